Background: an optimization exercise with open tools, aiming at a short achievable clock period and few clock cycles. Do not read the settings as production practice.
In this exercise RTL edits were held to simulation tests only and were not proved equivalent to the original.
The runs stand in the order in which they began. Some may have run side by side, so a run need not build on the results above it, and the first need not be the original design.
Not every run is shown, and edits may drop behaviour that the tests do not exercise.
No activity file was given, so power comes from the tool's default toggle rates.

`flow/config.mk`:
```
export PLATFORM = sky130hd
export DESIGN_NAME = arm_mc_core
export DESIGN_NICKNAME = arm_mc_core
export VERILOG_FILES = /design/flow/design.v
export SDC_FILE = /design/flow/constraint.sdc
export NUM_CORES = 4
export LEC_CHECK = 0
export CAP_MARGIN = 20
export CORE_MARGIN = 2
export CORE_UTILIZATION = 25
export SLEW_MARGIN = 20
```
`flow/constraint.sdc`:
```
create_clock -name core_clock -period 12.0 [get_ports {clk}]
set_input_delay 2.4000 -clock core_clock [delete_from_list [all_inputs] [get_ports {clk}]]
set_output_delay 2.4000 -clock core_clock [all_outputs]
set_load 0.01 [all_outputs]
```
`flow/design.v`:
```
package arm_pkg;
   localparam logic [3:0] COND_EQ = 4'h0, COND_NE = 4'h1, COND_CS = 4'h2, COND_CC = 4'h3,
                          COND_MI = 4'h4, COND_PL = 4'h5, COND_VS = 4'h6, COND_VC = 4'h7,
                          COND_HI = 4'h8, COND_LS = 4'h9, COND_GE = 4'hA, COND_LT = 4'hB,
                          COND_GT = 4'hC, COND_LE = 4'hD, COND_AL = 4'hE, COND_NV = 4'hF;
   localparam logic [3:0] OP_AND = 4'h0, OP_EOR = 4'h1, OP_SUB = 4'h2, OP_RSB = 4'h3,
                          OP_ADD = 4'h4, OP_ADC = 4'h5, OP_SBC = 4'h6, OP_RSC = 4'h7,
                          OP_TST = 4'h8, OP_TEQ = 4'h9, OP_CMP = 4'hA, OP_CMN = 4'hB,
                          OP_ORR = 4'hC, OP_MOV = 4'hD, OP_BIC = 4'hE, OP_MVN = 4'hF;
   localparam logic [1:0] SH_LSL = 2'd0, SH_LSR = 2'd1, SH_ASR = 2'd2, SH_ROR = 2'd3;
   localparam logic [1:0] FETCH = 2'd0, EXEC = 2'd1, MEM = 2'd2, HALT = 2'd3;
   localparam int F_COND = 28;
   localparam int F_RN   = 16;
   localparam int F_RD   = 12;
   localparam int F_RM   = 0;
   localparam int B_I    = 25;
   localparam int B_P    = 24;
   localparam int B_U    = 23;
   localparam int B_B    = 22;
   localparam int B_W    = 21;
   localparam int B_L    = 20;
   localparam int B_S    = 20;
   localparam int B_LINK = 24;
   localparam int B_REGSH = 4;
endpackage
import arm_pkg::*;
module arm_alu
(
   input  logic [3:0]  opcode,
   input  logic        imm_op,
   input  logic [7:0]  imm8,
   input  logic [6:0]  shift_field,    
   input  logic [31:0] rn_val,
   input  logic [31:0] rm_val,
   input  logic        c_in,
   input  logic        v_in,
   output logic [31:0] result,
   output logic [3:0]  nzcv_out
);
   function automatic logic [31:0] ror32(input logic [31:0] x, input logic [4:0] k);
      ror32 = (x >> k) | (x << (6'd32 - {1'b0, k}));
   endfunction
   logic [3:0]  rot;
   logic [4:0]  amt;
   logic [1:0]  sh_type;
   logic [31:0] sh_val;
   logic        sh_c;
   logic [32:0] tmp33;
   logic [31:0] a, b;
   logic        cin, arith;
   logic [32:0] sum;
   assign rot     = shift_field[6:3];
   assign amt     = shift_field[6:2];
   assign sh_type = shift_field[1:0];
   always_comb begin
      sh_val = rm_val;
      sh_c   = c_in;
      tmp33  = '0;
      if (imm_op) begin
         sh_val = ror32({24'd0, imm8}, {rot, 1'b0});
         if (rot != 4'd0) sh_c = sh_val[31];
      end else begin
         case (sh_type)
            SH_LSL: begin
               if (amt != 5'd0) begin
                  tmp33  = {1'b0, rm_val} << amt;
                  sh_val = tmp33[31:0];
                  sh_c   = tmp33[32];
               end
            end
            SH_LSR: begin
               if (amt == 5'd0) begin
                  sh_val = '0;
                  sh_c   = rm_val[31];
               end else begin
                  tmp33  = {rm_val, 1'b0} >> amt;
                  sh_val = tmp33[32:1];
                  sh_c   = tmp33[0];
               end
            end
            SH_ASR: begin
               if (amt == 5'd0) begin
                  sh_val = {32{rm_val[31]}};
                  sh_c   = rm_val[31];
               end else begin
                  tmp33  = $signed({rm_val, 1'b0}) >>> amt;
                  sh_val = tmp33[32:1];
                  sh_c   = tmp33[0];
               end
            end
            default: begin
               if (amt == 5'd0) begin
                  sh_val = {c_in, rm_val[31:1]};
                  sh_c   = rm_val[0];
               end else begin
                  sh_val = ror32(rm_val, amt);
                  sh_c   = sh_val[31];
               end
            end
         endcase
      end
   end
   always_comb begin
      a     = rn_val;
      b     = sh_val;
      cin   = 1'b0;
      arith = 1'b1;
      case (opcode)
         OP_SUB, OP_CMP: begin b = ~sh_val; cin = 1'b1; end
         OP_RSB:         begin a = sh_val; b = ~rn_val; cin = 1'b1; end
         OP_ADD, OP_CMN: ;
         OP_ADC:         cin = c_in;
         OP_SBC:         begin b = ~sh_val; cin = c_in; end
         OP_RSC:         begin a = sh_val; b = ~rn_val; cin = c_in; end
         default:        arith = 1'b0;
      endcase
      sum = {1'b0, a} + {1'b0, b} + {32'd0, cin};
      case (opcode)
         OP_AND, OP_TST: result = rn_val & sh_val;
         OP_EOR, OP_TEQ: result = rn_val ^ sh_val;
         OP_ORR:         result = rn_val | sh_val;
         OP_MOV:         result = sh_val;
         OP_BIC:         result = rn_val & ~sh_val;
         OP_MVN:         result = ~sh_val;
         default:        result = sum[31:0];
      endcase
      nzcv_out[3] = result[31];
      nzcv_out[2] = (result == 32'd0);
      nzcv_out[1] = arith ? sum[32] : sh_c;
      nzcv_out[0] = arith ? ((a[31] == b[31]) && (sum[31] != a[31])) : v_in;
   end
endmodule
import arm_pkg::*;
module arm_mc_core
#(
   parameter int          ARCH          = 32,
   parameter logic [31:0] RESET_PC      = 32'h0,
   parameter bit          HALT_ON_UNDEF = 1'b1
) (
   input  logic        clk,
   input  logic        reset_n,
   input  logic [31:0] inst,
   input  logic        inst_valid,
   output logic [31:0] pc,
   input  logic [31:0] inM,
   input  logic        mem_ready,
   output logic [31:0] outM,
   output logic        writeM,
   output logic        readM,
   output logic [31:0] addressM,
   output logic        halted
);
   function automatic logic cond_pass(input logic [3:0] cond, input logic [3:0] nzcv);
      logic n, z, c, v, r;
      {n, z, c, v} = nzcv;
      case (cond)
         COND_EQ: r = z;
         COND_NE: r = !z;
         COND_CS: r = c;
         COND_CC: r = !c;
         COND_MI: r = n;
         COND_PL: r = !n;
         COND_VS: r = v;
         COND_VC: r = !v;
         COND_HI: r = c && !z;
         COND_LS: r = !c || z;
         COND_GE: r = (n == v);
         COND_LT: r = (n != v);
         COND_GT: r = !z && (n == v);
         COND_LE: r = z || (n != v);
         COND_AL: r = 1'b1;
         default: r = 1'b0;
      endcase
      cond_pass = r;
   endfunction
   if (ARCH != 32) begin : g_bad_arch
      $fatal(1, "arm_mc_core: ARCH must be 32");
   end
   logic [1:0]  state_q, state_d;
   logic [31:0] pc_q, pc_d, ir_q, ir_d, addr_q, addr_d, outm_q, outm_d;
   logic [3:0]  nzcv_q, nzcv_d;
   logic [31:0] regs_q [0:14];
   logic        rf_we;
   logic [3:0]  rf_waddr;
   logic [31:0] rf_wdata;
   logic [3:0]  rn_idx, rd_idx, rm_idx;
   logic [31:0] rn_val, rd_val, rm_val, pc_plus4, pc_plus8;
   logic [31:0] alu_result;
   logic [3:0]  alu_nzcv;
   logic        is_dp, is_ls, is_br, is_undef, is_test;
   assign rn_idx   = ir_q[F_RN +: 4];
   assign rd_idx   = ir_q[F_RD +: 4];
   assign rm_idx   = ir_q[F_RM +: 4];
   assign pc_plus4 = pc_q + 32'd4;
   assign pc_plus8 = pc_q + 32'd8;
   assign rn_val   = (rn_idx == 4'd15) ? pc_plus8 : regs_q[rn_idx];
   assign rd_val   = (rd_idx == 4'd15) ? pc_plus8 : regs_q[rd_idx];
   assign rm_val   = (rm_idx == 4'd15) ? pc_plus8 : regs_q[rm_idx];
   assign is_dp    = (ir_q[27:26] == 2'b00) && (ir_q[B_I] || !ir_q[B_REGSH]);
   assign is_ls    = (ir_q[27:26] == 2'b01) && !ir_q[B_I] && ir_q[B_P] && !ir_q[B_B] && !ir_q[B_W];
   assign is_br    = (ir_q[27:25] == 3'b101);
   assign is_undef = (ir_q[F_COND +: 4] == COND_NV) || !(is_dp || is_ls || is_br);
   assign is_test  = (ir_q[24:23] == 2'b10);
   arm_alu u_alu (
      .opcode      (ir_q[24:21]),
      .imm_op      (ir_q[B_I]),
      .imm8        (ir_q[7:0]),
      .shift_field (ir_q[11:5]),
      .rn_val      (rn_val),
      .rm_val      (rm_val),
      .c_in        (nzcv_q[1]),
      .v_in        (nzcv_q[0]),
      .result      (alu_result),
      .nzcv_out    (alu_nzcv)
   );
   always_comb begin
      state_d  = state_q;
      pc_d     = pc_q;
      ir_d     = ir_q;
      addr_d   = addr_q;
      outm_d   = outm_q;
      nzcv_d   = nzcv_q;
      rf_we    = 1'b0;
      rf_waddr = rd_idx;
      rf_wdata = alu_result;
      case (state_q)
         FETCH: begin
            if (inst_valid) begin
               ir_d    = inst;
               state_d = EXEC;
            end
         end
         EXEC: begin
            state_d = FETCH;
            pc_d    = pc_plus4;
            if (is_undef) begin
               if (HALT_ON_UNDEF) begin
                  state_d = HALT;
                  pc_d    = pc_q;
               end
            end else if (!cond_pass(ir_q[F_COND +: 4], nzcv_q)) begin
               pc_d = pc_plus4;
            end else if (is_dp) begin
               if (ir_q[B_S] || is_test) nzcv_d = alu_nzcv;
               if (!is_test) begin
                  if (rd_idx == 4'd15) pc_d = {alu_result[31:2], 2'b00};
                  else                 rf_we = 1'b1;
               end
            end else if (is_ls) begin
               addr_d  = ir_q[B_U] ? rn_val + {20'd0, ir_q[11:0]} : rn_val - {20'd0, ir_q[11:0]};
               outm_d  = rd_val;
               pc_d    = pc_q;
               state_d = MEM;
            end else begin
               pc_d = pc_plus8 + {{6{ir_q[23]}}, ir_q[23:0], 2'b00};
               if (ir_q[B_LINK]) begin
                  rf_we    = 1'b1;
                  rf_waddr = 4'd14;
                  rf_wdata = pc_plus4;
               end
            end
         end
         MEM: begin
            if (mem_ready) begin
               state_d = FETCH;
               pc_d    = pc_plus4;
               if (ir_q[B_L]) begin
                  if (rd_idx == 4'd15) begin
                     pc_d = {inM[31:2], 2'b00};
                  end else begin
                     rf_we    = 1'b1;
                     rf_wdata = inM;
                  end
               end
            end
         end
         HALT: ;
         default: state_d = FETCH;
      endcase
   end
   always_ff @(posedge clk or negedge reset_n) begin
      if (!reset_n) begin
         state_q <= FETCH;
         pc_q    <= RESET_PC;
         ir_q    <= '0;
         addr_q  <= '0;
         outm_q  <= '0;
         nzcv_q  <= '0;
      end else begin
         state_q <= state_d;
         pc_q    <= pc_d;
         ir_q    <= ir_d;
         addr_q  <= addr_d;
         outm_q  <= outm_d;
         nzcv_q  <= nzcv_d;
      end
   end
   always_ff @(posedge clk or negedge reset_n) begin
      if (!reset_n) begin
         for (int i = 0; i < 15; i++) regs_q[i] <= '0;
      end else if (rf_we) begin
         regs_q[rf_waddr] <= rf_wdata;
      end
   end
   assign pc       = pc_q;
   assign readM    = (state_q == MEM) && ir_q[B_L];
   assign writeM   = (state_q == MEM) && !ir_q[B_L];
   assign addressM = addr_q;
   assign outM     = outm_q;
   assign halted   = (state_q == HALT);
endmodule
```
`flow/run.sh`:
```
#!/bin/bash
# synth_recipe.tcl (not shown) runs the flow's synth.tcl, then flattens the netlist and writes it again
# the make line also repeats each setting of config.mk as NAME=value (left out here)
make -C /OpenROAD-flow-scripts/flow DESIGN_CONFIG=/design/flow/config.mk WORK_HOME=/design/flow/orfs CLKGATE_MAP_FILE= SYNTH_SCRIPT=/design/flow/synth_recipe.tcl finish
```
==> run_results.csv, run 1 <==
group,metric,value,unit
drt,drc,0,
timing,min_period,11.27,ns
timing,period_share,93.9,%
drt,dr.pass1.iters,11,
drt,antenna_left,0,
worst_setup_path,regToRegStartpoint,"ir_q[2]$_DFFE_PN0P_",
worst_setup_path,arrival,11.84,ns
timing,tightest_slew,1.30,ns
hold_path,worstHoldPathType,"reg2reg",
global_route,first_global_vias,58201,
floorplanning,pin_count,167,
floorplanning,die_x,462,um
timing,max_clock_freq,88.7,MHz
yosys,yosysUniqueCellTypes,122,
worst_setup_path,path_buf_inv,7,
cts,cts_max_level,3,
yosys,ys_ff_latch,612,
worst_setup_path,path_max_fanout,46,
timing,slew_headroom,13.4,%
floorplanning,core_area,209000,um^2
placed_design,hpwlAfterDp,283000,um
global_route,met2_usage,49.6,%
drt,drt-wirelength-per-cell,39.6,um
cts,clk_path_buf_depth,3,
run,cap_violations,0,
floorplanning,start_util,25.1,%
worst_setup_path,rrSetupSlack,0.73,ns
global_route,grt-ovfl-total,0,
worst_setup_path,r2r_cells,36,
drt,drt_iter0_drc,11394,
timing,rsz0062_at_grt,"false",
cts,clkSlewWorstSetupHoldPaths,0.06,ns
yosys,synth_enable_flop_cells,0,
yosys,synth_seq_area_share,29.2,%
finish,mostFrequentLayoutCells,"a21oi_1, nor2_1, dfrtp_1",
cts,cts_num_sinks,612,
global_route,grt_max_degree,168,
cts,clock_tree.root_cell,"clkbuf_16",
yosys,syn_area,52400,um^2
worst_setup_path,crit_top_cell,"o21ai_0",
timing,clock_skew,0.0595,ns
cts,hold_buffers,0,
worst_setup_path,r2r-end,"regs_q[10][28]$_DFFE_PN0P_",
worst_setup_path,slowest_delay,1.00,ns
timing,setup_slack,0.730,ns
global_route,gr-usage-met1,43.4,%
placed_design,gp_congestion,1.04,
worst_setup_path,crit_path_end,"regs_q[10][28]$_DFFE_PN0P_",
cts,clkLatencyLatePin,0.75,ns
worst_setup_path,cp-start-kind,"flop",
placed_design,placed_cells,9476,
worst_setup_path,crit_required,12.57,ns
cts,cts_setup_buffers,0,
worst_setup_path,crit_family,"compound AO/OA/AOI/OAI gates",
placed_design,dp_slack,1.10,ns
floorplanning,die-area,213000,um^2
worst_setup_path,path_class,"reg2reg",
finish,layout-area-overhead-vs-synth,17.6,%
yosys,syn_area_per_cell,7.84,um^2
cts,cts_tree,"done",
yosys,synth_flop_cell,"dfrtp_1",
timing,finalSetupViolCount,0,
drt,drt_wl_total,381000,um
floorplanning,die-height,462,um
worst_setup_path,critPathSlowestCell,"nor2b_1",
global_route,grt_pass1_wl,513000,um
placed_design,io_buffers,164,
worst_setup_path,path_depth,36,
timing,slew_viol_final,0,
global_route,grt_use_total,34.5,%
finish,final_common_cell,"a21oi_1",
finish,fin_cells,9629,
timing,finalHoldViolations,0,
worst_setup_path,crit_path_start,"ir_q[2]$_DFFE_PN0P_",
finish,drive_gt1_share,13.0,%
drt,num_vias,63495,
yosys,ys_warn_count,3,
yosys,netlist_instances,6692,
floorplanning,rows,168,
cts,cts_resized,0,
cts,cts_buffers,76,
timing,tns,0,ns
global_route,gr-usage-met3,10.5,%
worst_setup_path,end_kind,"flop",
global_route,antenna_found_initial,27,
yosys,async_flop_share,100,%
global_route,busiest_layer,"met2",
drt,vias_per_cell,6.59,
status,status,"finished clean",
timing,hold_ws,0.476,ns
finish,layout.nets,6960,
-- worst min path at each step --
stage	cells after the start	endpoint	slack (ns)	startpoint
final	2	addr_q[10]$_DFFE_PN0P_	0.48	addr_q[10]$_DFFE_PN0P_
after global routing	1	outm_q[20]$_DFFE_PN0P_	0.49	outm_q[20]$_DFFE_PN0P_
after CTS	2	addr_q[10]$_DFFE_PN0P_	0.48	addr_q[10]$_DFFE_PN0P_
after detailed placement	2	addr_q[10]$_DFFE_PN0P_	0.47	addr_q[10]$_DFFE_PN0P_
after global placement	2	addr_q[11]$_DFFE_PN0P_	0.46	addr_q[11]$_DFFE_PN0P_
after floorplan	1	nzcv_q[2]$_DFFE_PN0P_	0.48	nzcv_q[2]$_DFFE_PN0P_
-- cell type report --
type | count | area [um^2]
Fill cell | 22473 | 147000
Sequential cell | 612 | 15300
Tap cell | 2805 | 3510
Clock buffer | 107 | 2220
Multi-Input combinational cell | 5343 | 34700
Timing Repair Buffer | 586 | 5010
Clock inverter | 26 | 379
Inverter | 131 | 492
Antenna cell | 19 | 47.5
-- flip-flops by register name, indices dropped and copies added (netlist names) --
register / cells
addr_q: 32
regs_q: 480
outm_q: 32
state_q: 2
nzcv_q: 4
pc_q: 30
ir_q: 32
-- cells in the mapped netlist, types with 30 or more instances --
master	number	share of area, %
nand4_1	97	1.2
a22oi_1	403	5.8
buf_1	69	0.49
o21a_1	33	0.47
nor2b_1	30	0.36
and3_1	51	0.61
nor4_1	32	0.38
xor2_1	56	0.94
a31oi_1	66	0.79
xnor2_1	87	1.5
a221oi_1	89	1.5
nand2_1	497	3.6
nor2_1	853	6.1
ha_1	138	3.3
mux2i_1	156	3.0
a222oi_1	79	1.5
o211ai_1	74	1.1
and2_1	34	0.41
nor3_1	126	1.2
a211oi_1	70	1.0
o22ai_1	126	1.5
nand2b_1	39	0.47
clkbuf_1	439	3.1
mux2_2	84	1.8
a21oi_1	907	8.7
buf_2	67	0.64
mux4_2	53	2.3
o21ai_0	389	3.7
inv_1	124	0.89
nand3_1	163	1.6
a21o_1	43	0.62
o221ai_1	65	1.1
dfrtp_1	612	29
a22o_1	46	0.77
-- cells by family after synthesis --
family | synth area share [%]
AND/OR/NAND/NOR | 17.6
other | 0.00715
AO/OA/AOI/OAI | 34.0
XOR/XNOR | 2.44
multiplexers | 7.38
buffers and inverters | 5.94
flip-flops | 29.2
adder cells (fa/ha/maj) | 3.44
-- worst min-delay path, delay by kind of cell (launching register included) --
kind | cells | cell delay (ns)
flip-flops | 1 | 0.34
AND/OR/NAND/NOR | 1 | 0.05
AO/OA/AOI/OAI | 1 | 0.05
-- through the flow --
| step | utilization (%) | cell area (um^2) |
|---|---|---|
| final | 29.5 | 61700 |
| after global routing | 29.5 | 61600 |
| after CTS | 29.4 | 61600 |
| after detailed placement | 28.2 | 59000 |
| after global placement | 28.2 | 58900 |
| after floorplan | - | 52500 |
-- routing by layer --
layer  part of all wire (%)  routed length, um
met1                     38             146000
met4                    9.2              35000
met5                  0.049                188
met3                     12              44800
met2                     41             156000
Testbench counts, summed over its fixed seeds: cycles 47,411.
Power of run 1 is left out: the tool's default activity adds up to more than one toggle a clock period on the data nets, which glitch-free logic cannot reach.
==> run 2: changes to the inputs <==
--- a/flow/design.v
+++ b/flow/design.v
@@ -177,24 +177,24 @@
       $fatal(1, "arm_mc_core: ARCH must be 32");
    end
-   logic [1:0]  state_q, state_d;
-   logic [31:0] pc_q, pc_d, ir_q, ir_d, addr_q, addr_d, outm_q, outm_d;
-   logic [3:0]  nzcv_q, nzcv_d;
+   logic [31:0] pc_q, ir_q, ir_pc8_q;
+   logic        ir_v_q;
+   logic        halted_q;
+   logic        wait_pc_q;                 
+   logic [3:0]  nzcv_q;
    logic [31:0] regs_q [0:14];
-   logic        rf_we;
-   logic [3:0]  rf_waddr;
-   logic [31:0] rf_wdata;
+   logic        rd_q, wr_q, m_pc_q;
+   logic [3:0]  m_rd_q;
+   logic [31:0] addr_q, outm_q;
    logic [3:0]  rn_idx, rd_idx, rm_idx;
-   logic [31:0] rn_val, rd_val, rm_val, pc_plus4, pc_plus8;
+   logic [31:0] rn_val, rd_val, rm_val;
    logic [31:0] alu_result;
    logic [3:0]  alu_nzcv;
-   logic        is_dp, is_ls, is_br, is_undef, is_test;
-   assign rn_idx   = ir_q[F_RN +: 4];
-   assign rd_idx   = ir_q[F_RD +: 4];
-   assign rm_idx   = ir_q[F_RM +: 4];
-   assign pc_plus4 = pc_q + 32'd4;
-   assign pc_plus8 = pc_q + 32'd8;
-   assign rn_val   = (rn_idx == 4'd15) ? pc_plus8 : regs_q[rn_idx];
-   assign rd_val   = (rd_idx == 4'd15) ? pc_plus8 : regs_q[rd_idx];
-   assign rm_val   = (rm_idx == 4'd15) ? pc_plus8 : regs_q[rm_idx];
+   logic        is_dp, is_ls, is_br, is_undef, is_test, cond_ok;
+   assign rn_idx = ir_q[F_RN +: 4];
+   assign rd_idx = ir_q[F_RD +: 4];
+   assign rm_idx = ir_q[F_RM +: 4];
+   assign rn_val = (rn_idx == 4'd15) ? ir_pc8_q : regs_q[rn_idx];
+   assign rd_val = (rd_idx == 4'd15) ? ir_pc8_q : regs_q[rd_idx];
+   assign rm_val = (rm_idx == 4'd15) ? ir_pc8_q : regs_q[rm_idx];
    assign is_dp    = (ir_q[27:26] == 2'b00) && (ir_q[B_I] || !ir_q[B_REGSH]);
    assign is_ls    = (ir_q[27:26] == 2'b01) && !ir_q[B_I] && ir_q[B_P] && !ir_q[B_B] && !ir_q[B_W];
@@ -202,4 +202,5 @@
    assign is_undef = (ir_q[F_COND +: 4] == COND_NV) || !(is_dp || is_ls || is_br);
    assign is_test  = (ir_q[24:23] == 2'b10);
+   assign cond_ok  = cond_pass(ir_q[F_COND +: 4], nzcv_q);
    arm_alu u_alu (
       .opcode      (ir_q[24:21]),
@@ -214,84 +215,124 @@
       .nzcv_out    (alu_nzcv)
    );
+   logic m_busy, m_done, m_free, m_ld;
+   assign m_busy = rd_q | wr_q;
+   assign m_done = m_busy & mem_ready;
+   assign m_free = !m_busy | mem_ready;
+   assign m_ld   = rd_q & !m_pc_q;
+   logic ld_hz;
+   assign ld_hz = m_ld && ((m_rd_q == rn_idx) || (m_rd_q == rm_idx) || (m_rd_q == rd_idx) ||
+                           (is_br && ir_q[B_LINK] && m_rd_q == 4'd14));
+   logic        x_v, x_go, x_redirect, x_halt, x_issue;
+   logic [31:0] x_target, br_target, ls_addr;
+   logic        rf_we;
+   logic [3:0]  rf_waddr;
+   logic [31:0] rf_wdata;
+   logic [3:0]  nzcv_d;
+   assign br_target = ir_pc8_q + {{6{ir_q[23]}}, ir_q[23:0], 2'b00};
+   assign ls_addr   = ir_q[B_U] ? rn_val + {20'd0, ir_q[11:0]} : rn_val - {20'd0, ir_q[11:0]};
    always_comb begin
-      state_d  = state_q;
-      pc_d     = pc_q;
-      ir_d     = ir_q;
-      addr_d   = addr_q;
-      outm_d   = outm_q;
-      nzcv_d   = nzcv_q;
-      rf_we    = 1'b0;
-      rf_waddr = rd_idx;
-      rf_wdata = alu_result;
-      case (state_q)
-         FETCH: begin
-            if (inst_valid) begin
-               ir_d    = inst;
-               state_d = EXEC;
+      x_v        = ir_v_q && !halted_q;
+      x_go       = 1'b0;
+      x_redirect = 1'b0;
+      x_halt     = 1'b0;
+      x_issue    = 1'b0;
+      x_target   = br_target;
+      rf_we      = 1'b0;
+      rf_waddr   = rd_idx;
+      rf_wdata   = alu_result;
+      nzcv_d     = nzcv_q;
+      if (x_v) begin
+         if (is_undef) begin
+            if (!m_busy) begin
+               x_go   = 1'b1;
+               x_halt = HALT_ON_UNDEF;
             end
-         end
-         EXEC: begin
-            state_d = FETCH;
-            pc_d    = pc_plus4;
-            if (is_undef) begin
-               if (HALT_ON_UNDEF) begin
-                  state_d = HALT;
-                  pc_d    = pc_q;
-               end
-            end else if (!cond_pass(ir_q[F_COND +: 4], nzcv_q)) begin
-               pc_d = pc_plus4;
-            end else if (is_dp) begin
-               if (ir_q[B_S] || is_test) nzcv_d = alu_nzcv;
-               if (!is_test) begin
-                  if (rd_idx == 4'd15) pc_d = {alu_result[31:2], 2'b00};
-                  else                 rf_we = 1'b1;
-               end
-            end else if (is_ls) begin
-               addr_d  = ir_q[B_U] ? rn_val + {20'd0, ir_q[11:0]} : rn_val - {20'd0, ir_q[11:0]};
-               outm_d  = rd_val;
-               pc_d    = pc_q;
-               state_d = MEM;
-            end else begin
-               pc_d = pc_plus8 + {{6{ir_q[23]}}, ir_q[23:0], 2'b00};
-               if (ir_q[B_LINK]) begin
-                  rf_we    = 1'b1;
-                  rf_waddr = 4'd14;
-                  rf_wdata = pc_plus4;
+         end else if (!cond_ok) begin
+            x_go = 1'b1;
+         end else if (ld_hz) begin
+            x_go = 1'b0;
+         end else if (is_dp) begin
+            x_go = 1'b1;
+            if (ir_q[B_S] || is_test) nzcv_d = alu_nzcv;
+            if (!is_test) begin
+               if (rd_idx == 4'd15) begin
+                  x_redirect = 1'b1;
+                  x_target   = {alu_result[31:2], 2'b00};
+               end else begin
+                  rf_we = 1'b1;
                end
             end
+         end else if (is_ls) begin
+            if (m_free) begin
+               x_go    = 1'b1;
+               x_issue = 1'b1;
+            end
+         end else begin
+            x_go       = 1'b1;
+            x_redirect = 1'b1;
+            if (ir_q[B_LINK]) begin
+               rf_we    = 1'b1;
+               rf_waddr = 4'd14;
+               rf_wdata = ir_pc8_q - 32'd4;
+            end
          end
-         MEM: begin
-            if (mem_ready) begin
-               state_d = FETCH;
-               pc_d    = pc_plus4;
-               if (ir_q[B_L]) begin
-                  if (rd_idx == 4'd15) begin
-                     pc_d = {inM[31:2], 2'b00};
-                  end else begin
-                     rf_we    = 1'b1;
-                     rf_wdata = inM;
-                  end
-               end
+      end
+   end
+   always_ff @(posedge clk or negedge reset_n) begin
+      if (!reset_n) begin
+         pc_q      <= RESET_PC;
+         ir_q      <= '0;
+         ir_v_q    <= 1'b0;
+         ir_pc8_q  <= '0;
+         halted_q  <= 1'b0;
+         wait_pc_q <= 1'b0;
+         nzcv_q    <= '0;
+      end else begin
+         nzcv_q <= nzcv_d;
+         if (x_halt) begin
+            halted_q <= 1'b1;
+            ir_v_q   <= 1'b0;
+            pc_q     <= ir_pc8_q - 32'd8;
+         end else if (x_redirect) begin
+            ir_v_q <= 1'b0;
+            pc_q   <= x_target;
+         end else if (x_issue && ir_q[B_L] && rd_idx == 4'd15) begin
+            ir_v_q    <= 1'b0;
+            wait_pc_q <= 1'b1;
+         end else if (wait_pc_q) begin
+            if (m_done) begin
+               wait_pc_q <= 1'b0;
+               pc_q      <= {inM[31:2], 2'b00};
+            end
+         end else if (!halted_q && (!ir_v_q || x_go)) begin
+            ir_v_q <= inst_valid;
+            if (inst_valid) begin
+               ir_q     <= inst;
+               ir_pc8_q <= pc_q + 32'd8;
+               pc_q     <= pc_q + 32'd4;
             end
          end
-         HALT: ;
-         default: state_d = FETCH;
-      endcase
+      end
    end
    always_ff @(posedge clk or negedge reset_n) begin
       if (!reset_n) begin
-         state_q <= FETCH;
-         pc_q    <= RESET_PC;
-         ir_q    <= '0;
-         addr_q  <= '0;
-         outm_q  <= '0;
-         nzcv_q  <= '0;
+         rd_q   <= 1'b0;
+         wr_q   <= 1'b0;
+         m_pc_q <= 1'b0;
+         m_rd_q <= '0;
+         addr_q <= '0;
+         outm_q <= '0;
       end else begin
-         state_q <= state_d;
-         pc_q    <= pc_d;
-         ir_q    <= ir_d;
-         addr_q  <= addr_d;
-         outm_q  <= outm_d;
-         nzcv_q  <= nzcv_d;
+         if (x_issue) begin
+            rd_q   <= ir_q[B_L];
+            wr_q   <= !ir_q[B_L];
+            m_pc_q <= (rd_idx == 4'd15);
+            m_rd_q <= rd_idx;
+            addr_q <= ls_addr;
+            outm_q <= rd_val;
+         end else if (mem_ready) begin
+            rd_q <= 1'b0;
+            wr_q <= 1'b0;
+         end
       end
    end
@@ -299,13 +340,18 @@
       if (!reset_n) begin
          for (int i = 0; i < 15; i++) regs_q[i] <= '0;
-      end else if (rf_we) begin
-         regs_q[rf_waddr] <= rf_wdata;
+      end else begin
+         for (int i = 0; i < 15; i++) begin
+            if (rf_we && rf_waddr == 4'(i))
+               regs_q[i] <= rf_wdata;
+            else if (m_done && m_ld && m_rd_q == 4'(i))
+               regs_q[i] <= inM;
+         end
       end
    end
    assign pc       = pc_q;
-   assign readM    = (state_q == MEM) && ir_q[B_L];
-   assign writeM   = (state_q == MEM) && !ir_q[B_L];
+   assign readM    = rd_q;
+   assign writeM   = wr_q;
    assign addressM = addr_q;
    assign outM     = outm_q;
-   assign halted   = (state_q == HALT);
+   assign halted   = halted_q;
 endmodule
==> run_results.csv, run 2 <==
group,metric,value,unit
yosys,syn_area,60000,um^2
finish,layout.nets,7741,
finish,largest_reg_flops,480,
worst_setup_path,arrival,11.51,ns
global_route,grt-ovfl-total,0,
placed_design,io_buffers,166,
timing,slew_headroom,10.1,%
timing,clock_skew,0.116,ns
yosys,syn_area_per_cell,7.88,um^2
yosys,netlist_instances,7617,
yosys,synth_flop_cell,"dfrtp_1",
floorplanning,start_util,25.2,%
finish,final_common_cell,"nand2_1",
yosys,synth-compound-area-share,30.5,%
drt,drt_wl_total,417000,um
finish,top_register,"regs_q",
yosys,async_flop_share,100,%
cts,clkLatencyLatePin,0.82,ns
finish,layout-area-overhead-vs-synth,15.2,%
placed_design,gp_congestion,1.09,
hold_path,whs_endpoint,"addr_q[30]$_DFFE_PN0P_",
cts,cts_buffers,80,
global_route,grt_pass1_wl,560000,um
floorplanning,rows,179,
yosys,synth_area_leaders,"dfrtp_1, mux2i_1, a21oi_1, nor2_1, nand2_1",
worst_setup_path,r2r-end,"regs_q[11][31]$_DFFE_PN0P_",
hold_path,worstHoldPathType,"reg2reg",
worst_setup_path,path_class,"reg2reg",
cts,cts_max_level,3,
global_route,grt_max_degree,172,
yosys,synthSimpleGateAreaFrac,17.4,%
floorplanning,core_area,238000,um^2
cts,cts_setup_buffers,0,
drt,vias_per_cell,6.58,
worst_setup_path,rrSetupSlack,1.15,ns
yosys,synth_seq_area_share,27.3,%
timing,finalHoldViolations,0,
timing,slew_viol_final,0,
drt,drc,0,
floorplanning,die_x,494,um
timing,min_period,10.85,ns
hold_path,min_path_cells,2,
drt,dr.pass1.iters,14,
run,cap_violations,0,
worst_setup_path,end_kind,"flop",
worst_setup_path,path_max_fanout,45,
worst_setup_path,critPathSlowestCell,"o311ai_0",
yosys,ys_warn_count,3,
worst_setup_path,crit_family,"compound AO/OA/AOI/OAI gates",
drt,drt_iter0_drc,14254,
yosys,synth_enable_flop_cells,0,
hold_path,min_from,"addr_q[30]$_DFFE_PN0P_",
timing,finalSetupViolCount,0,
worst_setup_path,crit_required,12.66,ns
yosys,yosys.area_share.adder,3.01,%
global_route,antenna_found_initial,40,
cts,cts_tree,"done",
finish,drive_gt1_share,12.7,%
timing,tns,0,ns
timing,max_clock_freq,92.1,MHz
cts,cts_resized,0,
yosys,synth_mux_area_share,12.9,%
timing,period_share,90.5,%
yosys,synth_xor_area_share,3.14,%
cts,clock_tree.root_cell,"clkbuf_16",
finish,mostFrequentLayoutCells,"nand2_1, nor2_1, a21oi_1",
yosys,synth_comb_area_leader,"compound AO/OA/AOI/OAI gates",
yosys,yosysUniqueCellTypes,118,
worst_setup_path,slowest_delay,1.14,ns
worst_setup_path,cp-start-kind,"flop",
yosys,yosys-top-cells-count,"nor2_1, nand2_1, a21oi_1",
status,status,"finished clean",
floorplanning,die-height,494,um
yosys,synth.most_common_cell,"nor2_1",
drt,drt-wirelength-per-cell,38.6,um
cts,cts_num_sinks,654,
timing,rsz0062_at_grt,"false",
cts,clk_path_buf_depth,3,
worst_setup_path,crit_path_start,"ir_q[1]$_DFFE_PN0P_",
finish,n_fill_cell,25471,
worst_setup_path,path_buf_inv,5,
worst_setup_path,regToRegStartpoint,"ir_q[1]$_DFFE_PN0P_",
drt,num_vias,70988,
drt,antenna_left,0,
timing,tightest_slew,1.34,ns
yosys,synth_top_area_share,27.3,%
placed_design,hpwlAfterDp,297000,um
worst_setup_path,r2r_cells,32,
floorplanning,pin_count,167,
yosys,synth_largest_area_cell,"dfrtp_1",
floorplanning,die-area,244000,um^2
cts,hold_buffers,0,
global_route,grt_use_total,32.6,%
cts,clkSlewWorstSetupHoldPaths,0.06,ns
global_route,first_global_vias,65003,
yosys,ys_ff_latch,654,
[run 2: cell families (layout without fill, tap and decap cells)]
logic type | Yosys count | in the layout
AO/OA/AOI/OAI | 2737 | 2737
AND/OR/NAND/NOR | 2329 | 2329
buffers and inverters | 830 | 810
multiplexers | 710 | 710
flip-flops | 654 | 654
XOR/XNOR | 215 | 215
adder cells (fa/ha/maj) | 142 | 142
other | 0 | 24
[run 2: area by class of cell]
| cell class | count | area [um^2] | area share (%) |
|---|---|---|---|
| inverters | 112 | 420 | 0.608 |
| flip-flops and latches | 654 | 16400 | 23.7 |
| clock inverters | 32 | 547 | 0.791 |
| well taps | 3167 | 3960 | 5.73 |
| multi-input cells | 6133 | 40800 | 59.0 |
| repair buffers | 551 | 4690 | 6.79 |
| diodes | 24 | 60.1 | 0.0869 |
| clock buffers | 115 | 2280 | 3.30 |
[run 2: worst max path at each step]
| stage | to | slack, ns | cells past startpoint |
|---|---|---|---|
| 2_1_floorplan | regs_q[4][30]$_DFFE_PN0P_ | 2.81 | 41 |
| 3_3_place_gp | regs_q[0][30]$_DFFE_PN0P_ | 1.68 | 34 |
| 3_5_place_dp | regs_q[0][30]$_DFFE_PN0P_ | 1.62 | 32 |
| 4_1_cts | regs_q[0][30]$_DFFE_PN0P_ | 1.56 | 32 |
| 5_1_grt | regs_q[11][31]$_DFFE_PN0P_ | 0.81 | 33 |
| 6_report | regs_q[11][31]$_DFFE_PN0P_ | 1.15 | 32 |
[run 2: layer usage]
metal | track usage, % | vias up | part of all wire, %
met5 | 0.274 | - | 0.089
met4 | 25.7 | 40 | 10
met3 | 12.7 | 1825 | 14
met2 | 45.9 | 6187 | 40
met1 | 39.5 | 34402 | 36
li1 | - | 28534 | -
[run 2: worst register-to-register path, delay by kind of cell, from the launching register on]
kind / cells / cell delay, ns
compound gates: 16 / 5.19
xor+xnor: 1 / 0.14
fa+ha+maj: 2 / 1.04
buf+inv: 5 / 1.60
flops: 1 / 0.57
mux: 2 / 0.88
simple gates: 6 / 1.39
[run 2: through the flow]
stage | cell area [um^2] | cells | utilization (%) | setup slack [ns] | hold slack, ns
floorplan | 60000 | 7617 | - | 2.81 | 0.450
global placement | 66200 | 10615 | 27.8 | 1.68 | 0.464
detailed placement | 66200 | 10615 | 27.8 | 1.62 | 0.472
CTS | 69000 | 10762 | 29.0 | 1.56 | 0.484
global route | 69000 | 10765 | 29.0 | 0.812 | 0.506
finish | 69100 | 10788 | 29.0 | 1.15 | 0.481
Testbench counts for the RTL of run 2, summed over its fixed seeds: cycles 26,411.
Power of run 2 is not shown: the default activity estimate is doubtful for this run.
==> run 3: changes to the inputs <==
==> flow/design.v (replaced) <==
package arm_pkg;
   localparam logic [3:0] COND_EQ = 4'h0, COND_NE = 4'h1, COND_CS = 4'h2, COND_CC = 4'h3,
                          COND_MI = 4'h4, COND_PL = 4'h5, COND_VS = 4'h6, COND_VC = 4'h7,
                          COND_HI = 4'h8, COND_LS = 4'h9, COND_GE = 4'hA, COND_LT = 4'hB,
                          COND_GT = 4'hC, COND_LE = 4'hD, COND_AL = 4'hE, COND_NV = 4'hF;
   localparam logic [3:0] OP_AND = 4'h0, OP_EOR = 4'h1, OP_SUB = 4'h2, OP_RSB = 4'h3,
                          OP_ADD = 4'h4, OP_ADC = 4'h5, OP_SBC = 4'h6, OP_RSC = 4'h7,
                          OP_TST = 4'h8, OP_TEQ = 4'h9, OP_CMP = 4'hA, OP_CMN = 4'hB,
                          OP_ORR = 4'hC, OP_MOV = 4'hD, OP_BIC = 4'hE, OP_MVN = 4'hF;
   localparam logic [1:0] SH_LSL = 2'd0, SH_LSR = 2'd1, SH_ASR = 2'd2, SH_ROR = 2'd3;
   localparam logic [1:0] FETCH = 2'd0, EXEC = 2'd1, MEM = 2'd2, HALT = 2'd3;
   localparam int F_COND = 28;
   localparam int F_RN   = 16;
   localparam int F_RD   = 12;
   localparam int F_RM   = 0;
   localparam int B_I    = 25;
   localparam int B_P    = 24;
   localparam int B_U    = 23;
   localparam int B_B    = 22;
   localparam int B_W    = 21;
   localparam int B_L    = 20;
   localparam int B_S    = 20;
   localparam int B_LINK = 24;
   localparam int B_REGSH = 4;
endpackage
import arm_pkg::*;
module arm_add32
(
   input  logic [31:0] a,
   input  logic [31:0] b,
   input  logic        cin,
   output logic [31:0] sum,
   output logic        cout
);
   logic [32:0] g [0:6];
   logic [32:0] p [0:6];
   logic [32:0] c;
   always_comb begin
      g[0][0] = cin;
      p[0][0] = 1'b0;
      for (int i = 0; i < 32; i++) begin
         g[0][i+1] = a[i] & b[i];
         p[0][i+1] = a[i] ^ b[i];
      end
      for (int l = 0; l < 6; l++) begin
         for (int i = 0; i < 33; i++) begin
            if (i >= (1 << l)) begin
               g[l+1][i] = g[l][i] | (p[l][i] & g[l][i - (1 << l)]);
               p[l+1][i] = p[l][i] & p[l][i - (1 << l)];
            end else begin
               g[l+1][i] = g[l][i];
               p[l+1][i] = p[l][i];
            end
         end
      end
      c = g[6];                        
      for (int i = 0; i < 32; i++) sum[i] = p[0][i+1] ^ c[i];
      cout = c[32];
   end
endmodule
module arm_shifter
(
   input  logic        imm_op,
   input  logic [31:0] imm_val,        
   input  logic [6:0]  shift_field,    
   input  logic [31:0] rm_val,
   output logic [31:0] sh_val,
   output logic        sh_c,
   output logic        sh_keep,
   output logic        sh_rrx
);
   function automatic logic [31:0] ror32(input logic [31:0] x, input logic [4:0] k);
      ror32 = (x >> k) | (x << (6'd32 - {1'b0, k}));
   endfunction
   logic [3:0]  rot;
   logic [4:0]  amt;
   logic [1:0]  sh_type;
   logic [32:0] tmp33;
   assign rot     = shift_field[6:3];
   assign amt     = shift_field[6:2];
   assign sh_type = shift_field[1:0];
   always_comb begin
      sh_val  = rm_val;
      sh_c    = 1'b0;
      sh_keep = 1'b0;
      sh_rrx  = 1'b0;
      tmp33   = '0;
      if (imm_op) begin
         sh_val  = imm_val;
         sh_c    = imm_val[31];
         sh_keep = (rot == 4'd0);
      end else begin
         case (sh_type)
            SH_LSL: begin
               if (amt != 5'd0) begin
                  tmp33  = {1'b0, rm_val} << amt;
                  sh_val = tmp33[31:0];
                  sh_c   = tmp33[32];
               end else begin
                  sh_keep = 1'b1;
               end
            end
            SH_LSR: begin
               if (amt == 5'd0) begin
                  sh_val = '0;
                  sh_c   = rm_val[31];
               end else begin
                  tmp33  = {rm_val, 1'b0} >> amt;
                  sh_val = tmp33[32:1];
                  sh_c   = tmp33[0];
               end
            end
            SH_ASR: begin
               if (amt == 5'd0) begin
                  sh_val = {32{rm_val[31]}};
                  sh_c   = rm_val[31];
               end else begin
                  tmp33  = $signed({rm_val, 1'b0}) >>> amt;
                  sh_val = tmp33[32:1];
                  sh_c   = tmp33[0];
               end
            end
            default: begin
               if (amt == 5'd0) begin
                  sh_val = {1'b0, rm_val[31:1]};
                  sh_c   = rm_val[0];
                  sh_rrx = 1'b1;
               end else begin
                  sh_val = ror32(rm_val, amt);
                  sh_c   = sh_val[31];
               end
            end
         endcase
      end
   end
endmodule
module arm_alu
(
   input  logic        arith,
   input  logic [2:0]  lop,
   input  logic [31:0] p,
   input  logic [31:0] q,
   input  logic        cin,
   input  logic        c_logic,
   input  logic        v_in,
   output logic [31:0] result,
   output logic [31:0] sum,
   output logic [3:0]  nzcv_out
);
   logic cout;
   arm_add32 u_add (.a(p), .b(q), .cin(cin), .sum(sum), .cout(cout));
   always_comb begin
      if (arith) result = sum;
      else begin
         case (lop)
            3'd0:    result = p & q;
            3'd1:    result = p ^ q;
            3'd2:    result = p | q;
            3'd3:    result = q;
            3'd4:    result = p & ~q;
            default: result = ~q;
         endcase
      end
      nzcv_out[3] = result[31];
      if (arith) nzcv_out[2] = ((p ^ q) == {p[30:0] | q[30:0], cin});
      else       nzcv_out[2] = (result == 32'd0);
      nzcv_out[1] = arith ? cout : c_logic;
      nzcv_out[0] = arith ? ((p[31] == q[31]) && (sum[31] != p[31])) : v_in;
   end
endmodule
import arm_pkg::*;
module arm_mc_core
#(
   parameter int          ARCH          = 32,
   parameter logic [31:0] RESET_PC      = 32'h0,
   parameter bit          HALT_ON_UNDEF = 1'b1
) (
   input  logic        clk,
   input  logic        reset_n,
   input  logic [31:0] inst,
   input  logic        inst_valid,
   output logic [31:0] pc,
   input  logic [31:0] inM,
   input  logic        mem_ready,
   output logic [31:0] outM,
   output logic        writeM,
   output logic        readM,
   output logic [31:0] addressM,
   output logic        halted
);
   function automatic logic cond_pass(input logic [3:0] cond, input logic [3:0] nzcv);
      logic n, z, c, v, r;
      {n, z, c, v} = nzcv;
      case (cond)
         COND_EQ: r = z;
         COND_NE: r = !z;
         COND_CS: r = c;
         COND_CC: r = !c;
         COND_MI: r = n;
         COND_PL: r = !n;
         COND_VS: r = v;
         COND_VC: r = !v;
         COND_HI: r = c && !z;
         COND_LS: r = !c || z;
         COND_GE: r = (n == v);
         COND_LT: r = (n != v);
         COND_GT: r = !z && (n == v);
         COND_LE: r = z || (n != v);
         COND_AL: r = 1'b1;
         default: r = 1'b0;
      endcase
      cond_pass = r;
   endfunction
   function automatic logic [15:0] onehot16(input logic [3:0] k);
      onehot16 = 16'd1 << k;
   endfunction
   if (ARCH != 32) begin : g_bad_arch
      $fatal(1, "arm_mc_core: ARCH must be 32");
   end
   logic [31:0] pc_q;
   logic [31:0] ir_q, ir_pc8_q;
   logic        ir_v_q;
   logic        ir_fp_q;                   
   logic [15:0] ir_rn_oh_q, ir_rm_oh_q;    
   logic [31:0] ir_imm_q;                  
   logic        halted_q;
   logic        wait_pc_q;                 
   logic        fix_q;                     
   logic [31:0] fix_pc_q;
   logic [3:0]  nzcv_q;
   logic [31:0] regs_q [0:14];
   logic        e_v_q;
   logic [3:0]  e_cond_q;
   logic        e_dp_q, e_ls_q, e_pred_q, e_link_q, e_undef_q;
   logic        e_setfl_q, e_wr_q, e_wpc_q, e_ld_q, e_L_q, e_ldpc_q;
   logic [3:0]  e_rd_q;                    
   logic        e_arith_q;
   logic [2:0]  e_lop_q;
   logic [1:0]  e_cin_q;                   
   logic        e_invq_q;
   logic        e_shc_q, e_shkeep_q;
   logic [31:0] e_p_q, e_q_q, e_sd_q, e_target_q;
   logic        e_fpr_q, e_fqr_q, e_fsr_q;
   logic [31:0] r_q;
   logic        r_wrote_q;
   logic        rd_q, wr_q, h_pc_q;
   logic [3:0]  h_rd_q;
   logic [31:0] addr_q, outm_q;
   logic        s_v_q, s_L_q, s_pc_q;
   logic [3:0]  s_rd_q;
   logic [31:0] s_addr_q, s_data_q;
   logic [31:0] last_st_q;                 
   logic h_v, h_done, h_ld, s_ld;
   assign h_v    = rd_q | wr_q;
   assign h_done = h_v & mem_ready;
   assign h_ld   = rd_q & !h_pc_q;
   assign s_ld   = s_v_q & s_L_q & !s_pc_q;
   logic [3:0]  d_cond, d_op, rn_idx, rd_idx, rm_idx;
   logic        d_dp, d_ls, d_br, d_undef, d_test, d_L, d_I, d_link;
   logic [31:0] rn_val, rm_val;
   assign d_cond = ir_q[F_COND +: 4];
   assign d_op   = ir_q[24:21];
   assign rn_idx = ir_q[F_RN +: 4];
   assign rd_idx = ir_q[F_RD +: 4];
   assign rm_idx = ir_q[F_RM +: 4];
   assign d_I    = ir_q[B_I];
   assign d_L    = ir_q[B_L];
   assign d_link = ir_q[B_LINK];
   always_comb begin
      rn_val = ir_rn_oh_q[15] ? ir_pc8_q : '0;
      rm_val = ir_rm_oh_q[15] ? ir_pc8_q : '0;
      for (int i = 0; i < 15; i++) begin
         rn_val = rn_val | (regs_q[i] & {32{ir_rn_oh_q[i]}});
         rm_val = rm_val | (regs_q[i] & {32{ir_rm_oh_q[i]}});
      end
   end
   assign d_dp    = (ir_q[27:26] == 2'b00) && (d_I || !ir_q[B_REGSH]);
   assign d_ls    = (ir_q[27:26] == 2'b01) && !d_I && ir_q[B_P] && !ir_q[B_B] && !ir_q[B_W];
   assign d_br    = (ir_q[27:25] == 3'b101);
   assign d_undef = (d_cond == COND_NV) || !(d_dp || d_ls || d_br);
   assign d_test  = (d_op[3:2] == 2'b10);
   logic [31:0] imm_rot, sh_val, y_val;
   logic        sh_c, sh_keep, sh_rrx;
   assign imm_rot = ir_imm_q;
   arm_shifter u_sh (
      .imm_op      (d_I),
      .imm_val     (imm_rot),
      .shift_field (ir_q[11:5]),
      .rm_val      (rm_val),
      .sh_val      (sh_val),
      .sh_c        (sh_c),
      .sh_keep     (sh_keep),
      .sh_rrx      (sh_rrx)
   );
   assign y_val = {sh_val[31] | (sh_rrx & nzcv_q[1]), sh_val[30:0]};
   logic d_arith, d_swap, d_invq, d_y_ident, d_uses_rn, d_uses_rm, d_uses_rd;
   logic [1:0] d_cin;
   logic [2:0] d_lop;
   always_comb begin
      d_arith = 1'b1;
      d_swap  = 1'b0;
      d_invq  = 1'b0;
      d_cin   = 2'd0;
      d_lop   = 3'd3;
      case (d_op)
         OP_AND, OP_TST: begin d_arith = 1'b0; d_lop = 3'd0; end
         OP_EOR, OP_TEQ: begin d_arith = 1'b0; d_lop = 3'd1; end
         OP_ORR:         begin d_arith = 1'b0; d_lop = 3'd2; end
         OP_MOV:         begin d_arith = 1'b0; d_lop = 3'd3; end
         OP_BIC:         begin d_arith = 1'b0; d_lop = 3'd4; end
         OP_MVN:         begin d_arith = 1'b0; d_lop = 3'd5; end
         OP_SUB, OP_CMP: begin d_invq = 1'b1; d_cin = 2'd1; end
         OP_RSB:         begin d_invq = 1'b1; d_swap = 1'b1; d_cin = 2'd1; end
         OP_ADD, OP_CMN: ;
         OP_ADC:         d_cin = 2'd2;
         OP_SBC:         begin d_invq = 1'b1; d_cin = 2'd2; end
         default:        begin d_invq = 1'b1; d_swap = 1'b1; d_cin = 2'd2; end   
      endcase
   end
   assign d_y_ident = !d_I && (ir_q[11:4] == 8'd0);
   assign d_uses_rn = (d_dp && d_op != OP_MOV && d_op != OP_MVN) || d_ls;
   assign d_uses_rm = d_dp && !d_I;
   assign d_uses_rd = d_ls && !d_L;
   logic       d_wreg;
   logic [3:0] d_wdst;
   assign d_wreg = (d_dp && !d_test && rd_idx != 4'd15) || (d_ls && d_L && rd_idx != 4'd15) ||
                   (d_br && d_link);
   assign d_wdst = d_br ? 4'd14 : rd_idx;
   logic e_wreg, e_ldreg;
   assign e_wreg  = e_v_q && (e_link_q || (e_dp_q && e_wr_q));
   assign e_ldreg = e_v_q && e_ld_q;
   function automatic logic ld_pending(input logic [3:0] k);
      ld_pending = (e_ldreg && e_rd_q == k) || (h_ld && h_rd_q == k) || (s_ld && s_rd_q == k);
   endfunction
   logic rn_hE, rn_hL, rm_hE, rm_hL, rs_hE, rs_hL;
   assign rn_hE = d_uses_rn && rn_idx != 4'd15 && e_wreg && e_rd_q == rn_idx;
   assign rn_hL = d_uses_rn && rn_idx != 4'd15 && ld_pending(rn_idx);
   assign rm_hE = d_uses_rm && rm_idx != 4'd15 && e_wreg && e_rd_q == rm_idx;
   assign rm_hL = d_uses_rm && rm_idx != 4'd15 && ld_pending(rm_idx);
   assign rs_hE = d_uses_rd && rd_idx != 4'd15 && e_wreg && e_rd_q == rd_idx;
   assign rs_hL = d_uses_rd && rd_idx != 4'd15 && ld_pending(rd_idx);
   logic e_setfl;
   assign e_setfl = e_v_q && e_dp_q && e_setfl_q;
   logic d_stall;
   always_comb begin
      d_stall = 1'b0;
      if (!d_undef) begin
         if (rn_hL || rm_hL || rs_hL) d_stall = 1'b1;
         if (rm_hE && !d_y_ident) d_stall = 1'b1;
         if (d_wreg && ld_pending(d_wdst)) d_stall = 1'b1;
         if (d_dp && sh_rrx && e_setfl) d_stall = 1'b1;    
      end
   end
   logic        d_pcw, d_jmp, d_cond_ok, d_taken, d_redir;
   logic [31:0] d_link_val, d_target, d_jtarget, d_redir_tgt, d_rel;
   logic        d_rel_co;
   assign d_pcw = d_dp && !d_test && rd_idx == 4'd15;
   always_comb begin
      d_jmp = 1'b0;
      if (!d_undef) begin
         if (d_br) d_jmp = 1'b1;
         else if (d_pcw) begin
            if (d_I) d_jmp = (d_op == OP_MOV) ||
                             ((d_op == OP_ADD || d_op == OP_SUB) && rn_idx == 4'd15);
            else     d_jmp = (d_op == OP_MOV) && d_y_ident && !(rm_hE || rm_hL);
         end
      end
   end
   arm_add32 u_rel (.a(ir_pc8_q), .b(imm_rot ^ {32{d_op == OP_SUB}}), .cin(d_op == OP_SUB),
                    .sum(d_rel), .cout(d_rel_co));
   always_comb begin
      if (!d_I)                d_jtarget = rm_val;
      else if (d_op == OP_MOV) d_jtarget = imm_rot;
      else                     d_jtarget = d_rel;
      d_jtarget[1:0] = 2'b00;
   end
   assign d_cond_ok   = cond_pass(d_cond, nzcv_q);
   assign d_taken     = d_jmp && (e_setfl || d_cond_ok);
   assign d_redir     = d_jmp && (ir_fp_q ? !(e_setfl || d_cond_ok) : (e_setfl || d_cond_ok));
   assign d_link_val  = ir_pc8_q - 32'd4;
   assign d_redir_tgt = ir_fp_q ? d_link_val : d_jtarget;
   assign d_target    = d_undef ? ir_pc8_q - 32'd8 : d_link_val;
   logic [31:0] d_p, d_q;
   always_comb begin
      d_p = rn_val;
      d_q = y_val;
      if (d_ls) begin
         d_q = {20'd0, ir_q[11:0]} ^ {32{!ir_q[B_U]}};
      end else if (d_br) begin
         d_q = d_link_val;
      end else if (d_swap) begin
         d_p = y_val;
         d_q = ~rn_val;
      end else if (d_invq) begin
         d_q = ~y_val;
      end
   end
   logic [31:0] p_eff, q_eff, sd_eff;
   assign p_eff  = (e_fpr_q && r_wrote_q) ? r_q : e_p_q;
   assign q_eff  = (e_fqr_q && r_wrote_q) ? (r_q ^ {32{e_invq_q}}) : e_q_q;
   assign sd_eff = (e_fsr_q && r_wrote_q) ? r_q : e_sd_q;
   logic        e_cin, e_clog;
   logic [31:0] e_res, e_sum;
   logic [3:0]  e_nzcv;
   assign e_cin  = (e_cin_q == 2'd0) ? 1'b0 : (e_cin_q == 2'd1) ? 1'b1 : nzcv_q[1];
   assign e_clog = e_shkeep_q ? nzcv_q[1] : e_shc_q;
   arm_alu u_alu (
      .arith    (e_arith_q),
      .lop      (e_lop_q),
      .p        (p_eff),
      .q        (q_eff),
      .cin      (e_cin),
      .c_logic  (e_clog),
      .v_in     (nzcv_q[0]),
      .result   (e_res),
      .sum      (e_sum),
      .nzcv_out (e_nzcv)
   );
   logic e_cp, e_hold, e_halt, e_redirect, e_issue, e_ldpc, e_write;
   logic [31:0] e_pc_tgt;
   logic [3:0]  nzcv_d;
   always_comb begin
      e_cp       = cond_pass(e_cond_q, nzcv_q);
      e_hold     = 1'b0;
      e_halt     = 1'b0;
      e_redirect = 1'b0;
      e_issue    = 1'b0;
      e_ldpc     = 1'b0;
      e_write    = 1'b0;
      e_pc_tgt   = e_target_q;
      nzcv_d     = nzcv_q;
      if (e_v_q) begin
         if (e_undef_q) begin
            if (h_v || s_v_q) e_hold = 1'b1;
            else              e_halt = HALT_ON_UNDEF;
         end else if (e_cp) begin
            if (e_dp_q) begin
               if (e_setfl_q) nzcv_d = e_nzcv;
               e_write = e_wr_q;
               if (e_wpc_q && !e_pred_q) begin
                  e_redirect = 1'b1;
                  e_pc_tgt   = {e_res[31:2], 2'b00};
               end
            end else if (e_ls_q) begin
               if (!s_v_q) begin
                  e_issue = 1'b1;
                  e_ldpc  = e_ldpc_q;
               end else begin
                  e_hold = 1'b1;
               end
            end else begin
               e_write = e_link_q;
            end
         end else if (e_pred_q) begin
            e_redirect = 1'b1;        
         end
      end
   end
   logic        f_isb, f_isrel, f_sub, f_jmp, f_co;
   logic [31:0] f_pc8, f_tgt, f_off;
   assign f_pc8   = pc_q + 32'd8;
   assign f_isb   = (inst[27:25] == 3'b101) && (inst[31:28] != COND_NV);
   assign f_isrel = (inst[27:25] == 3'b001) && (inst[24:21] == OP_ADD || inst[24:21] == OP_SUB) &&
                    (inst[19:16] == 4'd15) && (inst[15:12] == 4'd15) && (inst[11:8] == 4'd0) &&
                    (inst[31:28] != COND_NV);
   assign f_sub   = !inst[23];                
   assign f_jmp   = f_isb || f_isrel;
   assign f_off   = inst[27] ? {{6{inst[23]}}, inst[23:0], 2'b00} :
                    ({24'd0, inst[7:0]} ^ {32{f_sub}});
   logic [31:0] f_imm;
   assign f_imm = ({24'd0, inst[7:0]} >> {inst[11:8], 1'b0}) |
                  ({24'd0, inst[7:0]} << (6'd32 - {1'b0, inst[11:8], 1'b0}));
   arm_add32 u_ftgt (.a(f_pc8), .b(f_off), .cin(!inst[27] && f_sub),
                     .sum(f_tgt), .cout(f_co));
   logic squash, d_go, ir_take;
   assign squash  = e_halt || e_redirect || e_ldpc || fix_q;
   assign d_go    = ir_v_q && !e_hold && !d_stall && !wait_pc_q && !squash;
   assign ir_take = !halted_q && !squash && !(d_go && d_redir) && (!ir_v_q || d_go);
   logic h_pcld_done;
   assign h_pcld_done = h_done && h_pc_q;
   always_ff @(posedge clk or negedge reset_n) begin
      if (!reset_n) begin
         pc_q       <= RESET_PC;
         ir_q       <= '0;
         ir_v_q     <= 1'b0;
         ir_fp_q    <= 1'b0;
         ir_pc8_q   <= '0;
         ir_rn_oh_q <= '0;
         ir_rm_oh_q <= '0;
         ir_imm_q   <= '0;
         halted_q   <= 1'b0;
         wait_pc_q  <= 1'b0;
         fix_q      <= 1'b0;
         fix_pc_q   <= '0;
         nzcv_q     <= '0;
      end else begin
         nzcv_q <= nzcv_d;
         if (h_pcld_done) fix_pc_q <= {inM[31:2], 2'b00};
         if (e_ldpc) begin
            wait_pc_q <= 1'b1;
         end else if (h_pcld_done) begin
            if (inM[31:2] == last_st_q[31:2]) wait_pc_q <= 1'b0;
            else                              fix_q     <= 1'b1;
         end else if (fix_q) begin
            fix_q     <= 1'b0;
            wait_pc_q <= 1'b0;
         end
         if (e_halt) begin
            halted_q <= 1'b1;
            ir_v_q   <= 1'b0;
            pc_q     <= e_target_q;
         end else if (e_redirect) begin
            ir_v_q <= 1'b0;
            pc_q   <= e_pc_tgt;
         end else if (e_ldpc) begin
            ir_v_q <= 1'b0;
            pc_q   <= {last_st_q[31:2], 2'b00};
         end else if (fix_q) begin
            ir_v_q <= 1'b0;
            pc_q   <= fix_pc_q;
         end else if (d_go && d_redir) begin
            ir_v_q <= 1'b0;
            pc_q   <= d_redir_tgt;
         end else if (ir_take) begin
            ir_v_q <= inst_valid;
            if (inst_valid) begin
               ir_q       <= inst;
               ir_pc8_q   <= f_pc8;
               ir_fp_q    <= f_jmp;
               ir_rn_oh_q <= onehot16(inst[F_RN +: 4]);
               ir_rm_oh_q <= onehot16((inst[27:26] == 2'b01 && !inst[B_L]) ? inst[F_RD +: 4]
                                                                            : inst[F_RM +: 4]);
               ir_imm_q   <= f_imm;
               pc_q       <= f_jmp ? {f_tgt[31:2], 2'b00} : pc_q + 32'd4;
            end
         end else if (d_go) begin
            ir_v_q <= 1'b0;
         end
      end
   end
   always_ff @(posedge clk or negedge reset_n) begin
      if (!reset_n) begin
         e_v_q      <= 1'b0;
         e_cond_q   <= '0;
         e_dp_q     <= 1'b0;
         e_ls_q     <= 1'b0;
         e_pred_q   <= 1'b0;
         e_link_q   <= 1'b0;
         e_undef_q  <= 1'b0;
         e_setfl_q  <= 1'b0;
         e_wr_q     <= 1'b0;
         e_wpc_q    <= 1'b0;
         e_ld_q     <= 1'b0;
         e_L_q      <= 1'b0;
         e_ldpc_q   <= 1'b0;
         e_rd_q     <= '0;
         e_arith_q  <= 1'b0;
         e_lop_q    <= '0;
         e_cin_q    <= '0;
         e_invq_q   <= 1'b0;
         e_shc_q    <= 1'b0;
         e_shkeep_q <= 1'b0;
         e_p_q      <= '0;
         e_q_q      <= '0;
         e_sd_q     <= '0;
         e_target_q <= '0;
         e_fpr_q    <= 1'b0;
         e_fqr_q    <= 1'b0;
         e_fsr_q    <= 1'b0;
      end else if (e_hold) begin
         e_p_q   <= p_eff;
         e_q_q   <= q_eff;
         e_sd_q  <= sd_eff;
         e_fpr_q <= 1'b0;
         e_fqr_q <= 1'b0;
         e_fsr_q <= 1'b0;
      end else begin
         e_v_q      <= d_go;
         e_cond_q   <= d_cond;
         e_dp_q     <= d_dp && !d_undef;
         e_ls_q     <= d_ls && !d_undef;
         e_pred_q   <= d_taken;
         e_link_q   <= d_br && !d_undef && d_link;
         e_undef_q  <= d_undef;
         e_setfl_q  <= ir_q[B_S] || d_test;
         e_wr_q     <= !d_test && rd_idx != 4'd15;
         e_wpc_q    <= !d_test && rd_idx == 4'd15;
         e_ld_q     <= d_ls && d_L && rd_idx != 4'd15 && !d_undef;
         e_L_q      <= d_L;
         e_ldpc_q   <= d_L && rd_idx == 4'd15;
         e_rd_q     <= d_wdst;
         e_arith_q  <= d_ls || (d_dp && d_arith);
         e_lop_q    <= d_br ? 3'd3 : d_lop;
         e_cin_q    <= d_ls ? {1'b0, !ir_q[B_U]} : d_cin;
         e_invq_q   <= d_invq;
         e_shc_q    <= sh_c;
         e_shkeep_q <= sh_keep;
         e_p_q      <= d_p;
         e_q_q      <= d_q;
         e_sd_q     <= rm_val;
         e_target_q <= d_target;
         e_fpr_q    <= d_swap ? (d_dp && rm_hE && d_y_ident) : rn_hE;
         e_fqr_q    <= d_dp && (d_swap ? rn_hE : (rm_hE && d_y_ident));
         e_fsr_q    <= rs_hE;
      end
   end
   always_ff @(posedge clk or negedge reset_n) begin
      if (!reset_n) begin
         r_q       <= '0;
         r_wrote_q <= 1'b0;
      end else begin
         r_q       <= e_res;
         r_wrote_q <= e_write;
      end
   end
   always_ff @(posedge clk or negedge reset_n) begin
      if (!reset_n) begin
         rd_q      <= 1'b0;
         wr_q      <= 1'b0;
         h_pc_q    <= 1'b0;
         h_rd_q    <= '0;
         addr_q    <= '0;
         outm_q    <= '0;
         s_v_q     <= 1'b0;
         s_L_q     <= 1'b0;
         s_pc_q    <= 1'b0;
         s_rd_q    <= '0;
         s_addr_q  <= '0;
         s_data_q  <= '0;
         last_st_q <= '0;
      end else begin
         if (e_issue && !e_L_q) last_st_q <= sd_eff;
         if (!h_v || mem_ready) begin
            if (s_v_q) begin
               rd_q   <= s_L_q;
               wr_q   <= !s_L_q;
               h_pc_q <= s_pc_q;
               h_rd_q <= s_rd_q;
               addr_q <= s_addr_q;
               if (!s_L_q) outm_q <= s_data_q;
            end else begin
               rd_q   <= e_issue && e_L_q;
               wr_q   <= e_issue && !e_L_q;
               h_pc_q <= e_ldpc_q;
               h_rd_q <= e_rd_q;
               addr_q <= e_sum;
               if (e_issue && !e_L_q) outm_q <= sd_eff;
            end
            s_v_q <= s_v_q && e_issue;
         end else begin
            s_v_q <= s_v_q || e_issue;
         end
         if (e_issue) begin
            s_L_q    <= e_L_q;
            s_pc_q   <= e_ldpc_q;
            s_rd_q   <= e_rd_q;
            s_addr_q <= e_sum;
            s_data_q <= sd_eff;
         end
      end
   end
   always_ff @(posedge clk or negedge reset_n) begin
      if (!reset_n) begin
         for (int i = 0; i < 15; i++) regs_q[i] <= '0;
      end else begin
         for (int i = 0; i < 15; i++) begin
            if (e_write && e_rd_q == 4'(i))
               regs_q[i] <= e_res;
            else if (h_done && h_ld && h_rd_q == 4'(i))
               regs_q[i] <= inM;
         end
      end
   end
   assign pc       = pc_q;
   assign readM    = rd_q;
   assign writeM   = wr_q;
   assign addressM = addr_q;
   assign outM     = outm_q;
   assign halted   = halted_q;
endmodule
==> flow/flow/run.sh (new file) <==
#!/bin/bash
set -euo pipefail
here=$(pwd)
bash standard.sh SETUP_SLACK_MARGIN=8 \
   "BUFFER_PORTS_ARGS=-buffer_cell sky130_fd_sc_hd__buf_4" \
   FASTROUTE_TCL="$here/flow/fastroute.tcl" finish \
   > standard_flow.log 2>&1
==> flow/flow/fastroute.tcl (new file) <==
# Global routing layers as the platform sets them, with more of each layer's
# capacity held back so that the global routes leave room for detailed routing.
set_global_routing_layer_adjustment met1 0.45
set_global_routing_layer_adjustment met2 0.35
set_global_routing_layer_adjustment met3-$::env(MAX_ROUTING_LAYER) 0.25

set_routing_layers -clock $::env(MIN_CLK_ROUTING_LAYER)-$::env(MAX_ROUTING_LAYER)
set_routing_layers -signal $::env(MIN_ROUTING_LAYER)-$::env(MAX_ROUTING_LAYER)
==> flow/standard.sh (new file) <==
#!/bin/bash
# synth_recipe.tcl (not shown) runs the flow's synth.tcl, then flattens the netlist and writes it again
# the make line also repeats each setting of config.mk as NAME=value (left out here)
make -C /OpenROAD-flow-scripts/flow DESIGN_CONFIG=/design/flow/config.mk WORK_HOME=/design/flow/orfs CLKGATE_MAP_FILE= SYNTH_SCRIPT=/design/flow/synth_recipe.tcl "${@:-finish}"
--- a/flow/config.mk
+++ b/flow/config.mk
@@ -8,4 +8,5 @@
 export CAP_MARGIN = 20
 export CORE_MARGIN = 2
-export CORE_UTILIZATION = 25
+export CORE_UTILIZATION = 35
 export SLEW_MARGIN = 20
+export TNS_END_PERCENT = 10
removed: flow/run.sh
==> run_results.csv, run 3 <==
group,metric,value,unit
worst_setup_path,crit_required,12.70,ns
yosys,synth_flop_cell,"dfrtp_1",
global_route,grt_max_degree,165,
drt,vias_per_cell,6.61,
finish,top_register,"regs_q",
worst_setup_path,cp-start-kind,"flop",
timing,slew_viol_final,0,
placed_design,hpwlAfterDp,302000,um
timing,max_clock_freq,206,MHz
cts,cts_tree,"done",
cts,cts_num_sinks,1044,
global_route,antenna_found_initial,69,
drt,dr.pass1.iters,7,
hold_path,min_path_cells,2,
drt,wl_met3,79800,um
floorplanning,start_util,35.2,%
yosys,syn_area_per_cell,8.54,um^2
drt,drt_wl_total,465000,um
worst_setup_path,slowest_delay,0.75,ns
yosys,synth_seq_area_share,34.9,%
run,cap_violations,0,
finish,layout-area-overhead-vs-synth,25.9,%
cts,cts_max_level,3,
finish,drive_gt1_share,24.4,%
yosys,ys_ff_latch,1044,
worst_setup_path,critPathSlowestCell,"or4_4",
worst_setup_path,r2r_cells,15,
cts,clk_path_buf_depth,3,
worst_setup_path,crit_chain,"buf_12 > a22oi_1 > nand2_1 > or4_4 > mux4_2 > buf_4 > a22oi_2 > buf_6 > buf_4 > nor2b_1 > o221ai_2 > a32oi_4 > xnor2_1 > o2111ai_1 > and3_1",
yosys,yosys-top-cells-count,"nand2_1, dfrtp_1, o21ai_0",
finish,n_fill_cell,20593,
drt,drt-wirelength-per-cell,38.9,um
hold_path,worstHoldPathType,"reg2reg",
worst_setup_path,regToRegStartpoint,"ir_rm_oh_q[2]$_DFFE_PN0P_",
cts,clkLatencyLatePin,0.85,ns
timing,min_period,4.87,ns
yosys,synth.most_common_cell,"nand2_1",
global_route,grt_pass1_wl,614000,um
finish,design_area,94200,um^2
finish,layout.nets,9190,
finish,largest_reg_flops,480,
yosys,async_flop_share,100,%
status,status,"finished clean",
yosys,ys_warn_count,7,
worst_setup_path,path_class,"reg2reg",
timing,finalHoldViolations,0,
yosys,netlist_instances,8755,
timing,finalSetupViolCount,0,
floorplanning,die-height,466,um
timing,slew_headroom,7.61,%
timing,rsz0062_at_grt,"true",
yosys,synth_enable_flop_cells,0,
timing,tns,0,ns
worst_setup_path,crit_top_cell,"buf_4",
yosys,yosysUniqueCellTypes,118,
yosys,synth_top_area_share,34.9,%
yosys,synth_area_leaders,"dfrtp_1, mux2i_1, nand2_1, o21ai_0, a21oi_1",
cts,clock_tree.root_cell,"clkbuf_16",
global_route,grt-ovfl-total,0,
placed_design,gp_congestion,1.12,
finish,final_common_cell,"nand2_1",
worst_setup_path,crit_path_start,"ir_rm_oh_q[2]$_DFFE_PN0P_",
worst_setup_path,path_max_fanout,7,
drt,antenna_left,0,
placed_design,io_buffers,166,
drt,highest_layer,"met5",
global_route,grt_use_total,49.7,%
cts,clkSlewWorstSetupHoldPaths,0.06,ns
drt,drc,0,
floorplanning,die-area,217000,um^2
floorplanning,die_x,466,um
hold_path,min_from,"s_addr_q[22]$_DFFE_PN0P_",
timing,period_share,40.5,%
floorplanning,pin_count,167,
drt,num_vias,79002,
worst_setup_path,end_kind,"flop",
timing,clock_skew,0.0670,ns
yosys,syn_area,74800,um^2
drt,dr_wl_met2,175000,um
drt,met1Wirelength,150000,um
timing,tightest_slew,1.38,ns
global_route,first_global_vias,77590,
worst_setup_path,arrival,5.57,ns
floorplanning,rows,169,
drt,drt_iter0_drc,7094,
cts,cts_buffers,118,
finish,mostFrequentLayoutCells,"nand2_1, dfrtp_1, o21ai_0",
yosys,synth_largest_area_cell,"dfrtp_1",
placed_design,place_area,79300,um^2
floorplanning,core_area,212000,um^2
## run 3: what timing repair did
action                     CTS  global route
setup buffers              100           352
gates cloned                13            31
resized for setup          360           933
hold buffers                 0             0
setup endpoints to repair  927           980
pin swaps                   65           320
## run 3: layout make-up
type | instances | area (um^2) | share of cell area [%]
tap | 2821 | 3530 | 3.75
inverter | 138 | 543 | 0.577
clock buffer | 165 | 3360 | 3.57
timing repair inverter | 2 | 17.5 | 0.0186
multi-input combinational | 6723 | 49900 | 53.0
sequential | 1044 | 26200 | 27.8
timing repair buffer | 956 | 9640 | 10.2
clock inverter | 58 | 837 | 0.889
antenna | 44 | 110 | 0.117
## run 3: layer usage
| metal | vias to the layer above | GRT usage (%) |
|---|---|---|
| met2 | 6051 | 62.6 |
| li1 | 32556 | - |
| met4 | 96 | 42.6 |
| met1 | 37691 | 57.1 |
| met5 | - | 7.03 |
| met3 | 2608 | 36.5 |
## run 3: worst paths after layout
path                       slack (ns)                        to
max                              7.13       e_q_q[26]$_DFF_PN0_
min                              0.48  s_addr_q[22]$_DFFE_PN0P_
max reg2reg                      7.13       e_q_q[26]$_DFF_PN0_
min reg2reg                      0.48  s_addr_q[22]$_DFFE_PN0P_
max in group asynchronous        7.91       pc_q[6]$_DFFE_PN0P_
min in group asynchronous        1.63    addr_q[22]$_DFFE_PN0P_
## run 3: critical path, delay by kind of cell (launching register included)
family | cells | cell delay, ns
flip-flops | 1 | 0.55
multiplexers | 1 | 0.60
AO/OA/AOI/OAI | 5 | 1.56
AND/OR/NAND/NOR | 4 | 1.14
buffers and inverters | 4 | 0.62
XOR/XNOR | 1 | 0.27
## run 3: per-stage QoR
| step | hold slack [ns] | setup slack (ns) | utilization, % | instances |
|---|---|---|---|---|
| floorplan | 0.444 | 6.68 | - | 8755 |
| global placement | 0.459 | 5.51 | 37.3 | 11183 |
| detailed placement | 0.468 | 5.37 | 37.3 | 11184 |
| CTS | 0.483 | 7.01 | 40.6 | 11520 |
| global route | 0.503 | 7.02 | 44.3 | 11922 |
| finish | 0.479 | 7.13 | 44.4 | 11951 |
## run 3: kinds of logic (layout without fill, tap and decap cells)
| logic type | count (synthesis) | count (layout) | synth area share (%) |
|---|---|---|---|
| AO/OA/AOI/OAI | 2774 | 2774 | 24.2 |
| XOR/XNOR | 405 | 406 | 4.76 |
| adder cells (fa/ha/maj) | 139 | 139 | 2.34 |
| buffers and inverters | 996 | 1319 | 5.43 |
| flip-flops | 1044 | 1044 | 34.9 |
| multiplexers | 868 | 868 | 13.2 |
| other | 0 | 44 | 0 |
| AND/OR/NAND/NOR | 2529 | 2536 | 15.1 |
Testbench counts for the RTL of run 3, summed over its fixed seeds: cycles 24,392.
Power of run 3 is left out: the tool's default activity adds up to more than one toggle a clock period on the data nets, which glitch-free logic cannot reach.
==> run 4: changes to the inputs <==
--- a/flow/design.v
+++ b/flow/design.v
@@ -59,80 +59,4 @@
    end
 endmodule
-module arm_shifter
-(
-   input  logic        imm_op,
-   input  logic [31:0] imm_val,        
-   input  logic [6:0]  shift_field,    
-   input  logic [31:0] rm_val,
-   output logic [31:0] sh_val,
-   output logic        sh_c,
-   output logic        sh_keep,
-   output logic        sh_rrx
-);
-   function automatic logic [31:0] ror32(input logic [31:0] x, input logic [4:0] k);
-      ror32 = (x >> k) | (x << (6'd32 - {1'b0, k}));
-   endfunction
-   logic [3:0]  rot;
-   logic [4:0]  amt;
-   logic [1:0]  sh_type;
-   logic [32:0] tmp33;
-   assign rot     = shift_field[6:3];
-   assign amt     = shift_field[6:2];
-   assign sh_type = shift_field[1:0];
-   always_comb begin
-      sh_val  = rm_val;
-      sh_c    = 1'b0;
-      sh_keep = 1'b0;
-      sh_rrx  = 1'b0;
-      tmp33   = '0;
-      if (imm_op) begin
-         sh_val  = imm_val;
-         sh_c    = imm_val[31];
-         sh_keep = (rot == 4'd0);
-      end else begin
-         case (sh_type)
-            SH_LSL: begin
-               if (amt != 5'd0) begin
-                  tmp33  = {1'b0, rm_val} << amt;
-                  sh_val = tmp33[31:0];
-                  sh_c   = tmp33[32];
-               end else begin
-                  sh_keep = 1'b1;
-               end
-            end
-            SH_LSR: begin
-               if (amt == 5'd0) begin
-                  sh_val = '0;
-                  sh_c   = rm_val[31];
-               end else begin
-                  tmp33  = {rm_val, 1'b0} >> amt;
-                  sh_val = tmp33[32:1];
-                  sh_c   = tmp33[0];
-               end
-            end
-            SH_ASR: begin
-               if (amt == 5'd0) begin
-                  sh_val = {32{rm_val[31]}};
-                  sh_c   = rm_val[31];
-               end else begin
-                  tmp33  = $signed({rm_val, 1'b0}) >>> amt;
-                  sh_val = tmp33[32:1];
-                  sh_c   = tmp33[0];
-               end
-            end
-            default: begin
-               if (amt == 5'd0) begin
-                  sh_val = {1'b0, rm_val[31:1]};
-                  sh_c   = rm_val[0];
-                  sh_rrx = 1'b1;
-               end else begin
-                  sh_val = ror32(rm_val, amt);
-                  sh_c   = sh_val[31];
-               end
-            end
-         endcase
-      end
-   end
-endmodule
 module arm_alu
 (
@@ -148,21 +72,20 @@
    output logic [3:0]  nzcv_out
 );
-   logic cout;
+   logic        cout;
+   logic [31:0] lres;
    arm_add32 u_add (.a(p), .b(q), .cin(cin), .sum(sum), .cout(cout));
    always_comb begin
-      if (arith) result = sum;
-      else begin
-         case (lop)
-            3'd0:    result = p & q;
-            3'd1:    result = p ^ q;
-            3'd2:    result = p | q;
-            3'd3:    result = q;
-            3'd4:    result = p & ~q;
-            default: result = ~q;
-         endcase
-      end
+      case (lop)
+         3'd0:    lres = p & q;
+         3'd1:    lres = p ^ q;
+         3'd2:    lres = p | q;
+         3'd3:    lres = q;
+         3'd4:    lres = p & ~q;
+         default: lres = ~q;
+      endcase
+      result = arith ? sum : lres;
       nzcv_out[3] = result[31];
       if (arith) nzcv_out[2] = ((p ^ q) == {p[30:0] | q[30:0], cin});
-      else       nzcv_out[2] = (result == 32'd0);
+      else       nzcv_out[2] = (lres == 32'd0);
       nzcv_out[1] = arith ? cout : c_logic;
       nzcv_out[0] = arith ? ((p[31] == q[31]) && (sum[31] != p[31])) : v_in;
@@ -224,4 +147,7 @@
    logic [15:0] ir_rn_oh_q, ir_rm_oh_q;    
    logic [31:0] ir_imm_q;                  
+   logic [4:0]  ir_k_q;
+   logic [31:0] ir_mask_q;
+   logic        ir_asr_q, ir_rrx_q, ir_lslc_q, ir_shkeep_q;
    logic        halted_q;
    logic        wait_pc_q;                 
@@ -243,5 +169,4 @@
    logic        e_fpr_q, e_fqr_q, e_fsr_q;
    logic [31:0] r_q;
-   logic        r_wrote_q;
    logic        rd_q, wr_q, h_pc_q;
    logic [3:0]  h_rd_q;
@@ -280,18 +205,17 @@
    assign d_undef = (d_cond == COND_NV) || !(d_dp || d_ls || d_br);
    assign d_test  = (d_op[3:2] == 2'b10);
-   logic [31:0] imm_rot, sh_val, y_val;
+   logic [31:0] imm_rot, rot_val, y_val;
    logic        sh_c, sh_keep, sh_rrx;
    assign imm_rot = ir_imm_q;
-   arm_shifter u_sh (
-      .imm_op      (d_I),
-      .imm_val     (imm_rot),
-      .shift_field (ir_q[11:5]),
-      .rm_val      (rm_val),
-      .sh_val      (sh_val),
-      .sh_c        (sh_c),
-      .sh_keep     (sh_keep),
-      .sh_rrx      (sh_rrx)
-   );
-   assign y_val = {sh_val[31] | (sh_rrx & nzcv_q[1]), sh_val[30:0]};
+   always_comb begin
+      rot_val = rm_val;
+      for (int b = 0; b < 5; b++)
+         if (ir_k_q[b]) rot_val = (rot_val >> (1 << b)) | (rot_val << (32 - (1 << b)));
+   end
+   assign y_val   = (rot_val & ir_mask_q) | (imm_rot & {32{d_I}}) |
+                    (~ir_mask_q & {32{ir_asr_q & rm_val[31]}}) | {ir_rrx_q & nzcv_q[1], 31'd0};
+   assign sh_rrx  = ir_rrx_q;
+   assign sh_keep = ir_shkeep_q;
+   assign sh_c    = d_I ? imm_rot[31] : ir_lslc_q ? rot_val[0] : rot_val[31];
    logic d_arith, d_swap, d_invq, d_y_ident, d_uses_rn, d_uses_rm, d_uses_rd;
    logic [1:0] d_cin;
@@ -352,12 +276,13 @@
       end
    end
-   logic        d_pcw, d_jmp, d_cond_ok, d_taken, d_redir;
+   logic        d_pcw, d_ldpc, d_jmp, d_cond_ok, d_taken, d_redir;
    logic [31:0] d_link_val, d_target, d_jtarget, d_redir_tgt, d_rel;
    logic        d_rel_co;
-   assign d_pcw = d_dp && !d_test && rd_idx == 4'd15;
+   assign d_pcw  = d_dp && !d_test && rd_idx == 4'd15;
+   assign d_ldpc = d_ls && d_L && rd_idx == 4'd15;
    always_comb begin
       d_jmp = 1'b0;
       if (!d_undef) begin
-         if (d_br) d_jmp = 1'b1;
+         if (d_br || d_ldpc) d_jmp = 1'b1;
          else if (d_pcw) begin
             if (d_I) d_jmp = (d_op == OP_MOV) ||
@@ -369,6 +294,8 @@
    arm_add32 u_rel (.a(ir_pc8_q), .b(imm_rot ^ {32{d_op == OP_SUB}}), .cin(d_op == OP_SUB),
                     .sum(d_rel), .cout(d_rel_co));
+   logic e_st_issue;
    always_comb begin
-      if (!d_I)                d_jtarget = rm_val;
+      if (d_ls)                d_jtarget = e_st_issue ? sd_eff : last_st_q;
+      else if (!d_I)           d_jtarget = rm_val;
       else if (d_op == OP_MOV) d_jtarget = imm_rot;
       else                     d_jtarget = d_rel;
@@ -397,7 +324,7 @@
    end
    logic [31:0] p_eff, q_eff, sd_eff;
-   assign p_eff  = (e_fpr_q && r_wrote_q) ? r_q : e_p_q;
-   assign q_eff  = (e_fqr_q && r_wrote_q) ? (r_q ^ {32{e_invq_q}}) : e_q_q;
-   assign sd_eff = (e_fsr_q && r_wrote_q) ? r_q : e_sd_q;
+   assign p_eff  = e_fpr_q ? r_q : e_p_q;
+   assign q_eff  = e_fqr_q ? (r_q ^ {32{e_invq_q}}) : e_q_q;
+   assign sd_eff = e_fsr_q ? r_q : e_sd_q;
    logic        e_cin, e_clog;
    logic [31:0] e_res, e_sum;
@@ -430,5 +357,7 @@
       e_pc_tgt   = e_target_q;
       nzcv_d     = nzcv_q;
-      if (e_v_q) begin
+      if (e_v_q && wait_pc_q) begin
+         e_hold = 1'b1;             
+      end else if (e_v_q) begin
          if (e_undef_q) begin
             if (h_v || s_v_q) e_hold = 1'b1;
@@ -445,5 +374,5 @@
                if (!s_v_q) begin
                   e_issue = 1'b1;
-                  e_ldpc  = e_ldpc_q;
+                  e_ldpc  = e_ldpc_q && !e_pred_q;
                end else begin
                   e_hold = 1'b1;
@@ -457,4 +386,5 @@
       end
    end
+   assign e_st_issue = e_v_q && !wait_pc_q && e_ls_q && !e_L_q && e_cp && !s_v_q;
    logic        f_isb, f_isrel, f_sub, f_jmp, f_co;
    logic [31:0] f_pc8, f_tgt, f_off;
@@ -465,18 +395,78 @@
                     (inst[31:28] != COND_NV);
    assign f_sub   = !inst[23];                
-   assign f_jmp   = f_isb || f_isrel;
-   assign f_off   = inst[27] ? {{6{inst[23]}}, inst[23:0], 2'b00} :
-                    ({24'd0, inst[7:0]} ^ {32{f_sub}});
+   logic f_isret, f_r14_busy, f_ret;
+   assign f_isret    = (inst[27:21] == 7'b0001101) && (inst[15:12] == 4'd15) &&
+                       (inst[11:0] == 12'h00E) && (inst[31:28] != COND_NV);
+   assign f_r14_busy = (ir_v_q && d_wreg && d_wdst == 4'd14) ||
+                       ((e_wreg || e_ldreg) && e_rd_q == 4'd14) ||
+                       (h_ld && h_rd_q == 4'd14) || (s_ld && s_rd_q == 4'd14);
+   assign f_ret      = f_isret && !f_r14_busy;
+   assign f_jmp   = f_isb || f_isrel || f_ret;
+   assign f_off   = {{6{inst[23]}}, inst[23:0], 2'b00};
+   logic [4:0]  f_k;
+   logic [31:0] f_mask;
+   always_comb begin
+      f_k    = inst[11:7];
+      f_mask = '1;
+      case (inst[6:5])
+         SH_LSL: begin
+            f_k = 5'd0 - inst[11:7];
+            for (int i = 0; i < 32; i++) f_mask[i] = (i >= int'(inst[11:7]));
+         end
+         SH_LSR, SH_ASR: begin
+            for (int i = 0; i < 32; i++) f_mask[i] = (i + int'(inst[11:7]) <= 31) && (inst[11:7] != 5'd0);
+         end
+         default: begin
+            if (inst[11:7] == 5'd0) begin
+               f_k    = 5'd1;
+               f_mask = 32'h7FFF_FFFF;
+            end
+         end
+      endcase
+      if (inst[B_I]) f_mask = '0;
+   end
    logic [31:0] f_imm;
    assign f_imm = ({24'd0, inst[7:0]} >> {inst[11:8], 1'b0}) |
                   ({24'd0, inst[7:0]} << (6'd32 - {1'b0, inst[11:8], 1'b0}));
-   arm_add32 u_ftgt (.a(f_pc8), .b(f_off), .cin(!inst[27] && f_sub),
-                     .sum(f_tgt), .cout(f_co));
+   logic [31:0] f_btgt, f_atgt, f_stgt;
+   arm_add32 u_ftgt (.a(f_pc8), .b(f_off), .cin(1'b0), .sum(f_btgt), .cout(f_co));
+   logic        f_aco, f_sco;
+   arm_add32 u_fadd (.a(f_pc8), .b({24'd0, inst[7:0]}), .cin(1'b0), .sum(f_atgt), .cout(f_aco));
+   arm_add32 u_fsub (.a(f_pc8), .b(~{24'd0, inst[7:0]}), .cin(1'b1), .sum(f_stgt), .cout(f_sco));
+   assign f_tgt  = inst[27] ? f_btgt : f_sub ? f_stgt : f_atgt;
    logic squash, d_go, ir_take;
    assign squash  = e_halt || e_redirect || e_ldpc || fix_q;
-   assign d_go    = ir_v_q && !e_hold && !d_stall && !wait_pc_q && !squash;
+   assign d_go    = ir_v_q && !e_hold && !d_stall && !squash;
    assign ir_take = !halted_q && !squash && !(d_go && d_redir) && (!ir_v_q || d_go);
    logic h_pcld_done;
    assign h_pcld_done = h_done && h_pc_q;
+   logic        s_halt, s_er, s_eld, s_fix, s_dr, s_fetch, s_hold;
+   logic        sf_b, sf_a, sf_s, sf_r, sf_4;
+   logic [31:0] pc_d;
+   always_comb begin
+      s_halt  = e_halt;
+      s_er    = e_redirect;
+      s_eld   = e_ldpc;
+      s_fix   = fix_q;
+      s_dr    = d_go && d_redir;
+      s_fetch = ir_take && inst_valid;
+      s_hold  = !(s_halt || s_er || s_eld || s_fix || s_dr || s_fetch);
+      sf_r    = s_fetch && f_ret;
+      sf_b    = s_fetch && !f_ret && f_isb;
+      sf_a    = s_fetch && !f_ret && f_isrel && !f_sub;
+      sf_s    = s_fetch && !f_ret && f_isrel && f_sub;
+      sf_4    = s_fetch && !f_ret && !f_jmp;
+      pc_d = ({32{s_halt}} & e_target_q) |
+             ({32{s_er}}   & e_pc_tgt) |
+             ({32{s_eld}}  & {last_st_q[31:2], 2'b00}) |
+             ({32{s_fix}}  & fix_pc_q) |
+             ({32{s_dr}}   & d_redir_tgt) |
+             ({32{sf_r}}   & {regs_q[14][31:2], 2'b00}) |
+             ({32{sf_b}}   & {f_btgt[31:2], 2'b00}) |
+             ({32{sf_a}}   & {f_atgt[31:2], 2'b00}) |
+             ({32{sf_s}}   & {f_stgt[31:2], 2'b00}) |
+             ({32{sf_4}}   & (pc_q + 32'd4)) |
+             ({32{s_hold}} & pc_q);
+   end
    always_ff @(posedge clk or negedge reset_n) begin
       if (!reset_n) begin
@@ -489,4 +479,10 @@
          ir_rm_oh_q <= '0;
          ir_imm_q   <= '0;
+         ir_k_q     <= '0;
+         ir_mask_q  <= '0;
+         ir_asr_q   <= 1'b0;
+         ir_rrx_q   <= 1'b0;
+         ir_lslc_q  <= 1'b0;
+         ir_shkeep_q <= 1'b0;
          halted_q   <= 1'b0;
          wait_pc_q  <= 1'b0;
@@ -496,6 +492,7 @@
       end else begin
          nzcv_q <= nzcv_d;
+         pc_q   <= pc_d;
          if (h_pcld_done) fix_pc_q <= {inM[31:2], 2'b00};
-         if (e_ldpc) begin
+         if (e_issue && e_ldpc_q) begin
             wait_pc_q <= 1'b1;
          end else if (h_pcld_done) begin
@@ -509,17 +506,12 @@
             halted_q <= 1'b1;
             ir_v_q   <= 1'b0;
-            pc_q     <= e_target_q;
          end else if (e_redirect) begin
             ir_v_q <= 1'b0;
-            pc_q   <= e_pc_tgt;
          end else if (e_ldpc) begin
             ir_v_q <= 1'b0;
-            pc_q   <= {last_st_q[31:2], 2'b00};
          end else if (fix_q) begin
             ir_v_q <= 1'b0;
-            pc_q   <= fix_pc_q;
          end else if (d_go && d_redir) begin
             ir_v_q <= 1'b0;
-            pc_q   <= d_redir_tgt;
          end else if (ir_take) begin
             ir_v_q <= inst_valid;
@@ -532,5 +524,11 @@
                                                                             : inst[F_RM +: 4]);
                ir_imm_q   <= f_imm;
-               pc_q       <= f_jmp ? {f_tgt[31:2], 2'b00} : pc_q + 32'd4;
+               ir_k_q     <= f_k;
+               ir_mask_q  <= f_mask;
+               ir_asr_q   <= !inst[B_I] && inst[6:5] == SH_ASR;
+               ir_rrx_q   <= !inst[B_I] && inst[6:5] == SH_ROR && inst[11:7] == 5'd0;
+               ir_lslc_q  <= inst[6:5] == SH_LSL;
+               ir_shkeep_q <= inst[B_I] ? (inst[11:8] == 4'd0)
+                                        : (inst[6:5] == SH_LSL && inst[11:7] == 5'd0);
             end
          end else if (d_go) begin
@@ -568,4 +566,6 @@
          e_fqr_q    <= 1'b0;
          e_fsr_q    <= 1'b0;
+      end else if (fix_q) begin
+         e_v_q      <= 1'b0;
       end else if (e_hold) begin
          e_p_q   <= p_eff;
@@ -600,7 +600,7 @@
          e_sd_q     <= rm_val;
          e_target_q <= d_target;
-         e_fpr_q    <= d_swap ? (d_dp && rm_hE && d_y_ident) : rn_hE;
-         e_fqr_q    <= d_dp && (d_swap ? rn_hE : (rm_hE && d_y_ident));
-         e_fsr_q    <= rs_hE;
+         e_fpr_q    <= e_write && (d_swap ? (d_dp && rm_hE && d_y_ident) : rn_hE);
+         e_fqr_q    <= e_write && d_dp && (d_swap ? rn_hE : (rm_hE && d_y_ident));
+         e_fsr_q    <= e_write && rs_hE;
       end
    end
@@ -608,8 +608,6 @@
       if (!reset_n) begin
          r_q       <= '0;
-         r_wrote_q <= 1'b0;
       end else begin
          r_q       <= e_res;
-         r_wrote_q <= e_write;
       end
    end
--- a/flow/config.mk
+++ b/flow/config.mk
@@ -8,5 +8,5 @@
 export CAP_MARGIN = 20
 export CORE_MARGIN = 2
-export CORE_UTILIZATION = 35
+export CORE_UTILIZATION = 40
 export SLEW_MARGIN = 20
 export TNS_END_PERCENT = 10
==> run_results.csv, run 4 <==
group,metric,value,unit
status,status,"finished clean",
yosys,ys_warn_count,6,
timing,max_clock_freq,215,MHz
yosys,async_flop_share,100,%
worst_setup_path,path_class,"in2reg",
timing,clock_skew,0.0547,ns
yosys,synth_area_leaders,"dfrtp_1, mux2i_1, nand2_1, o21ai_0, a21oi_1",
placed_design,io_buffers,166,
floorplanning,die-height,438,um
worst_setup_path,arrival,5.38,ns
timing,finalHoldViolations,0,
worst_setup_path,crit_chain,"buf_12 > clkinv_8 > ha_4 > o211ai_1 > a21oi_2 > or4_4 > a21oi_4 > nand2_4 > or3_4 > nor4b_4 > nor2_2 > xnor2_2 > o211ai_1 > a2111o_1",
worst_setup_path,regToRegStartpoint,"ir_q[23]$_DFFE_PN0P_",
yosys,synth_largest_area_cell,"dfrtp_1",
finish,largest_reg_flops,480,
global_route,first_global_vias,76903,
timing,tightest_slew,1.32,ns
cts,cts_tree,"done",
hold_path,min_from,"ir_pc8_q[26]$_DFFE_PN0P_",
placed_design,gp_congestion,1.09,
worst_setup_path,critPathSlowestCell,"or3_4",
yosys,syn_area,75300,um^2
yosys,synth.most_common_cell,"nand2_1",
timing,slew_headroom,11.5,%
hold_path,min_path_cells,2,
power_and_ir_drop,pwr_density_cell,219,nW/um^2
power_and_ir_drop,leakagePower,36.7,nW
floorplanning,rows,159,
finish,utilization,49.3,%
worst_setup_path,crit_top_cell,"o211ai_1",
yosys,synth_top_area_share,36.0,%
yosys,synth_enable_flop_cells,0,
drt,dr.pass1.iters,8,
drt,num_vias,78344,
cts,clk_path_buf_depth,3,
hold_path,worstHoldPathType,"reg2reg",
run,cap_violations,0,
floorplanning,pin_count,167,
cts,hold_buffers,0,
yosys,netlist_instances,8986,
finish,final_common_cell,"nand2_1",
drt,drt_iter0_drc,7183,
finish,regArea,27200,um^2
power_and_ir_drop,finalPower,20.3,mW
timing,tns,0,ns
floorplanning,die-area,192000,um^2
worst_setup_path,end_kind,"flop",
worst_setup_path,path_max_fanout,4,
finish,layout.nets,9346,
timing,slew_viol_final,0,
yosys,yosys-top-cells-count,"nand2_1, dfrtp_1, o21ai_0",
floorplanning,start_util,40.2,%
worst_setup_path,r2r_cells,16,
floorplanning,die_x,438,um
yosys,syn_area_per_cell,8.37,um^2
yosys,ys_ff_latch,1084,
cts,clock_tree.root_cell,"clkbuf_16",
global_route,grt_max_degree,174,
cts,cts_buffers,135,
drt,antenna_left,0,
yosys,yosysUniqueCellTypes,95,
global_route,grt_pass1_wl,624000,um
worst_setup_path,crit_path_start,"inst[0]",
finish,top_register,"regs_q",
yosys,synth_seq_area_share,36.0,%
floorplanning,core_area,187000,um^2
cts,clkLatencyLatePin,0.87,ns
drt,vias_per_cell,6.66,
cts,cts_max_level,4,
power_and_ir_drop,peakVddDrop,0.142,mV
worst_setup_path,path_buf_inv,2,
worst_setup_path,crit_family,"simple AND/OR/NAND/NOR gates",
drt,drt-wirelength-per-cell,39.6,um
finish,drive_gt1_share,20.8,%
yosys,synth_flop_cell,"dfrtp_1",
timing,min_period,4.66,ns
global_route,antenna_found_initial,54,
timing,period_share,38.8,%
placed_design,hpwlAfterDp,310000,um
worst_setup_path,cp-start-kind,"input pin",
timing,rsz0062_at_grt,"true",
cts,clkSlewWorstSetupHoldPaths,0.05,ns
global_route,grt-ovfl-total,0,
finish,layout-area-overhead-vs-synth,22.6,%
cts,cts_num_sinks,1084,
finish,n_fill_cell,17851,
finish,multi_input_area,48600,um^2
timing,finalSetupViolCount,0,
drt,drt_wl_total,466000,um
drt,drc,0,
global_route,grt_use_total,58.1,%
finish,mostFrequentLayoutCells,"nand2_1, dfrtp_1, o21ai_0",
worst_setup_path,crit_required,12.73,ns
worst_setup_path,slowest_delay,0.46,ns
worst_setup_path,path_depth,14,
[run 4: routing by layer]
layer	part of all wire, %	up-vias	GRT usage, %
met4	12	91	48.4
met2	37	5591	72.7
li1	-	32964	-
met3	17	2217	40.4
met5	0.95	-	14.6
met1	33	37481	69.0
[run 4: cells by family (layout without fill, tap and decap cells)]
| family | after synthesis | in the layout | synth area share, % |
|---|---|---|---|
| AOI/OAI and AO/OA | 2746 | 2747 | 23.5 |
| xor gates and xnor gates | 401 | 401 | 4.67 |
| adders and majority gates | 167 | 167 | 2.79 |
| buffers and inverters | 1006 | 1228 | 5.13 |
| DFF | 1084 | 1084 | 36.0 |
| muxes | 765 | 766 | 11.2 |
| other | 0 | 47 | 0 |
| and+or+nand+nor | 2817 | 2821 | 16.6 |
[run 4: report_power, final]
part,internal [mW],switching [mW],leakage (nW)
Sequential,3.94,0.711,12.3
Combinational,3.83,7.38,22.1
Clock,2.53,1.86,2.29
Total,10.3,9.95,36.7
[run 4: timing repair]
item | CTS | global route
gates cloned | 18 | 16
setup buffers | 77 | 246
gates resized for setup | 247 | 728
setup endpoints to repair | 909 | 879
pin swaps | 46 | 164
[run 4: tightest hold or removal path, cell delays in order (launching register included)]
cell	delay (ns)
dfrtp_1	0.34
nand2_1	0.04
o21ai_0	0.06
[run 4: worst paths after layout]
check / endpoint / slack (ns)
max reg2reg: pc_q[19]$_DFF_PN0_ / 7.36
max in group asynchronous: ir_rm_oh_q[14]$_DFFE_PN0P_ / 8.16
min: ir_pc8_q[26]$_DFFE_PN0P_ / 0.48
min reg2reg: ir_pc8_q[26]$_DFFE_PN0P_ / 0.48
max: pc_q[26]$_DFF_PN0_ / 7.34
min in group asynchronous: outm_q[1]$_DFFE_PN0P_ / 1.47
[run 4: stage by stage]
| step | area (um^2) | hold WS [ns] | worst slack (ns) | instances |
|---|---|---|---|---|
| 6_report | 92300 | 0.475 | 7.34 | 11756 |
| 5_1_grt | 92200 | 0.494 | 7.29 | 11733 |
| 4_1_cts | 86400 | 0.476 | 7.30 | 11444 |
| 3_5_place_dp | 79600 | 0.463 | 5.83 | 11109 |
| 3_3_place_gp | 79600 | 0.456 | 5.39 | 11105 |
| 2_1_floorplan | 75700 | 0.441 | 7.06 | 8986 |
[run 4: cell type report]
cell class	count	share of cell area [%]
Tap cell	2495	3.38
Multi-Input combinational cell	6902	52.6
Inverter	163	0.721
Clock buffer	187	4.28
Sequential cell	1084	29.5
Antenna cell	47	0.127
Timing Repair Buffer	825	8.64
Clock inverter	53	0.756
Testbench counts for the RTL of run 4, summed over its fixed seeds: cycles 23,221.
==> run 5: changes to the inputs <==
--- a/flow/config.mk
+++ b/flow/config.mk
@@ -8,5 +8,5 @@
 export CAP_MARGIN = 20
 export CORE_MARGIN = 2
-export CORE_UTILIZATION = 40
+export CORE_UTILIZATION = 50
 export SLEW_MARGIN = 20
-export TNS_END_PERCENT = 10
+export TNS_END_PERCENT = 25
==> run_results.csv, run 5 <==
group,metric,value,unit
yosys,syn_area,75300,um^2
cts,hold_buffers,0,
yosys,yosys-top-cells-count,"nand2_1, dfrtp_1, o21ai_0",
placed_design,gp_congestion,1.14,
floorplanning,start_util,50.3,%
yosys,synth.most_common_cell,"nand2_1",
global_route,grt_max_degree,171,
status,firstError,"[ERROR GRT-0232] Routing congestion too high. Check the congestion heatmap in the GUI.",
cts,cts_num_sinks,1084,
placed_design,hpwlAfterDp,288000,um
status,status,"did not finish",
placed_design,place_area,78900,um^2
yosys,ys_warn_count,6,
cts,clk_path_buf_depth,3,
yosys,netlist_instances,8986,
cts,cts_buffers,130,
yosys,synth_area_leaders,"dfrtp_1, mux2i_1, nand2_1, o21ai_0, a21oi_1",
yosys,syn_area_per_cell,8.37,um^2
yosys,async_flop_share,100,%
floorplanning,die_x,392,um
yosys,synth_seq_area_share,36.0,%
yosys,yosysUniqueCellTypes,95,
floorplanning,pin_count,167,
cts,clock_tree.root_cell,"clkbuf_16",
placed_design,io_buffers,166,
cts,cts_max_level,4,
global_route,grt_use_total,72.1,%
floorplanning,rows,142,
status,haltStage,"5_1_grt",
yosys,synth_flop_cell,"dfrtp_1",
yosys,synth_top_area_share,36.0,%
yosys,synth_largest_area_cell,"dfrtp_1",
global_route,grt-ovfl-total,5,
yosys,ys_ff_latch,1084,
yosys,synth_enable_flop_cells,0,
floorplanning,die-height,392,um
[run 5: cell counts after synthesis]
Identical to the previous run, type by type.
[run 5: stage by stage]
step	instances	hold slack, ns	worst slack (ns)
2_1_floorplan	8986	0.441	7.06
3_3_place_gp	10614	0.455	5.72
3_5_place_dp	10616	0.462	5.71
4_1_cts	11087	0.476	7.37
[run 5: cells by family after synthesis]
kind of cell    synth area share (%)
mux                             11.2
flops                           36.0
compound gates                  23.5
buf+inv                         5.13
simple gates                    16.6
fa+ha+maj                       2.79
xor+xnor                        4.67
[run 5: how the worst max path moves through the flow]
stage	to	cells after the start	start
4_1_cts	pc_q[30]$_DFF_PN0_	16	inst[0]
3_5_place_dp	pc_q[30]$_DFF_PN0_	13	inst[1]
3_3_place_gp	pc_q[30]$_DFF_PN0_	13	inst[1]
2_1_floorplan	pc_q[31]$_DFF_PN0_	14	inst[1]
[run 5: repair_timing]
action | in CTS
resized for setup | 605
pin swaps | 146
setup endpoints to repair | 957
gates cloned | 25
setup buffers | 207
[run 5: routing by layer]
layer,overflow,GRT usage (%)
met5,5,41.2
met4,0,64.2
met3,0,60.5
met2,0,84.6
met1,0,77.7
==> run 6: changes to the inputs <==
--- a/flow/config.mk
+++ b/flow/config.mk
@@ -8,5 +8,5 @@
 export CAP_MARGIN = 20
 export CORE_MARGIN = 2
-export CORE_UTILIZATION = 50
+export CORE_UTILIZATION = 45
 export SLEW_MARGIN = 20
-export TNS_END_PERCENT = 25
+export TNS_END_PERCENT = 10
==> run_results.csv, run 6 <==
group,metric,value,unit
cts,cts_max_level,4,
finish,mostFrequentLayoutCells,"nand2_1, dfrtp_1, o21ai_0",
hold_path,worstHoldPathType,"reg2reg",
timing,finalSetupViolCount,0,
floorplanning,die_x,413,um
yosys,synth_enable_flop_cells,0,
worst_setup_path,arrival,5.38,ns
power_and_ir_drop,p_comb_share,55.7,%
drt,drt_iter0_drc,7361,
yosys,synth_largest_area_cell,"dfrtp_1",
hold_path,whs_endpoint,"s_addr_q[6]$_DFFE_PN0P_",
global_route,grt_use_total,63.4,%
timing,slew_viol_final,5,
drt,dr.pass1.iters,8,
drt,antenna_left,0,
drt,vias_per_cell,6.92,
power_and_ir_drop,leakagePower,36.9,nW
finish,layout.nets,9368,
drt,drt_wl_total,455000,um
cts,cts_tree,"done",
floorplanning,rows,150,
cts,cts_buffers,133,
worst_setup_path,crit_required,12.67,ns
worst_setup_path,end_kind,"flop",
yosys,synth_top_area_share,36.0,%
timing,tns,0,ns
power_and_ir_drop,p_switching,9.84,mW
timing,rsz0062_at_grt,"true",
yosys,syn_area,75300,um^2
cts,clk_path_buf_depth,3,
run,cap_violations,1,
worst_setup_path,cp-start-kind,"flop",
finish,final_common_cell,"nand2_1",
worst_setup_path,path_max_fanout,58,
timing,max_clock_freq,212,MHz
worst_setup_path,regToRegStartpoint,"e_lop_q[0]$_DFFE_PN0P_",
yosys,syn_area_per_cell,8.37,um^2
hold_path,min_path_cells,2,
global_route,grt_max_degree,169,
floorplanning,die-area,171000,um^2
timing,clock_skew,0.0554,ns
yosys,synth_area_leaders,"dfrtp_1, mux2i_1, nand2_1, o21ai_0, a21oi_1",
floorplanning,core_area,167000,um^2
yosys,synth_flop_cell,"dfrtp_1",
yosys,netlist_instances,8986,
floorplanning,pin_count,167,
yosys,async_flop_share,100,%
finish,top_register,"regs_q",
yosys,yosys-top-cells-count,"nand2_1, dfrtp_1, o21ai_0",
cts,hold_buffers,0,
power_and_ir_drop,p_int,10.2,mW
floorplanning,die-height,413,um
global_route,first_global_vias,77109,
placed_design,gp_congestion,1.11,
yosys,yosysUniqueCellTypes,95,
yosys,synth_seq_area_share,36.0,%
status,so_faults,"capacitance limit, slew limit",
global_route,grt-ovfl-total,0,
timing,min_period,4.71,ns
drt,num_vias,79620,
power_and_ir_drop,swShare,49.1,%
timing,finalHoldViolations,0,
global_route,grt_pass1_wl,608000,um
drt,drc,0,
power_and_ir_drop,pwr_density_cell,217,nW/um^2
cts,clkSlewWorstSetupHoldPaths,0.06,ns
worst_setup_path,rrSetupSlack,7.29,ns
finish,layout-area-overhead-vs-synth,22.7,%
global_route,antenna_found_initial,64,
worst_setup_path,path_class,"reg2reg",
placed_design,hpwlAfterDp,298000,um
worst_setup_path,r2r-end,"nzcv_q[2]$_DFFE_PN0P_",
worst_setup_path,r2r_cells,11,
timing,tightest_slew,1.93,ns
finish,fin_cells,11506,
hold_path,min_from,"s_addr_q[6]$_DFFE_PN0P_",
cts,cts_num_sinks,1084,
power_and_ir_drop,clkPwrFrac,20.9,%
timing,period_share,39.2,%
status,status,"complete, but fails checks",
cts,clkLatencyLatePin,0.85,ns
placed_design,placed_cells,10790,
floorplanning,start_util,45.2,%
placed_design,io_buffers,166,
power_and_ir_drop,p_seq_share,23.4,%
power_and_ir_drop,peakVddDrop,0.171,mV
cts,clock_tree.root_cell,"clkbuf_16",
timing,slew_headroom,-28.4,%
yosys,ys_ff_latch,1084,
finish,largest_reg_flops,480,
finish,drive_gt1_share,20.9,%
yosys,synth.most_common_cell,"nand2_1",
yosys,ys_warn_count,6,
drt,drt-wirelength-per-cell,39.6,um
## run 6: critical path: stages, from the launching register on
cell and delay [ns]:
dfrtp_1 0.32, buf_4 0.49, inv_1 0.56, a21oi_1 0.28
buf_4 0.30, mux2i_1 0.12, o221ai_1 1.47, nor4b_4 0.07
nand4_1 0.33, nor4_4 0.10, a31oi_4 0.39, a21oi_2 0.09
## run 6: per-stage QoR
stage	cell area (um^2)	util, %	setup slack, ns	total power, mW	hold slack [ns]
finish	92400	55.4	7.29	20.0	0.473
global route	92300	55.4	7.30	20.3	0.484
CTS	86400	51.9	7.44	18.0	0.476
detailed placement	79100	47.4	5.94	13.4	0.462
global placement	79000	47.4	5.93	13.4	0.453
floorplan	75700	-	7.06	9.06	0.441
## run 6: worst max path at each step
stage	slack, ns	start	to	depth (start not counted)
after floorplan	7.06	inst[1]	pc_q[31]$_DFF_PN0_	14
after global placement	5.93	inst[1]	pc_q[30]$_DFF_PN0_	13
after detailed placement	5.94	inst[1]	pc_q[30]$_DFF_PN0_	13
after CTS	7.44	inst[0]	pc_q[26]$_DFF_PN0_	14
after global routing	7.30	ir_q[21]$_DFFE_PN0P_	pc_q[26]$_DFF_PN0_	15
final	7.29	e_lop_q[0]$_DFFE_PN0P_	nzcv_q[2]$_DFFE_PN0P_	11
## run 6: power by group through the flow
stage	clock, mW	combinational (mW)	sequential, mW
global placement	0	8.72	4.71
CTS	4.19	9.21	4.63
floorplan	0	4.81	4.24
detailed placement	0	8.71	4.71
finish	4.19	11.2	4.70
global route	4.34	11.3	4.70
## run 6: final cells by class
class | instances | area, um^2
repair buffers | 844 | 8400
multi-input cells | 6907 | 48800
clock buffers | 187 | 3830
clock inverters | 54 | 574
well taps | 2204 | 2760
fillers | 15160 | 74300
inverters | 163 | 657
diodes | 63 | 158
flip-flops and latches | 1084 | 27200
## run 6: per-layer routing
| metal | vias up | wire [um] | global-route usage (%) |
|---|---|---|---|
| met4 | 140 | 55000 | 53.7 |
| met5 | - | 5970 | 16.3 |
| li1 | 33025 | - | - |
| met1 | 37531 | 147000 | 73.2 |
| met3 | 2566 | 82800 | 48.4 |
| met2 | 6358 | 165000 | 77.6 |
## run 6: kinds of logic (layout without fill, tap and decap cells)
family | Yosys count | in the layout | share of synthesized area, %
AOI/OAI and AO/OA | 2746 | 2749 | 23.5
xor gates and xnor gates | 401 | 401 | 4.67
adders and majority gates | 167 | 167 | 2.79
buffers and inverters | 1006 | 1248 | 5.13
DFF | 1084 | 1084 | 36.0
muxes | 765 | 767 | 11.2
other | 0 | 63 | 0
and+or+nand+nor | 2817 | 2823 | 16.6
## run 6: repair_timing
action                                  4_1_cts  5_1_grt
endpoints found under the setup margin      898     1122
gates cloned                                 12       28
resized for setup                           351      663
pin swaps                                    72      211
setup buffers                               119      246
==> run 7: changes to the inputs <==
--- a/flow/config.mk
+++ b/flow/config.mk
@@ -6,7 +6,7 @@
 export NUM_CORES = 4
 export LEC_CHECK = 0
-export CAP_MARGIN = 20
+export CAP_MARGIN = 30
 export CORE_MARGIN = 2
 export CORE_UTILIZATION = 45
-export SLEW_MARGIN = 20
+export SLEW_MARGIN = 30
 export TNS_END_PERCENT = 10
==> run_results.csv, run 7 <==
group,metric,value,unit
finish,layout-area-overhead-vs-synth,23.7,%
cts,cts_tree,"done",
drt,antenna_left,0,
worst_setup_path,path_max_fanout,9,
yosys,syn_area_per_cell,8.37,um^2
yosys,synth_mux_area_share,11.2,%
worst_setup_path,cp-start-kind,"flop",
yosys,synth-compound-area-share,23.5,%
yosys,yosys.area_share.adder,2.79,%
global_route,grt_use_total,63.5,%
drt,vias_per_cell,6.95,
finish,mostFrequentLayoutCells,"nand2_1, dfrtp_1, o21ai_0",
finish,final_common_cell,"nand2_1",
power_and_ir_drop,p_comb_share,55.5,%
yosys,synth_enable_flop_cells,0,
global_route,gr-usage-met3,49.1,%
placed_design,io_buffers,166,
drt,num_vias,80245,
power_and_ir_drop,clkPwrFrac,21.3,%
global_route,gr-usage-met1,72.9,%
hold_path,worstHoldPathType,"reg2reg",
timing,finalSetupViolCount,0,
yosys,yosysUniqueCellTypes,95,
yosys,synth.most_common_cell,"nand2_1",
finish,top_register,"regs_q",
drt,drt-wirelength-per-cell,40.0,um
drt,drt_iter0_drc,7753,
power_and_ir_drop,p_int,10.3,mW
worst_setup_path,path_class,"reg2reg",
floorplanning,rows,150,
yosys,synthSimpleGateAreaFrac,16.6,%
timing,clock_skew,0.0441,ns
power_and_ir_drop,leakagePower,37.2,nW
yosys,synth_seq_area_share,36.0,%
timing,slew_viol_final,11,
power_and_ir_drop,p_switching,9.92,mW
timing,slew_headroom,-15.9,%
timing,period_share,39.2,%
yosys,netlist_instances,8986,
floorplanning,die-height,413,um
yosys,synth_xor_area_share,4.67,%
worst_setup_path,crit_required,12.78,ns
finish,drive_gt1_share,21.6,%
floorplanning,die_x,413,um
placed_design,hpwlAfterDp,299000,um
finish,largest_reg_flops,480,
finish,n_fill_cell,14959,
yosys,syn_area,75300,um^2
global_route,grt_pass1_wl,607000,um
global_route,first_global_vias,77059,
status,status,"complete, but fails checks",
worst_setup_path,end_kind,"flop",
floorplanning,die-area,171000,um^2
timing,min_period,4.71,ns
yosys,synth_largest_area_cell,"dfrtp_1",
timing,tns,0,ns
global_route,antenna_found_initial,66,
cts,cts_num_sinks,1084,
power_and_ir_drop,pwr_density_cell,217,nW/um^2
yosys,synth_flop_cell,"dfrtp_1",
timing,finalHoldViolations,0,
yosys,synth_comb_area_leader,"compound AO/OA/AOI/OAI gates",
power_and_ir_drop,p_seq_share,23.2,%
global_route,grt-ovfl-total,0,
global_route,met2_usage,76.8,%
cts,cts_buffers,133,
cts,clk_path_buf_depth,3,
cts,clock_tree.root_cell,"clkbuf_16",
yosys,ys_ff_latch,1084,
worst_setup_path,arrival,5.49,ns
timing,rsz0062_at_grt,"true",
floorplanning,core_area,167000,um^2
power_and_ir_drop,peakVddDrop,0.167,mV
run,cap_violations,2,
cts,hold_buffers,0,
global_route,grt_max_degree,169,
placed_design,gp_congestion,1.11,
timing,tightest_slew,1.74,ns
power_and_ir_drop,swShare,49.2,%
cts,clkSlewWorstSetupHoldPaths,0.06,ns
yosys,ys_warn_count,6,
yosys,yosys-top-cells-count,"nand2_1, dfrtp_1, o21ai_0",
drt,drt_wl_total,462000,um
drt,dr.pass1.iters,7,
yosys,synth_top_area_share,36.0,%
cts,clkLatencyLatePin,0.86,ns
yosys,async_flop_share,100,%
cts,cts_max_level,4,
finish,layout.nets,9412,
floorplanning,pin_count,167,
finish,utilization,55.9,%
timing,max_clock_freq,212,MHz
status,so_faults,"capacitance limit, slew limit",
global_route,busiest_layer,"met2",
floorplanning,start_util,45.2,%
yosys,synth_area_leaders,"dfrtp_1, mux2i_1, nand2_1, o21ai_0, a21oi_1",
drt,drc,0,
-- run 7: layout make-up --
type                            instances  area, um^2  share of cell area (%)
Clock inverter                         59         711                   0.763
Timing Repair Buffer                  883        8920                    9.58
Clock buffer                          184        3820                    4.11
Multi-Input combinational cell       6911       48900                    52.5
Inverter                              163         659                   0.708
Sequential cell                      1084       27200                    29.2
Antenna cell                           56         140                   0.150
Tap cell                             2204        2760                    2.96
Timing Repair inverter                  1        5.00                 0.00537
-- run 7: worst paths after layout --
path	startpoint	slack [ns]	cells past startpoint	to
setup reg to reg	ir_q[21]$_DFFE_PN0P_	7.29	15	pc_q[7]$_DFF_PN0_
max in group asynchronous	reset_n	8.12	3	ir_rm_oh_q[11]$_DFFE_PN0P_
hold / removal	s_addr_q[6]$_DFFE_PN0P_	0.47	2	s_addr_q[6]$_DFFE_PN0P_
hold reg to reg	s_addr_q[6]$_DFFE_PN0P_	0.47	2	s_addr_q[6]$_DFFE_PN0P_
min in group asynchronous	reset_n	1.63	1	s_addr_q[8]$_DFFE_PN0P_
setup / recovery	ir_q[21]$_DFFE_PN0P_	7.29	15	pc_q[7]$_DFF_PN0_
-- run 7: cells by family after synthesis --
group | after synthesis
buffers and inverters | 1006
adders and majority gates | 167
AOI/OAI and AO/OA | 2746
muxes | 765
and+or+nand+nor | 2817
DFF | 1084
xor gates and xnor gates | 401
-- run 7: metal layers --
metal | up-vias | routed length (um)
li1 | 33129 | -
met3 | 2551 | 86500
met5 | - | 5030
met2 | 6502 | 166000
met4 | 124 | 55800
met1 | 37939 | 148000
-- run 7: stage by stage --
step                      total power, mW  std cells  instance area [um^2]  setup slack, ns  hold WS (ns)
final                                20.2      11545                 93100             7.29         0.475
after global routing                 20.5      11518                 93100             7.37         0.496
after CTS                            18.1      11161                 86300             7.45         0.476
after detailed placement             13.5      10803                 79300             5.96         0.462
after global placement               13.4      10788                 79000             5.93         0.453
after floorplan                      9.06       8986                 75700             7.06         0.441
-- run 7: worst max-delay path, stage by stage, from the launching register on --
cell,delay (ns)
dfrtp_2,0.40
or4b_4,0.58
buf_12,0.18
xnor2_1,0.13
ha_1,0.35
a31o_2,0.23
a221o_1,0.41
o211a_4,0.31
xnor2_1,0.12
a211oi_1,0.48
a21oi_1,0.08
a21oi_1,0.19
nor2_1,0.09
a211oi_1,0.88
a211oi_1,0.12
nand3_1,0.13
-- run 7: power by group through the flow --
stage                     Clock, mW  Sequential, mW  Combinational, mW
after floorplan                   0            4.24               4.81
after global placement            0            4.71               8.72
after detailed placement          0            4.71               8.75
after CTS                      4.30            4.62               9.21
after global routing           4.45            4.68               11.3
final                          4.30            4.68               11.2
-- run 7: timing repair --
item,CTS,global route
cloned,12,42
resized for setup,292,743
setup buffers,103,276
pin swaps,51,219
endpoints found under the setup margin,900,1074

re-timing with driven ports:
Ports are ideal in the flow. The routed layouts listed here were re-timed in OpenROAD. Step 1 assumes that a clkbuf_16 drives the clock port and a buf_2 every other input. Step 2 moves the port delays by t, midway between the first and last clock arrival at a register: inputs arrive t later, outputs are due t later. That takes back most of the time a late clock gives input paths. Slacks: ideal / step 1 / step 2; pairs: ideal / step 1.
run	t (ns)	setup slack, ns	worst data-port slew with drivers (ns)	pins driven straight from the clock port
run 1	0.814	0.730 / 0.730 / 0.730	0.07	1
run 2	0.853	1.146 / 1.146 / 1.146	0.17	1
run 3	0.909	7.135 / 6.885 / 5.976	0.42	1
run 4	0.936	7.342 / 7.357 / 6.430	0.18	1
run 6	0.910	7.292 / 7.292 / 6.577	0.20	1
run 7	0.934	7.292 / 7.292 / 6.564	0.21	1
The setup slack of run 3, which loses most, moves by -0.250 ns with the drivers and by -1.159 ns with both steps.
